Context: an optimization exercise on an open-source flow, tuned for small area. The choices shown serve that exercise and are no tape-out recipe. RTL that was checked went through simulation tests only; none was proved equivalent to the original. Runs are listed by start time; runs that overlapped did not see each other's results, and the first one shown may already differ from the original design. The series may have gaps, and a smaller design here may also do less where the tests do not look. Only the layout flow was run in runs 2 and 3; the RTL was not checked for function there. Power figures rest on the tool's default switching activity, not on a simulated workload.

--- flow/design.v ---
`timescale 1ns/1ps
package dcupPkg;
  localparam logic [4:0] NOP  = 5'b00000, HALT = 5'b00001, LOAD = 5'b00010, STORE = 5'b00011,
                         LDIL = 5'b00100, LDIH = 5'b00101, JUMP = 5'b00110, JMPR  = 5'b00111,
                         BZ   = 5'b01000, BNZ  = 5'b01001, BN   = 5'b01010, BNN   = 5'b01011,
                         BC   = 5'b01100, BNC  = 5'b01101, BB   = 5'b01110, BS    = 5'b01111,
                         ADD  = 5'b10000, ADDI = 5'b10001, ADDC = 5'b10010, SUB   = 5'b10011,
                         SUBI = 5'b10100, SUBB = 5'b10101, INC  = 5'b10110, CMP   = 5'b10111,
                         BE   = 5'b11000, XOR  = 5'b11001, AND  = 5'b11010, OR    = 5'b11011,
                         SLL  = 5'b11100, SLA  = 5'b11101, SRL  = 5'b11110, SRA   = 5'b11111;
  localparam logic [3:0] AluPassB = 4'd0, AluAdd = 4'd1, AluSub = 4'd2,
                         AluCmp   = 4'd3,    
                         AluAnd   = 4'd4, AluOr  = 4'd5, AluXor = 4'd6,
                         AluSll   = 4'd7, AluSrl = 4'd8;
endpackage
`timescale 1ns/1ps
module fetchUnit (
  input  logic        CLK,
  input  logic        RST,
  input  logic        EN,
  input  logic        Start,
  input  logic [15:0] Inst,
  input  logic        branchTaken,
  input  logic [7:0]  branchTarget,
  input  logic        haltSeen,
  output logic [7:0]  pc,
  output logic [15:0] fetchedInstr,
  output logic        running
);
  logic state;
  logic nextState;
  always_comb begin
    nextState = state;
    if (!state) begin
      if (EN && Start) nextState = 1'b1;
    end else begin
      if (!EN || haltSeen) nextState = 1'b0;
    end
  end
  always_ff @(posedge CLK, posedge RST) begin
    if (RST) state <= 1'b0;
    else     state <= nextState;
  end
  assign running = state;
  always_ff @(posedge CLK, posedge RST) begin
    if (RST) begin
      pc           <= '0;
      fetchedInstr <= '0;
    end else if (running) begin
      fetchedInstr <= Inst;
      if (branchTaken) pc <= branchTarget;    
      else             pc <= pc + 1'b1;
    end else if (EN && Start) begin
      pc <= '0;                               
    end
  end
endmodule
`timescale 1ns/1ps
module decodeUnit (
  input  logic        CLK,
  input  logic        RST,
  input  logic        running,
  input  logic [15:0] fetchedInstr,
  input  logic [15:0] rdData1,
  input  logic [15:0] rdData2,
  input  logic [15:0] rdData3,
  output logic [2:0]  rdIdx1,
  output logic [2:0]  rdIdx2,
  output logic [2:0]  rdIdx3,
  output logic [15:0] exInstr,       
  output logic [3:0]  exAluOp,
  output logic [15:0] exOpA,
  output logic [15:0] exOpB,
  output logic [15:0] exStoreData,   
  output logic        exSetsFlag     
);
  logic [4:0]  opcode;
  logic [15:0] imm8;
  logic [15:0] offset4;
  logic [3:0]  nxtAluOp;
  logic [15:0] nxtOpA;
  logic [15:0] nxtOpB;
  logic [15:0] nxtStoreData;
  logic        nxtSetsFlag;
  logic        keep;            
  assign rdIdx1 = fetchedInstr[10:8];
  assign rdIdx2 = fetchedInstr[6:4];
  assign rdIdx3 = fetchedInstr[2:0];
  assign opcode  = fetchedInstr[15:11];
  assign imm8    = {8'h00, fetchedInstr[7:0]};
  assign offset4 = {12'h000, fetchedInstr[3:0]};
  always_comb begin
    nxtAluOp     = dcupPkg::AluPassB;
    nxtOpA       = '0;
    nxtOpB       = '0;
    nxtStoreData = '0;
    nxtSetsFlag  = 1'b0;
    keep         = 1'b1;
    case (opcode)
      dcupPkg::NOP, dcupPkg::HALT: begin
        keep = 1'b1;
      end
      dcupPkg::LOAD, dcupPkg::STORE: begin
        nxtAluOp     = dcupPkg::AluAdd;    
        nxtOpA       = rdData2;
        nxtOpB       = offset4;
        nxtStoreData = rdData1;
      end
      dcupPkg::LDIL, dcupPkg::JUMP: begin
        nxtOpB = imm8;
      end
      dcupPkg::LDIH: begin
        nxtOpB = {fetchedInstr[7:0], 8'h00};
      end
      dcupPkg::BZ, dcupPkg::BNZ: begin
        nxtAluOp = dcupPkg::AluAdd;        
        nxtOpA   = rdData1;
        nxtOpB   = imm8;
      end
      dcupPkg::ADDI: begin
        nxtAluOp    = dcupPkg::AluAdd;
        nxtOpA      = rdData1;
        nxtOpB      = imm8;
        nxtSetsFlag = 1'b1;
      end
      dcupPkg::ADD, dcupPkg::SUB, dcupPkg::CMP, dcupPkg::AND, dcupPkg::OR, dcupPkg::XOR, dcupPkg::SLL, dcupPkg::SRL: begin
        nxtOpA      = rdData2;
        nxtOpB      = rdData3;
        nxtSetsFlag = 1'b1;
        case (opcode)
          dcupPkg::ADD:     nxtAluOp = dcupPkg::AluAdd;
          dcupPkg::SUB:     nxtAluOp = dcupPkg::AluSub;
          dcupPkg::CMP:     nxtAluOp = dcupPkg::AluCmp;
          dcupPkg::AND:     nxtAluOp = dcupPkg::AluAnd;
          dcupPkg::OR:      nxtAluOp = dcupPkg::AluOr;
          dcupPkg::XOR:     nxtAluOp = dcupPkg::AluXor;
          dcupPkg::SLL:     nxtAluOp = dcupPkg::AluSll;
          default: nxtAluOp = dcupPkg::AluSrl;
        endcase
      end
      default: begin
        keep = 1'b0;    
      end
    endcase
  end
  always_ff @(posedge CLK, posedge RST) begin
    if (RST) begin
      exInstr     <= '0;
      exAluOp     <= dcupPkg::AluPassB;
      exOpA       <= '0;
      exOpB       <= '0;
      exStoreData <= '0;
      exSetsFlag  <= 1'b0;
    end else if (running) begin
      exInstr     <= keep ? fetchedInstr : '0;    
      exAluOp     <= nxtAluOp;
      exOpA       <= nxtOpA;
      exOpB       <= nxtOpB;
      exStoreData <= nxtStoreData;
      exSetsFlag  <= nxtSetsFlag;
    end
  end
endmodule
`timescale 1ns/1ps
module registerFile (
  input  logic        CLK,
  input  logic        RST,
  input  logic        wbEn,
  input  logic [2:0]  wbIdx,
  input  logic [15:0] wbData,
  input  logic [2:0]  rdIdx1,
  input  logic [2:0]  rdIdx2,
  input  logic [2:0]  rdIdx3,
  output logic [15:0] rdData1,
  output logic [15:0] rdData2,
  output logic [15:0] rdData3
);
  logic [15:0] regs [8];
  always_ff @(posedge CLK, posedge RST) begin
    if (RST) begin
      for (int i = 0; i < 8; i++) begin
        regs[i] <= '0;
      end
    end else if (wbEn) begin
      regs[wbIdx] <= wbData;
    end
  end
  assign rdData1 = regs[rdIdx1];
  assign rdData2 = regs[rdIdx2];
  assign rdData3 = regs[rdIdx3];
endmodule
`timescale 1ns/1ps
module executeUnit (
  input  logic        CLK,
  input  logic        RST,
  input  logic        running,
  input  logic [15:0] exInstr,
  input  logic [3:0]  exAluOp,
  input  logic [15:0] exOpA,
  input  logic [15:0] exOpB,
  input  logic [15:0] exStoreData,
  input  logic        exSetsFlag,
  input  logic [15:0] DataIn,
  output logic [7:0]  dataAddr,
  output logic        dataWe,
  output logic [15:0] dataOut,
  output logic        branchTaken,
  output logic [7:0]  branchTarget,
  output logic        haltSeen,
  output logic        wbEn,
  output logic [2:0]  wbIdx,
  output logic [15:0] wbData
);
  logic [15:0] aluResult;
  logic [3:0]  shiftAmt;    
  logic [15:0] exeInstr;
  logic [15:0] exeResult;
  logic [15:0] exeStoreData;
  logic        exeWe;
  logic        zeroFlag;
  logic [15:0] memInstr;
  logic [15:0] memData;
  logic        memWrites;
  assign shiftAmt = exOpB[3:0];
  always_comb begin
    case (exAluOp)
      dcupPkg::AluPassB:       aluResult = exOpB;
      dcupPkg::AluAdd:         aluResult = exOpA + exOpB;
      dcupPkg::AluSub, dcupPkg::AluCmp: aluResult = exOpA - exOpB;
      dcupPkg::AluAnd:         aluResult = exOpA & exOpB;
      dcupPkg::AluOr:          aluResult = exOpA | exOpB;
      dcupPkg::AluXor:         aluResult = exOpA ^ exOpB;
      dcupPkg::AluSll:         aluResult = exOpA << shiftAmt;
      dcupPkg::AluSrl:         aluResult = exOpA >> shiftAmt;
      default:        aluResult = '0;
    endcase
  end
  always_ff @(posedge CLK, posedge RST) begin
    if (RST) begin
      exeInstr     <= '0;
      exeResult    <= '0;
      exeStoreData <= '0;
      exeWe        <= 1'b0;
      zeroFlag     <= 1'b0;
    end else if (running) begin
      exeInstr     <= exInstr;
      exeResult    <= aluResult;
      exeStoreData <= exStoreData;
      exeWe        <= (exInstr[15:11] == dcupPkg::STORE);
      if (exSetsFlag) begin
        zeroFlag <= (aluResult == '0);    
      end
    end else begin
      exeWe <= 1'b0;    
    end
  end
  assign dataAddr = exeResult[7:0];
  assign dataWe   = exeWe;
  assign dataOut  = exeStoreData;
  always_comb begin
    case (exeInstr[15:11])
      dcupPkg::JUMP:    branchTaken = 1'b1;
      dcupPkg::BZ:      branchTaken = zeroFlag;
      dcupPkg::BNZ:     branchTaken = !zeroFlag;
      default: branchTaken = 1'b0;
    endcase
  end
  assign branchTarget = exeResult[7:0];
  always_ff @(posedge CLK, posedge RST) begin
    if (RST) begin
      memInstr <= '0;
      memData  <= '0;
    end else if (running) begin
      memInstr <= exeInstr;
      if (exeInstr[15:11] == dcupPkg::LOAD) begin
        memData <= DataIn;
      end else begin
        memData <= exeResult;
      end
    end else begin
      memInstr <= '0;    
      memData  <= '0;
    end
  end
  always_comb begin
    case (memInstr[15:11])
      dcupPkg::LOAD, dcupPkg::LDIL, dcupPkg::LDIH, dcupPkg::ADD, dcupPkg::ADDI, dcupPkg::SUB, dcupPkg::AND, dcupPkg::OR, dcupPkg::XOR, dcupPkg::SLL, dcupPkg::SRL: memWrites = 1'b1;
      default: memWrites = 1'b0;    
    endcase
  end
  assign wbEn     = running && memWrites;
  assign wbIdx    = memInstr[10:8];
  assign wbData   = memData;
  assign haltSeen = (memInstr[15:11] == dcupPkg::HALT);
endmodule
`timescale 1ns/1ps
module dcupTop (
  input  logic        CLK,
  input  logic        RST,
  input  logic        EN,
  input  logic        Start,
  output logic [7:0]  InstMemAddr,
  input  logic [15:0] Inst,
  output logic [7:0]  DataMemAddr,
  input  logic [15:0] DataIn,
  output logic        DataMemWE,
  output logic [15:0] DataOut,
  output logic        Running
);
  logic [15:0] fetchedInstr;
  logic        branchTaken;
  logic [7:0]  branchTarget;
  logic        haltSeen;
  logic [2:0]  rdIdx1;
  logic [2:0]  rdIdx2;
  logic [2:0]  rdIdx3;
  logic [15:0] rdData1;
  logic [15:0] rdData2;
  logic [15:0] rdData3;
  logic        wbEn;
  logic [2:0]  wbIdx;
  logic [15:0] wbData;
  logic [15:0] exInstr;
  logic [3:0]  exAluOp;
  logic [15:0] exOpA;
  logic [15:0] exOpB;
  logic [15:0] exStoreData;
  logic        exSetsFlag;
  fetchUnit fetch_i (
    .CLK          (CLK),
    .RST          (RST),
    .EN           (EN),
    .Start        (Start),
    .Inst         (Inst),
    .branchTaken  (branchTaken),
    .branchTarget (branchTarget),
    .haltSeen     (haltSeen),
    .pc           (InstMemAddr),
    .fetchedInstr (fetchedInstr),
    .running      (Running)
  );
  decodeUnit decode_i (
    .CLK          (CLK),
    .RST          (RST),
    .running      (Running),
    .fetchedInstr (fetchedInstr),
    .rdData1      (rdData1),
    .rdData2      (rdData2),
    .rdData3      (rdData3),
    .rdIdx1       (rdIdx1),
    .rdIdx2       (rdIdx2),
    .rdIdx3       (rdIdx3),
    .exInstr      (exInstr),
    .exAluOp      (exAluOp),
    .exOpA        (exOpA),
    .exOpB        (exOpB),
    .exStoreData  (exStoreData),
    .exSetsFlag   (exSetsFlag)
  );
  registerFile regFile_i (
    .CLK     (CLK),
    .RST     (RST),
    .wbEn    (wbEn),
    .wbIdx   (wbIdx),
    .wbData  (wbData),
    .rdIdx1  (rdIdx1),
    .rdIdx2  (rdIdx2),
    .rdIdx3  (rdIdx3),
    .rdData1 (rdData1),
    .rdData2 (rdData2),
    .rdData3 (rdData3)
  );
  executeUnit execute_i (
    .CLK          (CLK),
    .RST          (RST),
    .running      (Running),
    .exInstr      (exInstr),
    .exAluOp      (exAluOp),
    .exOpA        (exOpA),
    .exOpB        (exOpB),
    .exStoreData  (exStoreData),
    .exSetsFlag   (exSetsFlag),
    .DataIn       (DataIn),
    .dataAddr     (DataMemAddr),
    .dataWe       (DataMemWE),
    .dataOut      (DataOut),
    .branchTaken  (branchTaken),
    .branchTarget (branchTarget),
    .haltSeen     (haltSeen),
    .wbEn         (wbEn),
    .wbIdx        (wbIdx),
    .wbData       (wbData)
  );
endmodule
--- flow/run.sh ---
#!/bin/bash
# synth_recipe.tcl (not shown) runs the flow's synth.tcl, then flattens the netlist and writes it again
# the make line also repeats each setting of config.mk as NAME=value (left out here)
make -C /OpenROAD-flow-scripts/flow DESIGN_CONFIG=/design/flow/config.mk WORK_HOME=/design/flow/orfs CLKGATE_MAP_FILE= SYNTH_SCRIPT=/design/flow/synth_recipe.tcl finish
--- flow/config.mk ---
export PLATFORM = sky130hd
export DESIGN_NAME = dcupTop
export DESIGN_NICKNAME = dcupTop
export VERILOG_FILES = /design/flow/design.v
export SDC_FILE = /design/flow/constraint.sdc
export NUM_CORES = 4
export LEC_CHECK = 0
export CAP_MARGIN = 20
export CORE_MARGIN = 2
export CORE_UTILIZATION = 40
export SLEW_MARGIN = 20
--- flow/constraint.sdc ---
create_clock -name core_clock -period 4.5 [get_ports {CLK}]
set_input_delay 0.9000 -clock core_clock [delete_from_list [all_inputs] [get_ports {CLK}]]
set_output_delay 0.9000 -clock core_clock [all_outputs]
set_load 0.01 [all_outputs]
==> reports/qor.yml, run 1 <==
cts_resized: 0
wl_per_cell_um: 25.6
fmaxAchievable_mhz: 239
p_per_area_nw_per_um2: 464
cts_sinks: 280
cts_buffers: 31
grt_max_degree: 146
drtPass1Iterations: 5
p_int_uw: 5750
cts_max_path_buffers: 3
power.switching_uw: 3800
fin_crit_sh_pct: 92.8
required_ns: 4.98
die_y_um: 218
htreeDepth: 1
nNetsFinal: 1945
finalNonFillerCells: 2483
ys_seq_elements: 280
relSlewSlack_pct: 33.2
finalSetupViolations: 0
drive_above_1_share_pct: 20.1
vias_per_cell: 6.25
p_seq_share_pct: 36.4
placed_cells: 2425
synth_edf_count: 0
antenna_found_initial: 4
grtUsageTotal_pct: 26.6
regArea_um2: 7020
cp_max_fo: 12
ys_seq_area_share_pct: 38.4
status: "timing/DRC/antenna clean"
gp_congestion: 0.991
cpMaxStageDelayCell: "a221oi_1"
worstMarginPinSlew_ns: 1.00
ant_nets: 0
netlist_instances: 1844
insertion_delay_ns: 0.60
multiInputGateArea_um2: 10300
combPwrFrac_pct: 37.7
start_util_pct: 40.4
final_util_pct: 45.6
boundaryPins: 70
rows: 78
rsz0062_at_grt: "false"
hold_path_class: "register to register"
power_uw: 9550
p_leak_uw: 0.00876
overflow: 0
max_cap_violations: 0
cts_root_buffer: "clkbuf_16"
pwr-share-clk_pct: 25.9
cp_data_arrival_time_ns: 4.66
ys_warn_count: 5
synth_cell_types: 90
cp-end-kind: "register"
r2r_setup_slack_ns: 0.32
tritoncts: "done"
cp-start-kind: "register"
switching_share_pct: 39.8
period_needed_ns: 4.18
netlist_area_um2: 18300
drc_errors: 0
synthArstFlopShare_pct: 100
syn_nets: 1931
ys.flop_type: "dfrtp_1"
slew_viol_final: 0
avgSynthCellArea_um2: 9.90
cpPeakStageDelay_ns: 0.61
drt_wl_total_um: 63600
port_buffers: 69
hold_violations: 0
fillCellCount: 4308
grt_pass1_vias: 15103
holdBufCountCts: 0
clk_pin_slew_worst_paths_ns: 0.06
hpwl_um: 44100
finClkSkew_ns: 0.0326
synthToLayoutAreaGrowth_pct: 12.8
grt_first_pass_wirelength_um: 96000
fp.dieW_um: 218
worstSetupPathType: "register to register"
peakVddDrop_v: 0.000358
drt_iter0_drc: 1646
dieArea_um2: 47400
path_cells: "nor4_1 > buf_4 > nand3_1 > nor2_1 > a21oi_1 > xnor2_1 > ha_1 > mux2_2 > a221oi_1 > o21ai_0 > a211oi_2 > o211ai_1 > o41ai_2"
core_area_um2: 45200
vias: 15510
postCtsSetupRepairBufs: 0
power by group through the flow:
stage / Clock, µW / Combinational [µW] / Sequential [µW]
final: 2470 / 3600 / 3480
after global routing: 2630 / 3880 / 3520
after CTS: 2520 / 3550 / 3460
after detailed placement: 0 / 3530 / 3500
after global placement: 0 / 3520 / 3490
after floorplan: 0 / 2550 / 3190
sequential cells by signal, summed over array words and instances (netlist names), 16 cells and up:
signal and flops:
regFile_i.regs 128, decode_i.exOpA 16, decode_i.exOpB 16, decode_i.exStoreData 16
execute_i.exeResult 16, execute_i.exeStoreData 16, execute_i.memData 16, fetch_i.fetchedInstr 16
final timing paths:
| check | start | end | cells after the start |
|---|---|---|---|
| max reg2reg | decode_i.exOpB[3]$_DFFE_PP0P_ | execute_i.zeroFlag$_DFFE_PP0P_ | 13 |
| min reg2reg | decode_i.exInstr[13]$_DFFE_PP0P_ | execute_i.exeWe$_DFF_PP0_ | 1 |
| max in group asynchronous | RST | decode_i.exOpB[1]$_DFFE_PP0P_ | 3 |
| min in group asynchronous | RST | fetch_i.fetchedInstr[10]$_DFFE_PP0P_ | 2 |
| max | decode_i.exOpB[3]$_DFFE_PP0P_ | execute_i.zeroFlag$_DFFE_PP0P_ | 13 |
| min | decode_i.exInstr[13]$_DFFE_PP0P_ | execute_i.exeWe$_DFF_PP0_ | 1 |
cell families (layout without fill, tap and decap cells):
kind of cell / after synthesis / after routing / synth area share [%]
xor gates and xnor gates: 22 / 22 / 1.06
muxes: 311 / 311 / 22.0
buffers and inverters: 221 / 259 / 5.12
DFF: 280 / 280 / 38.4
other: 0 / 1 / 0
and+or+nand+nor: 478 / 478 / 12.5
adders and majority gates: 51 / 51 / 3.54
AOI/OAI and AO/OA: 481 / 481 / 17.4
worst max-delay path: cells and delay by family (launching register included):
| family | cells | cell delay (ns) |
|---|---|---|
| muxes | 1 | 0.35 |
| adders and majority gates | 1 | 0.35 |
| and+or+nand+nor | 3 | 0.61 |
| DFF | 1 | 0.54 |
| AOI/OAI and AO/OA | 6 | 1.90 |
| xor gates and xnor gates | 1 | 0.15 |
| buffers and inverters | 1 | 0.18 |
cell usage after synthesis (10+ instances only):
cell type    n  area, µm²
nand2_1    147        552
buf_1       17       63.8
a221oi_1    36        315
nor2b_1     16        100
a221o_1     11        110
a21oi_1    126        631
buf_2       26        130
and2_1      14       87.6
a31oi_1     16        100
o22ai_1     28        175
a211oi_1    24        180
inv_1       69        259
nand2b_1    15       93.8
mux2i_1     64        641
mux2_2     185       2080
xnor2_1     19        166
mux4_2      53       1190
nor2_1     142        533
dfrtp_1    280       7010
a22o_1      18        158
clkbuf_1    92        345
nor3_1      28        140
o2bb2ai_1   21        184
ha_1        50        626
nor4_1      17        106
o211ai_1    10       75.1
nand3_1     36        180
o21ai_0    116        581
metrics by stage:
step           hold WS, ns  setup TNS (ns)  area [µm²]  worst slack [ns]
2_1_floorplan        0.424          -30.05       18300            -0.107
3_3_place_gp         0.465               0       19600             0.238
3_5_place_dp         0.466               0       19600             0.210
4_1_cts              0.477               0       20600             0.186
5_1_grt              0.492               0       20600             0.113
6_report             0.478               0       20600             0.323
cell usage in the layout, fill, tap and decap left out, types with 56 or more instances in the layout:
cell type,synthesis,routed
dfrtp_1,280,275
mux2_2,185,185
nand2_1,147,147
nor2_1,142,142
a21oi_1,126,125
o21ai_0,116,116
clkdlybuf4s50_1,0,69
inv_1,69,68
mux2i_1,64,64
buf_4,8,56
area by class of cell:
class / instances / area share (%)
Multi-Input combinational cell: 1343 / 50.2
Sequential cell: 280 / 34.1
Timing Repair Buffer: 130 / 5.88
Clock buffer: 47 / 4.45
Tap cell: 600 / 3.65
Inverter: 72 / 1.33
Clock inverter: 10 / 0.365
Antenna cell: 1 / 0.0122
metal layers:
layer | track usage (%) | vias up | wire (µm)
li1 | - | 6868 | -
met1 | 35.0 | 7756 | 26400
met2 | 42.4 | 716 | 29100
met3 | 4.80 | 168 | 4720
met4 | 12.9 | 2 | 3280
met5 | 0 | - | 9
==> inputs of run 2 (changes only) <==
==> flow/design.v (replaced) <==
`timescale 1ns/1ps
module c_a222oi (input logic a1, a2, b1, b2, c1, c2, output logic y);
  assign y = ~((a1 & a2) | (b1 & b2) | (c1 & c2));
endmodule
module c_mux2i (input logic a0, a1, s, output logic y);
  assign y = ~(s ? a1 : a0);
endmodule
module c_nor2 (input logic a, b, output logic y);
  assign y = ~(a | b);
endmodule
module c_nand2 (input logic a, b, output logic y);
  assign y = ~(a & b);
endmodule
module c_and2 (input logic a, b, output logic y);
  assign y = a & b;
endmodule
module c_xor2 (input logic a, b, output logic y);
  assign y = a ^ b;
endmodule
module c_xnor2 (input logic a, b, output logic y);
  assign y = ~(a ^ b);
endmodule
module c_a21oi (input logic a1, a2, b1, output logic y);
  assign y = ~((a1 & a2) | b1);
endmodule
module c_o21ai (input logic a1, a2, b1, output logic y);
  assign y = ~((a1 | a2) & b1);
endmodule
`timescale 1ns/1ps
module rd_bit (input logic [7:0] s, input logic [7:0] r, output logic y);
  logic t1, t2;
  c_a222oi g1 (.a1(s[0]), .a2(r[0]), .b1(s[1]), .b2(r[1]), .c1(s[2]), .c2(r[2]), .y(t1));
  c_a222oi g2 (.a1(s[3]), .a2(r[3]), .b1(s[4]), .b2(r[4]), .c1(s[5]), .c2(r[5]), .y(t2));
  assign y = ~(t1 & t2 & ~((s[6] & r[6]) | (s[7] & r[7])));
endmodule
module rd_port (
  input  logic [7:0]   sel,
  input  logic [127:0] regs,    
  output logic [15:0]  y
);
  for (genvar b = 0; b < 16; b++) begin : g_bit
    rd_bit u (
      .s (sel),
      .r ({regs[112+b], regs[96+b], regs[80+b], regs[64+b], regs[48+b], regs[32+b], regs[16+b], regs[b]}),
      .y (y[b])
    );
  end
endmodule
`timescale 1ns/1ps
module alu_even (input logic a, b, c, output logic p, g, cn);
  c_xor2  u_p (.a(a), .b(b), .y(p));
  c_and2  u_g (.a(a), .b(b), .y(g));
  c_a21oi u_c (.a1(p), .a2(c), .b1(g), .y(cn));
endmodule
module alu_odd (input logic a, b, cn, output logic pn, gn, c);
  c_xnor2 u_p (.a(a), .b(b), .y(pn));
  c_nand2 u_g (.a(a), .b(b), .y(gn));
  c_o21ai u_c (.a1(pn), .a2(cn), .b1(gn), .y(c));
endmodule
module res_t (input logic p, c, g, sh, mP, mC, mG, mS, output logic y);
  assign y = (p & mP) ^ ((c & mC) | (g & mG) | (sh & mS));
endmodule
module res_n (input logic pn, cn, gn, sh, mPn, mCn, mGn, mS, output logic y);
  assign y = ~(pn | mPn) ^ (~(cn | mCn) | ~(gn | mGn) | (sh & mS));
endmodule
module shifter16 (
  input  logic [15:0] a,
  input  logic [3:0]  s,
  input  logic        dir,
  output logic [15:0] y
);
  logic [15:0] un, v, wn, x, yn;
  logic        s1n, s3n;
  assign s1n = ~s[1];
  assign s3n = ~s[3];
  for (genvar i = 0; i < 16; i++) begin : g_bit
    c_mux2i u_in (.a0(a[i]), .a1(a[15-i]), .s(dir), .y(un[i]));
    if (i >= 1) begin : g1
      c_mux2i u (.a0(un[i]), .a1(un[i-1]), .s(s[0]), .y(v[i]));
    end else begin : g1z
      c_nor2 u (.a(s[0]), .b(un[i]), .y(v[i]));
    end
    if (i >= 2) begin : g2
      c_mux2i u (.a0(v[i]), .a1(v[i-2]), .s(s[1]), .y(wn[i]));
    end else begin : g2z
      c_nand2 u (.a(s1n), .b(v[i]), .y(wn[i]));
    end
    if (i >= 4) begin : g3
      c_mux2i u (.a0(wn[i]), .a1(wn[i-4]), .s(s[2]), .y(x[i]));
    end else begin : g3z
      c_nor2 u (.a(s[2]), .b(wn[i]), .y(x[i]));
    end
    if (i >= 8) begin : g4
      c_mux2i u (.a0(x[i]), .a1(x[i-8]), .s(s[3]), .y(yn[i]));
    end else begin : g4z
      c_nand2 u (.a(s3n), .b(x[i]), .y(yn[i]));
    end
    c_mux2i u_out (.a0(yn[i]), .a1(yn[15-i]), .s(dir), .y(y[i]));
  end
endmodule
module alu16 (
  input  logic [15:0] a,
  input  logic [15:0] b,
  input  logic        cin,
  input  logic        mP, mC, mG, mS,    
  input  logic        dir,               
  output logic [15:0] y
);
  logic [16:0] c;       
  logic [15:0] p, g;    
  logic [15:0] sh;
  logic        mPn, mCn, mGn;
  assign c[0] = cin;
  assign mPn  = ~mP;
  assign mCn  = ~mC;
  assign mGn  = ~mG;
  shifter16 u_sh (.a(a), .s(b[3:0]), .dir(dir), .y(sh));
  for (genvar i = 0; i < 16; i++) begin : g_bit
    if (i % 2 == 0) begin : ev
      alu_even u_a (.a(a[i]), .b(b[i]), .c(c[i]), .p(p[i]), .g(g[i]), .cn(c[i+1]));
      res_t    u_r (.p(p[i]), .c(c[i]), .g(g[i]), .sh(sh[i]), .mP(mP), .mC(mC), .mG(mG), .mS(mS), .y(y[i]));
    end else begin : od
      alu_odd  u_a (.a(a[i]), .b(b[i]), .cn(c[i]), .pn(p[i]), .gn(g[i]), .c(c[i+1]));
      res_n    u_r (.pn(p[i]), .cn(c[i]), .gn(g[i]), .sh(sh[i]), .mPn(mPn), .mCn(mCn), .mGn(mGn), .mS(mS), .y(y[i]));
    end
  end
endmodule
`timescale 1ns/1ps
module dcupTop (
  input  logic        CLK,
  input  logic        RST,
  input  logic        EN,
  input  logic        Start,
  output logic [7:0]  InstMemAddr,
  input  logic [15:0] Inst,
  output logic [7:0]  DataMemAddr,
  input  logic [15:0] DataIn,
  output logic        DataMemWE,
  output logic [15:0] DataOut,
  output logic        Running
);
  localparam logic [3:0] CNone = 4'b0000, CHalt = 4'b0001, CStore = 4'b0010, CCmp  = 4'b0011,
                         CJump = 4'b0100, CBz   = 4'b0101, CBnz   = 4'b0110,
                         CLdi  = 4'b1000, CLoad = 4'b1001, CAlu   = 4'b1011;
  localparam logic [2:0] FAdd = 3'b000, FXor = 3'b001, FAnd = 3'b010, FOr = 3'b011,
                         FSll = 3'b100, FSrl = 3'b101;
  logic        running;
  logic [7:0]  pc;
  logic [4:0]  dOp;
  logic [10:0] dF;
  logic [3:0]  eCls;
  logic [2:0]  eFn;
  logic        eCin;
  logic [15:0] eA;         
  logic [15:0] eB;         
  logic [2:0]  eIdx;
  logic        mTaken;
  logic        mWe;
  logic [1:0]  mCls;       
  logic [7:0]  mR;
  logic [15:0] mS;
  logic [2:0]  mIdx;
  logic        zeroFlag;
  logic        wWr;
  logic        wHalt;
  logic [2:0]  wIdx;
  logic [15:0] wData;
  logic [15:0] regs [8];
  logic        clr;
  assign Running     = running;
  assign InstMemAddr = pc;
  assign DataMemAddr = mR;
  assign DataMemWE   = mWe;
  assign DataOut     = mS;
  always_ff @(posedge CLK, posedge RST) begin
    if (RST) running <= 1'b0;
    else     running <= running ? (EN && !wHalt) : (EN && Start);
  end
  always_ff @(posedge CLK) begin
    if (!running)    pc <= '0;
    else if (mTaken) pc <= mR;
    else             pc <= pc + 1'b1;
  end
  always_ff @(posedge CLK, posedge RST) begin
    if (RST)          dOp <= '0;
    else if (running) dOp <= Inst[15:11];
  end
  always_ff @(posedge CLK) begin
    if (running) dF <= Inst[10:0];
  end
  logic [2:0]  r1, r2, r3;
  logic [7:0]  imm8;
  logic [3:0]  cls;
  logic [2:0]  fn;
  logic        yR1, yEn, xEn, isStore, sub;
  logic [1:0]  bSel;       
  logic        bReg;
  logic [2:0]  idxY, idxX;
  logic [15:0] rY, rX;
  logic [15:0] opA, opB;
  assign r1   = dF[10:8];
  assign r2   = dF[6:4];
  assign r3   = dF[2:0];
  assign imm8 = dF[7:0];
  always_comb begin
    cls     = CNone;
    fn      = FAdd;
    yR1     = 1'b0;
    yEn     = 1'b0;
    sub     = 1'b0;
    bSel    = 2'd0;
    bReg    = 1'b0;
    isStore = 1'b0;
    case (dOp)
      5'b00001: cls = CHalt;
      5'b00010: begin cls = CLoad;  yEn = 1'b1; bSel = 2'd2; end
      5'b00011: begin cls = CStore; yEn = 1'b1; bSel = 2'd2; isStore = 1'b1; end
      5'b00100: begin cls = CLdi;   bSel = 2'd1; end
      5'b00101: begin cls = CLdi;   bSel = 2'd3; end
      5'b00110: begin cls = CJump;  bSel = 2'd1; end
      5'b01000: begin cls = CBz;    bSel = 2'd1; yEn = 1'b1; yR1 = 1'b1; end
      5'b01001: begin cls = CBnz;   bSel = 2'd1; yEn = 1'b1; yR1 = 1'b1; end
      5'b10000: begin cls = CAlu;   yEn = 1'b1; bReg = 1'b1; end
      5'b10001: begin cls = CAlu;   yEn = 1'b1; bSel = 2'd1; yR1 = 1'b1; end
      5'b10011: begin cls = CAlu;   yEn = 1'b1; bReg = 1'b1; sub = 1'b1; end
      5'b10111: begin cls = CCmp;   yEn = 1'b1; bReg = 1'b1; sub = 1'b1; end
      5'b11001: begin cls = CAlu;   yEn = 1'b1; bReg = 1'b1; fn = FXor; end
      5'b11010: begin cls = CAlu;   yEn = 1'b1; bReg = 1'b1; fn = FAnd; end
      5'b11011: begin cls = CAlu;   yEn = 1'b1; bReg = 1'b1; fn = FOr;  end
      5'b11100: begin cls = CAlu;   yEn = 1'b1; bReg = 1'b1; fn = FSll; end
      5'b11110: begin cls = CAlu;   yEn = 1'b1; bReg = 1'b1; fn = FSrl; end
      default: ;
    endcase
  end
  assign xEn  = bReg || isStore;
  assign idxY = yR1 ? r1 : r2;
  assign idxX = isStore ? r1 : r3;
  logic [7:0]   selY, selX;
  logic [127:0] regBits;
  always_comb begin
    for (int i = 0; i < 8; i++) begin
      selY[i] = yEn && idxY == 3'(i);
      selX[i] = xEn && idxX == 3'(i);
      regBits[16*i +: 16] = regs[i];
    end
  end
  rd_port u_rdY (.sel(selY), .regs(regBits), .y(rY));
  rd_port u_rdX (.sel(selX), .regs(regBits), .y(rX));
  always_comb begin
    opA = isStore ? {rX[7:0], rY[7:0]} : rY;
    opB = bReg ? (rX ^ {16{sub}}) : {isStore ? rX[15:8] : 8'h00, 8'h00};
    case (bSel)
      2'd1:    opB[7:0]  = imm8;
      2'd2:    opB[3:0]  = imm8[3:0];
      2'd3:    opB[15:8] = imm8;
      default: ;
    endcase
  end
  always_ff @(posedge CLK, posedge RST) begin
    if (RST) begin
      eCls     <= CNone;
      eCin     <= 1'b0;
      eA[7:0]  <= '0;
      eB[7:0]  <= '0;
    end else if (running) begin
      eCls     <= cls;
      eCin     <= sub;
      eA[7:0]  <= opA[7:0];
      eB[7:0]  <= opB[7:0];
    end
  end
  always_ff @(posedge CLK) begin
    if (running) begin
      eFn       <= fn;
      eA[15:8]  <= opA[15:8];
      eB[15:8]  <= opB[15:8];
      eIdx      <= r1;
    end
  end
  logic [15:0] res;
  alu16 u_alu (
    .a   (eA),
    .b   (eB),
    .cin (eCin),
    .mP  (!eFn[2] && (!eFn[1] || eFn[0])),
    .mC  (eFn == FAdd),
    .mG  (!eFn[2] && eFn[1]),
    .mS  (eFn[2]),
    .dir (eFn[0]),
    .y   (res)
  );
  logic eFlag;
  assign eFlag = (eCls == CCmp) || (eCls == CAlu);
  always_ff @(posedge CLK, posedge RST) begin
    if (RST) begin
      zeroFlag <= 1'b0;
      mTaken   <= 1'b0;
      mCls     <= 2'b00;
      mR       <= '0;
    end else if (running) begin
      if (eFlag) zeroFlag <= (res == 16'h0000);
      mTaken <= (eCls == CJump) || (eCls == CBz && zeroFlag) || (eCls == CBnz && !zeroFlag);
      mCls   <= (eCls == CHalt) ? 2'b01 : (eCls == CLoad) ? 2'b11 : eCls[3] ? 2'b10 : 2'b00;
      mR     <= res[7:0];
    end
  end
  always_ff @(posedge CLK, posedge RST) begin
    if (RST) mWe <= 1'b0;
    else     mWe <= running && (eCls == CStore);
  end
  always_ff @(posedge CLK) begin
    if (running) begin
      mS[15:8] <= (eCls == CStore) ? eB[15:8] : res[15:8];
      mIdx     <= eIdx;
    end
    mS[7:0] <= eA[15:8];    
  end
  always_ff @(posedge CLK, posedge RST) begin
    if (RST) begin
      wWr   <= 1'b0;
      wHalt <= 1'b0;
    end else begin
      wWr   <= running && mCls[1];
      wHalt <= running && (mCls == 2'b01);
    end
  end
  always_ff @(posedge CLK) begin
    wIdx  <= mIdx;
    wData <= mCls[0] ? DataIn : {mS[15:8], mR};
  end
  always_ff @(posedge CLK, posedge RST) begin
    if (RST) clr <= 1'b1;
    else     clr <= 1'b0;
  end
  always_ff @(posedge CLK) begin
    for (int i = 0; i < 8; i++) begin
      if (clr || (running && wWr && wIdx == 3'(i))) regs[i] <= clr ? 16'h0000 : wData;
    end
  end
endmodule
--- a/flow/config.mk
+++ b/flow/config.mk
@@ -9,3 +9,5 @@
 export CORE_MARGIN = 2
-export CORE_UTILIZATION = 40
+export CORE_UTILIZATION = 65
+export CTS_BUF_LIST = sky130_fd_sc_hd__clkbuf_4
 export SLEW_MARGIN = 20
+export SYNTH_HIERARCHICAL = 1
==> run 2 against run 1 <==
  * Combinational power decreased by about 50%
  * Via count decreased by 39%
  * Clock power decreased by 21%
  * First-iteration DRC count decreased by 0.36%
  * Critical path depth increased by 7
  * Register-to-register slack improved by 0.10 ns
  * Global-route usage increased by 9.1 points
  * Clock skew increased by 0.0095 ns
  * Largest cell class is now flip-flops and latches
  * Hold slack got worse by 0.13 ns
  * Non-clock buffer count decreased by 25
  * Power decreased by 25%
  * Still clean
  * Core utilization increased by 31 points
==> reports/qor.yml, run 2 <==
start_util_pct: 65.7
fmaxAchievable_mhz: 246
largest_register: "regs"
whs_ns: 0.351
layout_commonest_cell: "edfxtp_1"
gp_congestion: 0.941
overflow: 0
largest_reg_flops: 128
boundaryPins: 70
cpPeakStageDelay_ns: 0.45
period_needed_ns: 4.07
cp-start-kind: "register"
drt_iter0_drc: 1640
synthToLayoutAreaGrowth_pct: 16.6
fin_area_um2: 14200
drtPass1Iterations: 17
hpwl_um: 24200
netlist_instances: 930
htreeDepth: 2
avgSynthCellArea_um2: 13.1
grt_first_pass_wirelength_um: 53600
cp-end-kind: "register"
status: "timing/DRC/antenna clean"
worstMarginPinSlew_ns: 0.842
finClkSkew_ns: 0.0421
path_cells: "xor2_1 > a21oi_2 > o21ai_1 > a21oi_2 > o21ai_1 > a21oi_2 > o21ai_1 > a21oi_2 > o21ai_1 > a21oi_2 > o21ai_1 > a21oi_2 > o21ai_1 > a21oi_2 > o21ai_1 > a222oi_1 > xor2_1 > nor4_1 > nand4_1 > o21ai_0"
wl_per_cell_um: 26.0
cts_sinks: 250
postCtsSetupRepairBufs: 0
insertion_delay_ns: 0.71
min_path_cells: 0
required_ns: 5.09
cp_data_arrival_time_ns: 4.66
drive_above_1_share_pct: 19.8
p_leak_uw: 0.00537
ant_nets: 0
port_buffers: 69
vias: 9537
rows: 50
finalSetupViolations: 0
cts_root_buffer: "clkbuf_4"
peakVddDrop_v: 0.000379
clk_pin_slew_worst_paths_ns: 0.08
cp_max_fo: 4
rr_endpoint: "zeroFlag$_DFFE_PP0P_"
fp.dieW_um: 141
worstSetupPathType: "register to register"
cpMaxStageDelayCell: "nor4_1"
grt_max_degree: 62
max_cap_violations: 0
netlist_area_um2: 12200
grtUsageTotal_pct: 35.7
hold_start: "mIdx[0]$_DFFE_PP_"
syn_nets: 976
cts_buffers: 61
vias_per_cell: 6.99
holdBufCountCts: 0
fin_crit_sh_pct: 90.5
dieArea_um2: 19800
grt_pass1_vias: 9375
cts_resized: 0
core_area_um2: 18500
critPathLaunch: "eB[0]$_DFFE_PP0P_"
relSlewSlack_pct: 43.8
hold_violations: 0
antenna_found_initial: 2
drt_wl_total_um: 35500
reg2reg_from: "eB[0]$_DFFE_PP0P_"
tritoncts: "done"
placed_area_um2: 13300
drc_errors: 0
die_y_um: 141
mostFrequentLayoutCells: "edfxtp_1, clkbuf_4, mux2i_1"
hold_end: "wIdx[0]$_DFF_P_"
rsz0062_at_grt: "false"
hold_path_class: "register to register"
rr_worst_depth: 20
cts_max_path_buffers: 3
nNetsFinal: 1122
p_per_area_nw_per_um2: 502
ys_warn_count: 8
r2r_setup_slack_ns: 0.43
slew_viol_final: 0
tns_ns: 0
==> run 2: worst max path at each step <==
stage                     slack, ns  cells after the start              endpoint
after global placement         0.61                     20  zeroFlag$_DFFE_PP0P_
after CTS                      0.47                     20  zeroFlag$_DFFE_PP0P_
after floorplan                0.66                     20  zeroFlag$_DFFE_PP0P_
after detailed placement       0.51                     20  zeroFlag$_DFFE_PP0P_
final                          0.43                     20  zeroFlag$_DFFE_PP0P_
after global routing           0.15                     20  zeroFlag$_DFFE_PP0P_
==> run 2: metrics by stage <==
| step | instances | utilization, % | setup WS, ns | power, µW |
|---|---|---|---|---|
| final | 1364 | 76.6 | 0.428 | 7120 |
| after global routing | 1364 | 76.6 | 0.154 | 7410 |
| after CTS | 1362 | 76.4 | 0.469 | 7100 |
| after detailed placement | 1246 | 71.8 | 0.508 | 5130 |
| after global placement | 1246 | 71.8 | 0.607 | 5070 |
| after floorplan | 930 | - | 0.659 | 4400 |
==> run 2: final cells by class <==
type	count	area [µm²]
flip-flops and latches	250	6950
multi-input cells	641	5040
fillers	1138	4340
repair buffers	105	981
clock buffers	99	743
well taps	234	293
clock inverters	17	104
inverters	17	63.8
diodes	1	2.50
==> run 2: power breakdown <==
part           internal, µW  switching (µW)
clock                  1060             899
combinational           789            1000
sequential             2950             417
total                  4800            2320
==> run 2: routing by layer <==
layer	GRT usage, %	up-vias	part of all wire (%)
met3	8.32	147	11
met2	57.9	742	48
met1	45.7	4560	36
met5	0	-	0.048
met4	17.3	2	4.7
li1	-	4086	-
==> run 2: critical path, delay by kind of cell, from the launching register on <==
kind,cells,cell delay [ns]
simple gates,2,0.60
compound gates,16,2.50
flops,1,0.41
xor+xnor,2,0.47
==> inputs of run 3 (changes only) <==
--- a/flow/design.v
+++ b/flow/design.v
@@ -28,2 +28,11 @@
 endmodule
+module c_o22ai (input logic a1, a2, b1, b2, output logic y);
+  assign y = ~((a1 | a2) & (b1 | b2));
+endmodule
+module c_a22oi (input logic a1, a2, b1, b2, output logic y);
+  assign y = ~((a1 & a2) | (b1 & b2));
+endmodule
+module c_a22o (input logic a1, a2, b1, b2, output logic y);
+  assign y = (a1 & a2) | (b1 & b2);
+endmodule
 `timescale 1ns/1ps
@@ -60,6 +69,40 @@
 module res_t (input logic p, c, g, sh, mP, mC, mG, mS, output logic y);
-  assign y = (p & mP) ^ ((c & mC) | (g & mG) | (sh & mS));
+  logic pmn, tn;
+  c_nand2   u_p (.a(p), .b(mP), .y(pmn));
+  c_a222oi  u_t (.a1(c), .a2(mC), .b1(g), .b2(mG), .c1(sh), .c2(mS), .y(tn));
+  c_xor2    u_y (.a(pmn), .b(tn), .y(y));
 endmodule
-module res_n (input logic pn, cn, gn, sh, mPn, mCn, mGn, mS, output logic y);
-  assign y = ~(pn | mPn) ^ (~(cn | mCn) | ~(gn | mGn) | (sh & mS));
+module res_n (input logic pn, cn, gn, sh, mPn, mCn, mGn, output logic y);
+  logic pm, t1, tn;
+  c_nor2  u_p (.a(pn), .b(mPn), .y(pm));
+  c_o22ai u_t (.a1(cn), .a2(mCn), .b1(gn), .b2(mGn), .y(t1));
+  c_nor2  u_s (.a(t1), .b(sh), .y(tn));
+  c_xnor2 u_y (.a(pm), .b(tn), .y(y));
+endmodule
+module sh_stage #(parameter int K = 1, parameter bit POL = 0) (
+  input  logic [15:0] x,
+  input  logic        l, r, n,
+  output logic [15:0] y
+);
+  for (genvar i = 0; i < 16; i++) begin : g_bit
+    if (i >= K && i + K <= 15) begin : g3
+      c_a222oi u (.a1(l), .a2(x[i-K]), .b1(r), .b2(x[i+K]), .c1(n), .c2(x[i]), .y(y[i]));
+    end else if (i >= K) begin : gl
+      if (POL == 0) begin : t
+        c_a22oi u (.a1(l), .a2(x[i-K]), .b1(n), .b2(x[i]), .y(y[i]));
+      end else begin : f
+        logic t;
+        c_a22o u1 (.a1(l), .a2(x[i-K]), .b1(n), .b2(x[i]), .y(t));
+        c_nor2 u2 (.a(r), .b(t), .y(y[i]));
+      end
+    end else begin : gr
+      if (POL == 0) begin : t
+        c_a22oi u (.a1(r), .a2(x[i+K]), .b1(n), .b2(x[i]), .y(y[i]));
+      end else begin : f
+        logic t;
+        c_a22o u1 (.a1(r), .a2(x[i+K]), .b1(n), .b2(x[i]), .y(t));
+        c_nor2 u2 (.a(l), .b(t), .y(y[i]));
+      end
+    end
+  end
 endmodule
@@ -69,32 +112,19 @@
   input  logic        dir,
+  input  logic        en,
   output logic [15:0] y
 );
-  logic [15:0] un, v, wn, x, yn;
-  logic        s1n, s3n;
-  assign s1n = ~s[1];
-  assign s3n = ~s[3];
-  for (genvar i = 0; i < 16; i++) begin : g_bit
-    c_mux2i u_in (.a0(a[i]), .a1(a[15-i]), .s(dir), .y(un[i]));
-    if (i >= 1) begin : g1
-      c_mux2i u (.a0(un[i]), .a1(un[i-1]), .s(s[0]), .y(v[i]));
-    end else begin : g1z
-      c_nor2 u (.a(s[0]), .b(un[i]), .y(v[i]));
-    end
-    if (i >= 2) begin : g2
-      c_mux2i u (.a0(v[i]), .a1(v[i-2]), .s(s[1]), .y(wn[i]));
-    end else begin : g2z
-      c_nand2 u (.a(s1n), .b(v[i]), .y(wn[i]));
-    end
-    if (i >= 4) begin : g3
-      c_mux2i u (.a0(wn[i]), .a1(wn[i-4]), .s(s[2]), .y(x[i]));
-    end else begin : g3z
-      c_nor2 u (.a(s[2]), .b(wn[i]), .y(x[i]));
-    end
-    if (i >= 8) begin : g4
-      c_mux2i u (.a0(x[i]), .a1(x[i-8]), .s(s[3]), .y(yn[i]));
-    end else begin : g4z
-      c_nand2 u (.a(s3n), .b(x[i]), .y(yn[i]));
-    end
-    c_mux2i u_out (.a0(yn[i]), .a1(yn[15-i]), .s(dir), .y(y[i]));
-  end
+  logic [15:0] un, v, wn;
+  logic [3:0]  l, r, n;
+  assign l[3] = en && s[3] && !dir;
+  assign r[3] = en && s[3] && dir;
+  assign n[3] = en && !s[3];
+  for (genvar k = 0; k < 3; k++) begin : g_sel
+    assign l[k] = s[k] && !dir;
+    assign r[k] = s[k] && dir;
+    assign n[k] = !s[k];
+  end
+  sh_stage #(.K(8), .POL(0)) u8 (.x(a),  .l(l[3]), .r(r[3]), .n(n[3]), .y(un));
+  sh_stage #(.K(4), .POL(1)) u4 (.x(un), .l(l[2]), .r(r[2]), .n(n[2]), .y(v));
+  sh_stage #(.K(2), .POL(0)) u2 (.x(v),  .l(l[1]), .r(r[1]), .n(n[1]), .y(wn));
+  sh_stage #(.K(1), .POL(1)) u1 (.x(wn), .l(l[0]), .r(r[0]), .n(n[0]), .y(y));
 endmodule
@@ -116,3 +146,3 @@
   assign mGn  = ~mG;
-  shifter16 u_sh (.a(a), .s(b[3:0]), .dir(dir), .y(sh));
+  shifter16 u_sh (.a(a), .s(b[3:0]), .dir(dir), .en(mS), .y(sh));
   for (genvar i = 0; i < 16; i++) begin : g_bit
@@ -123,3 +153,3 @@
       alu_odd  u_a (.a(a[i]), .b(b[i]), .cn(c[i]), .pn(p[i]), .gn(g[i]), .c(c[i+1]));
-      res_n    u_r (.pn(p[i]), .cn(c[i]), .gn(g[i]), .sh(sh[i]), .mPn(mPn), .mCn(mCn), .mGn(mGn), .mS(mS), .y(y[i]));
+      res_n    u_r (.pn(p[i]), .cn(c[i]), .gn(g[i]), .sh(sh[i]), .mPn(mPn), .mCn(mCn), .mGn(mGn), .y(y[i]));
     end
@@ -258,14 +288,6 @@
   end
-  always_ff @(posedge CLK, posedge RST) begin
-    if (RST) begin
-      eCls     <= CNone;
-      eCin     <= 1'b0;
-      eA[7:0]  <= '0;
-      eB[7:0]  <= '0;
-    end else if (running) begin
-      eCls     <= cls;
-      eCin     <= sub;
-      eA[7:0]  <= opA[7:0];
-      eB[7:0]  <= opB[7:0];
-    end
+  logic stepE;
+  assign stepE = running || clr;
+  always_ff @(posedge CLK) begin
+    if (stepE) eCls <= clr ? CNone : cls;
   end
@@ -273,6 +295,7 @@
     if (running) begin
-      eFn       <= fn;
-      eA[15:8]  <= opA[15:8];
-      eB[15:8]  <= opB[15:8];
-      eIdx      <= r1;
+      eFn  <= fn;
+      eCin <= sub;
+      eA   <= opA;
+      eB   <= opB;
+      eIdx <= r1;
     end
@@ -293,13 +316,10 @@
   assign eFlag = (eCls == CCmp) || (eCls == CAlu);
-  always_ff @(posedge CLK, posedge RST) begin
-    if (RST) begin
-      zeroFlag <= 1'b0;
-      mTaken   <= 1'b0;
-      mCls     <= 2'b00;
-      mR       <= '0;
-    end else if (running) begin
-      if (eFlag) zeroFlag <= (res == 16'h0000);
-      mTaken <= (eCls == CJump) || (eCls == CBz && zeroFlag) || (eCls == CBnz && !zeroFlag);
-      mCls   <= (eCls == CHalt) ? 2'b01 : (eCls == CLoad) ? 2'b11 : eCls[3] ? 2'b10 : 2'b00;
-      mR     <= res[7:0];
+  logic [7:0] resLo;
+  assign resLo = (eCls == CNone || clr) ? 8'h00 : res[7:0];
+  always_ff @(posedge CLK) begin
+    if ((running && eFlag) || clr) zeroFlag <= !clr && (res == 16'h0000);
+    if (stepE) begin
+      mTaken <= !clr && ((eCls == CJump) || (eCls == CBz && zeroFlag) || (eCls == CBnz && !zeroFlag));
+      mCls   <= clr ? 2'b00 : (eCls == CHalt) ? 2'b01 : (eCls == CLoad) ? 2'b11 : eCls[3] ? 2'b10 : 2'b00;
+      mR     <= resLo;
     end
@@ -317,14 +337,10 @@
   end
-  always_ff @(posedge CLK, posedge RST) begin
-    if (RST) begin
-      wWr   <= 1'b0;
-      wHalt <= 1'b0;
-    end else begin
-      wWr   <= running && mCls[1];
-      wHalt <= running && (mCls == 2'b01);
-    end
-  end
   always_ff @(posedge CLK) begin
+    wWr   <= running && mCls[1];
+    wHalt <= running && (mCls == 2'b01);
     wIdx  <= mIdx;
-    wData <= mCls[0] ? DataIn : {mS[15:8], mR};
+  end
+  always_ff @(posedge CLK, posedge RST) begin
+    if (RST) wData <= '0;
+    else     wData <= mCls[0] ? DataIn : {mS[15:8], mR};
   end
@@ -336,3 +352,3 @@
     for (int i = 0; i < 8; i++) begin
-      if (clr || (running && wWr && wIdx == 3'(i))) regs[i] <= clr ? 16'h0000 : wData;
+      if (clr || (running && wWr && wIdx == 3'(i))) regs[i] <= wData;
     end
==> flow/flow/run.sh (new file) <==
#!/bin/bash
# Standard layout, with smaller port buffers, a clock tree without dummy
# loads, and power recovery (downsizing where slack allows) after global route.
set -euo pipefail
bash standard.sh \
  BUFFER_PORTS_ARGS="-buffer_cell sky130_fd_sc_hd__buf_1" \
  CTS_ARGS="-sink_clustering_enable -repair_clock_nets -buf_list sky130_fd_sc_hd__clkbuf_4 -dont_use_dummy_load" \
  RECOVER_POWER=100 \
  finish > make.log 2>&1
==> flow/standard.sh (new file) <==
#!/bin/bash
# synth_recipe.tcl (not shown) runs the flow's synth.tcl, then flattens the netlist and writes it again
# the make line also repeats each setting of config.mk as NAME=value (left out here)
make -C /OpenROAD-flow-scripts/flow DESIGN_CONFIG=/design/flow/config.mk WORK_HOME=/design/flow/orfs CLKGATE_MAP_FILE= SYNTH_SCRIPT=/design/flow/synth_recipe.tcl "${@:-finish}"
removed: flow/run.sh
==> run 3 against run 2 <==
  * The layout now fails its checks (max-capacitance violations, max-slew violations)
  * Register-to-register slack worse by 0.21 ns
  * Via count shrank 1.9%
  * Largest cell class unchanged
  * Die area shrank 1.2%
  * Clock skew is 0.048 ns higher
  * Worst setup slack worse by 0.21 ns
==> reports/qor.yml, run 3 <==
clk_pin_slew_worst_paths_ns: 0.06
tritoncts: "done"
fmaxAchievable_mhz: 233
worstMarginPinSlew_ns: 1.98
cp-start-kind: "register"
largest_reg_flops: 128
cp-end-kind: "register"
fin_crit_sh_pct: 95.2
start_util_pct: 66.6
tns_ns: 0
endpoint: "eB[11]$_DFFE_PP_"
hold_path_class: "register to register"
period_needed_ns: 4.28
hold_violations: 0
grt_pass1_vias: 9102
antenna_found_initial: 1
p_leak_uw: 0.00452
pwr-share-clk_pct: 23.6
ant_nets: 0
rows: 49
status: "finished with violations"
cts_max_path_buffers: 3
worst-path-buf-inv: 3
gp_congestion: 0.923
cts_root_buffer: "clkbuf_4"
multiInputGateArea_um2: 4630
synthToLayoutAreaGrowth_pct: 9.14
nNetsFinal: 1080
grt_max_degree: 56
htreeDepth: 2
port_buffers: 69
crit_family: "buffers and inverters"
path_cells: "inv_1 > ha_1 > nor2b_1 > a2111oi_4 > buf_4 > o21bai_1 > a21oi_1 > clkbuf_1 > a222oi_1 > nand3_1 > xnor2_1 > o21ai_1 > a21oi_1"
cpPeakStageDelay_ns: 0.81
cpMaxStageDelayCell: "clkbuf_1"
wl_per_cell_um: 27.4
grt_first_pass_wirelength_um: 52100
die_y_um: 140
fp.dieW_um: 140
power.switching_uw: 1800
r2r_setup_slack_ns: 0.22
grtUsageTotal_pct: 35.2
fillCellCount: 1230
placed_area_um2: 12700
rr_worst_depth: 13
cts_buffers: 61
avgSynthCellArea_um2: 13.5
overflow: 0
max_cap_violations: 1
netlist_instances: 889
boundaryPins: 70
vias: 9357
netlist_area_um2: 12000
crit_cells: 13
rsz0062_at_grt: "false"
cp_common_cell: "a21oi_1"
drive_above_1_share_pct: 15.9
cp_data_arrival_time_ns: 4.67
ys_warn_count: 8
peakVddDrop_v: 0.000297
p_seq_share_pct: 55.9
combPwrFrac_pct: 20.5
dieArea_um2: 19600
layout_commonest_cell: "edfxtp_1"
p_per_area_nw_per_um2: 440
fin_area_um2: 13100
postCtsSetupRepairBufs: 0
check-failures: "max-capacitance violations, max-slew violations"
required_ns: 4.89
syn_nets: 935
hpwl_um: 23400
drc_errors: 0
drtPass1Iterations: 13
regArea_um2: 7180
largest_register: "regs"
core_area_um2: 18000
drt_iter0_drc: 1847
relSlewSlack_pct: -32.2
reg2reg_from: "dOp[1]$_DFFE_PP0P_"
rr_endpoint: "eB[11]$_DFFE_PP_"
vias_per_cell: 7.41
switching_share_pct: 31.1
p_int_uw: 3970
insertion_delay_ns: 0.72
finClkSkew_ns: 0.0900
drt_wl_total_um: 34600
worstSetupPathType: "register to register"
critPathLaunch: "dOp[1]$_DFFE_PP0P_"
slew_viol_final: 25
cts_sinks: 250
cp_max_fo: 16
finalSetupViolations: 0
mostFrequentLayoutCells: "edfxtp_1, a222oi_1, buf_1"
-- run 3: final cells by class --
class | instances | share of cell area, %
inverters | 18 | 0.515
clock buffers | 61 | 3.49
multi-input cells | 599 | 35.3
well taps | 229 | 2.19
flip-flops and latches | 250 | 54.7
repair buffers | 104 | 3.73
diodes | 1 | 0.0191
-- run 3: layer usage --
| layer | up-vias | GRT usage [%] | part of all wire, % |
|---|---|---|---|
| li1 | 3991 | - | - |
| met1 | 4479 | 48.0 | 37 |
| met2 | 762 | 54.3 | 45 |
| met3 | 125 | 8.34 | 13 |
| met4 | 0 | 16.5 | 5.0 |
| met5 | - | 0 | 0 |
-- run 3: metrics by stage --
stage	hold slack (ns)	std cells	total power [µW]	utilization, %	setup slack (ns)
6_report	0.360	1262	5770	72.7	0.216
3_3_place_gp	0.337	1200	4370	70.5	0.511
3_5_place_dp	0.336	1200	4420	70.5	0.545
4_1_cts	0.218	1261	5760	73.1	0.491
5_1_grt	0.355	1262	6000	72.7	0.0176
2_1_floorplan	0.323	889	3960	-	0.774
-- run 3: worst min path at each step --
stage / cells past startpoint / slack [ns] / endpoint / startpoint
6_report: 0 / 0.36 / wIdx[0]$_DFF_P_ / mIdx[0]$_DFFE_PP_
5_1_grt: 1 / 0.35 / dF[7]$_DFFE_PP_ / Inst[7]
4_1_cts: 3 / 0.22 / wData[6]$_DFF_PP0_ / RST
3_5_place_dp: 0 / 0.34 / wIdx[0]$_DFF_P_ / mIdx[0]$_DFFE_PP_
3_3_place_gp: 0 / 0.34 / wIdx[0]$_DFF_P_ / mIdx[0]$_DFFE_PP_
2_1_floorplan: 0 / 0.32 / wIdx[0]$_DFF_P_ / mIdx[0]$_DFFE_PP_
-- run 3: worst register-to-register path: stages, from the launching register on --
cell	delay, ns
dfrtp_1	0.57
inv_1	0.23
ha_1	0.32
nor2b_1	0.17
a2111oi_4	0.39
buf_4	0.25
o21bai_1	0.14
a21oi_1	0.18
clkbuf_1	0.81
a222oi_1	0.30
nand3_1	0.34
xnor2_1	0.12
o21ai_1	0.11
a21oi_1	0.08
-- run 3: repair_timing --
item,4_1_cts,5_1_grt
endpoints found under the setup margin,0,1
hold buffers,0,0
gates resized for setup,0,1
-- run 3: power by group through the flow --
stage / Clock, µW / Combinational [µW] / Sequential [µW]
3_5_place_dp: 0 / 1160 / 3260
4_1_cts: 1380 / 1170 / 3210
3_3_place_gp: 0 / 1150 / 3220
5_1_grt: 1480 / 1250 / 3260
2_1_floorplan: 0 / 817 / 3140
6_report: 1360 / 1180 / 3220
==> inputs of run 4 (changes only) <==
--- a/flow/design.v
+++ b/flow/design.v
@@ -37,2 +37,27 @@
 endmodule
+module c_a21o (input logic a1, a2, b1, output logic y);
+  assign y = (a1 & a2) | b1;
+endmodule
+module sel2 #(parameter int W = 1) (
+  input  logic [W-1:0] a0, a1,
+  input  logic         s, sn,
+  output logic [W-1:0] y
+);
+  for (genvar i = 0; i < W; i++) begin : g_bit
+    c_a22o u (.a1(s), .a2(a1[i]), .b1(sn), .b2(a0[i]), .y(y[i]));
+  end
+endmodule
+`timescale 1ns/1ps
+module pc_next (
+  input  logic [7:0] pc,
+  input  logic [7:0] target,
+  input  logic       tk, nk,
+  output logic [7:0] y
+);
+  logic [7:0] inc;
+  assign inc = pc + 8'd1;
+  for (genvar i = 0; i < 8; i++) begin : g_bit
+    c_a22o u (.a1(tk), .a2(target[i]), .b1(nk), .b2(inc[i]), .y(y[i]));
+  end
+endmodule
 `timescale 1ns/1ps
@@ -57,2 +82,12 @@
 endmodule
+module opb_lo (input logic x, xe, imm, ie, inv, output logic y);
+  logic t;
+  c_a22o u_t (.a1(x), .a2(xe), .b1(imm), .b2(ie), .y(t));
+  c_xor2 u_y (.a(t), .b(inv), .y(y));
+endmodule
+module opb_hi (input logic x, imm, ie, inv, output logic y);
+  logic t;
+  c_a21o u_t (.a1(imm), .a2(ie), .b1(x), .y(t));
+  c_xor2 u_y (.a(t), .b(inv), .y(y));
+endmodule
 `timescale 1ns/1ps
@@ -171,7 +206,6 @@
 );
-  localparam logic [3:0] CNone = 4'b0000, CHalt = 4'b0001, CStore = 4'b0010, CCmp  = 4'b0011,
-                         CJump = 4'b0100, CBz   = 4'b0101, CBnz   = 4'b0110,
-                         CLdi  = 4'b1000, CLoad = 4'b1001, CAlu   = 4'b1011;
-  localparam logic [2:0] FAdd = 3'b000, FXor = 3'b001, FAnd = 3'b010, FOr = 3'b011,
-                         FSll = 3'b100, FSrl = 3'b101;
+  localparam logic [3:0] ENone = 4'b0000, ECmp = 4'b0001, EHalt = 4'b0010, ELoad = 4'b0011,
+                         EStore = 4'b0100, EJump = 4'b0101, EBz = 4'b0110, EBnz = 4'b0111,
+                         EAdd = 4'b1000, ESub = 4'b1001, EXor = 4'b1010, EAnd = 4'b1011,
+                         EOr = 4'b1100, ESll = 4'b1101, ESrl = 4'b1110, ELdi = 4'b1111;
   logic        running;
@@ -180,5 +214,3 @@
   logic [10:0] dF;
-  logic [3:0]  eCls;
-  logic [2:0]  eFn;
-  logic        eCin;
+  logic [3:0]  eOp;
   logic [15:0] eA;         
@@ -192,3 +224,4 @@
   logic [2:0]  mIdx;
-  logic        zeroFlag;
+  logic        mFlag;      
+  logic        zeroFlag;   
   logic        wWr;
@@ -208,13 +241,19 @@
   end
+  logic [7:0] pcNext;
+  pc_next u_pc (.pc(pc), .target(mR), .tk(running && mTaken), .nk(running && !mTaken), .y(pcNext));
   always_ff @(posedge CLK) begin
-    if (!running)    pc <= '0;
-    else if (mTaken) pc <= mR;
-    else             pc <= pc + 1'b1;
+    pc <= pcNext;
   end
+  logic [4:0] dOpNext;
+  sel2 #(.W(5)) u_dOp (.a0(dOp), .a1(Inst[15:11]), .s(running), .sn(runN), .y(dOpNext));
   always_ff @(posedge CLK, posedge RST) begin
-    if (RST)          dOp <= '0;
-    else if (running) dOp <= Inst[15:11];
+    if (RST) dOp <= '0;
+    else     dOp <= dOpNext;
   end
+  logic        runN;
+  logic [10:0] dFNext;
+  assign runN = !running;
+  sel2 #(.W(11)) u_dF (.a0(dF), .a1(Inst[10:0]), .s(running), .sn(runN), .y(dFNext));
   always_ff @(posedge CLK) begin
-    if (running) dF <= Inst[10:0];
+    dF <= dFNext;
   end
@@ -222,7 +261,5 @@
   logic [7:0]  imm8;
-  logic [3:0]  cls;
-  logic [2:0]  fn;
+  logic [3:0]  op;
   logic        yR1, yEn, xEn, isStore, sub;
-  logic [1:0]  bSel;       
-  logic        bReg;
+  logic        bReg, immLo, imm4, immHi;
   logic [2:0]  idxY, idxX;
@@ -235,4 +272,3 @@
   always_comb begin
-    cls     = CNone;
-    fn      = FAdd;
+    op      = ENone;
     yR1     = 1'b0;
@@ -240,23 +276,25 @@
     sub     = 1'b0;
-    bSel    = 2'd0;
     bReg    = 1'b0;
     isStore = 1'b0;
+    immLo   = 1'b0;
+    imm4    = 1'b0;
+    immHi   = 1'b0;
     case (dOp)
-      5'b00001: cls = CHalt;
-      5'b00010: begin cls = CLoad;  yEn = 1'b1; bSel = 2'd2; end
-      5'b00011: begin cls = CStore; yEn = 1'b1; bSel = 2'd2; isStore = 1'b1; end
-      5'b00100: begin cls = CLdi;   bSel = 2'd1; end
-      5'b00101: begin cls = CLdi;   bSel = 2'd3; end
-      5'b00110: begin cls = CJump;  bSel = 2'd1; end
-      5'b01000: begin cls = CBz;    bSel = 2'd1; yEn = 1'b1; yR1 = 1'b1; end
-      5'b01001: begin cls = CBnz;   bSel = 2'd1; yEn = 1'b1; yR1 = 1'b1; end
-      5'b10000: begin cls = CAlu;   yEn = 1'b1; bReg = 1'b1; end
-      5'b10001: begin cls = CAlu;   yEn = 1'b1; bSel = 2'd1; yR1 = 1'b1; end
-      5'b10011: begin cls = CAlu;   yEn = 1'b1; bReg = 1'b1; sub = 1'b1; end
-      5'b10111: begin cls = CCmp;   yEn = 1'b1; bReg = 1'b1; sub = 1'b1; end
-      5'b11001: begin cls = CAlu;   yEn = 1'b1; bReg = 1'b1; fn = FXor; end
-      5'b11010: begin cls = CAlu;   yEn = 1'b1; bReg = 1'b1; fn = FAnd; end
-      5'b11011: begin cls = CAlu;   yEn = 1'b1; bReg = 1'b1; fn = FOr;  end
-      5'b11100: begin cls = CAlu;   yEn = 1'b1; bReg = 1'b1; fn = FSll; end
-      5'b11110: begin cls = CAlu;   yEn = 1'b1; bReg = 1'b1; fn = FSrl; end
+      5'b00001: op = EHalt;
+      5'b00010: begin op = ELoad;  yEn = 1'b1; imm4 = 1'b1; end
+      5'b00011: begin op = EStore; yEn = 1'b1; imm4 = 1'b1; isStore = 1'b1; end
+      5'b00100: begin op = ELdi;   immLo = 1'b1; imm4 = 1'b1; end
+      5'b00101: begin op = ELdi;   immHi = 1'b1; end
+      5'b00110: begin op = EJump;  immLo = 1'b1; imm4 = 1'b1; end
+      5'b01000: begin op = EBz;    immLo = 1'b1; imm4 = 1'b1; yEn = 1'b1; yR1 = 1'b1; end
+      5'b01001: begin op = EBnz;   immLo = 1'b1; imm4 = 1'b1; yEn = 1'b1; yR1 = 1'b1; end
+      5'b10000: begin op = EAdd;   yEn = 1'b1; bReg = 1'b1; end
+      5'b10001: begin op = EAdd;   yEn = 1'b1; immLo = 1'b1; imm4 = 1'b1; yR1 = 1'b1; end
+      5'b10011: begin op = ESub;   yEn = 1'b1; bReg = 1'b1; sub = 1'b1; end
+      5'b10111: begin op = ECmp;   yEn = 1'b1; bReg = 1'b1; sub = 1'b1; end
+      5'b11001: begin op = EXor;   yEn = 1'b1; bReg = 1'b1; end
+      5'b11010: begin op = EAnd;   yEn = 1'b1; bReg = 1'b1; end
+      5'b11011: begin op = EOr;    yEn = 1'b1; bReg = 1'b1; end
+      5'b11100: begin op = ESll;   yEn = 1'b1; bReg = 1'b1; end
+      5'b11110: begin op = ESrl;   yEn = 1'b1; bReg = 1'b1; end
       default: ;
@@ -278,11 +316,10 @@
   rd_port u_rdX (.sel(selX), .regs(regBits), .y(rX));
-  always_comb begin
-    opA = isStore ? {rX[7:0], rY[7:0]} : rY;
-    opB = bReg ? (rX ^ {16{sub}}) : {isStore ? rX[15:8] : 8'h00, 8'h00};
-    case (bSel)
-      2'd1:    opB[7:0]  = imm8;
-      2'd2:    opB[3:0]  = imm8[3:0];
-      2'd3:    opB[15:8] = imm8;
-      default: ;
-    endcase
+  assign opA[7:0] = rY[7:0];
+  sel2 #(.W(8)) u_opA (.a0(rY[15:8]), .a1(rX[7:0]), .s(isStore), .sn(!isStore), .y(opA[15:8]));
+  for (genvar i = 0; i < 16; i++) begin : g_opb
+    if (i < 8) begin : lo
+      opb_lo u (.x(rX[i]), .xe(bReg), .imm(imm8[i]), .ie(i < 4 ? imm4 : immLo), .inv(sub), .y(opB[i]));
+    end else begin : hi
+      opb_hi u (.x(rX[i]), .imm(imm8[i-8]), .ie(immHi), .inv(sub), .y(opB[i]));
+    end
   end
@@ -290,15 +327,18 @@
   assign stepE = running || clr;
+  logic        stepEN;
+  logic [3:0]  eOpNext;
+  logic [34:0] eNext;
+  assign stepEN = !stepE;
+  sel2 #(.W(4)) u_eOp (.a0(eOp), .a1(op), .s(running), .sn(stepEN), .y(eOpNext));
+  sel2 #(.W(35)) u_e (.a0({eA, eB, eIdx}), .a1({opA, opB, r1}), .s(running), .sn(runN), .y(eNext));
   always_ff @(posedge CLK) begin
-    if (stepE) eCls <= clr ? CNone : cls;
-  end
-  always_ff @(posedge CLK) begin
-    if (running) begin
-      eFn  <= fn;
-      eCin <= sub;
-      eA   <= opA;
-      eB   <= opB;
-      eIdx <= r1;
-    end
+    eOp            <= eOpNext;
+    {eA, eB, eIdx} <= eNext;
   end
   logic [15:0] res;
+  logic eShift, eAnd, eOr, eFlag;
+  assign eShift = eOp[3] && eOp[2] && (eOp[1] != eOp[0]);
+  assign eAnd   = eOp == EAnd;
+  assign eOr    = eOp == EOr;
+  assign eFlag  = (eOp[3] && eOp != ELdi) || eOp == ECmp;
   alu16 u_alu (
@@ -306,21 +346,31 @@
     .b   (eB),
-    .cin (eCin),
-    .mP  (!eFn[2] && (!eFn[1] || eFn[0])),
-    .mC  (eFn == FAdd),
-    .mG  (!eFn[2] && eFn[1]),
-    .mS  (eFn[2]),
-    .dir (eFn[0]),
+    .cin (eOp[2:0] == 3'b001),
+    .mP  (!(eAnd || eShift)),
+    .mC  (!eOp[3] || eOp[2:1] == 2'b00 || eOp == ELdi),
+    .mG  (eAnd || eOr),
+    .mS  (eShift),
+    .dir (eOp[1]),
     .y   (res)
   );
-  logic eFlag;
-  assign eFlag = (eCls == CCmp) || (eCls == CAlu);
+  logic zNow;
+  assign zNow = mFlag ? (mR == 8'h00 && mS[15:8] == 8'h00) : zeroFlag;
   logic [7:0] resLo;
-  assign resLo = (eCls == CNone || clr) ? 8'h00 : res[7:0];
+  assign resLo = (eOp == ENone) ? 8'h00 : res[7:0];
+  logic       eStore;
+  logic [7:0] resHi;
+  assign eStore = eOp == EStore;
+  sel2 #(.W(8)) u_resHi (.a0(res[15:8]), .a1(eB[15:8]), .s(eStore), .sn(!eStore), .y(resHi));
+  logic        mTakenNew;
+  logic [1:0]  mClsNew;
+  logic [12:0] mNext;
+  assign mTakenNew = (eOp == EJump) || (eOp == EBz && zNow) || (eOp == EBnz && !zNow);
+  assign mClsNew   = (eOp == EHalt) ? 2'b01 : (eOp == ELoad) ? 2'b11 : eOp[3] ? 2'b10 : 2'b00;
+  sel2 #(.W(13)) u_m (
+    .a0 ({zeroFlag, mFlag, mTaken, mCls, mR}),
+    .a1 ({zNow, eFlag, mTakenNew, mClsNew, resLo}),
+    .s  (running), .sn (stepEN),
+    .y  (mNext)
+  );
   always_ff @(posedge CLK) begin
-    if ((running && eFlag) || clr) zeroFlag <= !clr && (res == 16'h0000);
-    if (stepE) begin
-      mTaken <= !clr && ((eCls == CJump) || (eCls == CBz && zeroFlag) || (eCls == CBnz && !zeroFlag));
-      mCls   <= clr ? 2'b00 : (eCls == CHalt) ? 2'b01 : (eCls == CLoad) ? 2'b11 : eCls[3] ? 2'b10 : 2'b00;
-      mR     <= resLo;
-    end
+    {zeroFlag, mFlag, mTaken, mCls, mR} <= mNext;
   end
@@ -328,9 +378,8 @@
     if (RST) mWe <= 1'b0;
-    else     mWe <= running && (eCls == CStore);
+    else     mWe <= running && (eOp == EStore);
   end
+  logic [10:0] mSNext;
+  sel2 #(.W(11)) u_mS (.a0({mS[15:8], mIdx}), .a1({resHi, eIdx}), .s(running), .sn(runN), .y(mSNext));
   always_ff @(posedge CLK) begin
-    if (running) begin
-      mS[15:8] <= (eCls == CStore) ? eB[15:8] : res[15:8];
-      mIdx     <= eIdx;
-    end
+    {mS[15:8], mIdx} <= mSNext;
     mS[7:0] <= eA[15:8];    
@@ -342,5 +391,6 @@
   end
-  always_ff @(posedge CLK, posedge RST) begin
-    if (RST) wData <= '0;
-    else     wData <= mCls[0] ? DataIn : {mS[15:8], mR};
+  logic [15:0] wNext;
+  sel2 #(.W(16)) u_wNext (.a0({mS[15:8], mR}), .a1(DataIn), .s(mCls[0]), .sn(!mCls[0]), .y(wNext));
+  always_ff @(posedge CLK) begin
+    wData <= wNext;
   end
@@ -350,5 +400,14 @@
   end
-  always_ff @(posedge CLK) begin
+  logic [7:0] we, keep;
+  always_comb begin
     for (int i = 0; i < 8; i++) begin
-      if (clr || (running && wWr && wIdx == 3'(i))) regs[i] <= wData;
+      we[i]   = running && wWr && wIdx == 3'(i);
+      keep[i] = !clr && !we[i];
+    end
+  end
+  for (genvar i = 0; i < 8; i++) begin : g_reg
+    logic [15:0] regNext;
+    sel2 #(.W(16)) u (.a0(regs[i]), .a1(wData), .s(we[i]), .sn(keep[i]), .y(regNext));
+    always_ff @(posedge CLK) begin
+      regs[i] <= regNext;
     end
==> flow/flow/run.sh (replaced) <==
#!/bin/bash
# Standard synthesis; then every combinational cell goes to the smallest
# size of its family (timing repair sizes up again where needed); then the
# standard layout with smaller port buffers and a clock tree with larger sink
# clusters and no dummy loads. Each tool writes its full output to a log here;
# each ORFS step also keeps its own log under orfs/logs.
set -euo pipefail
R=orfs/results/sky130hd/dcupTop/base
bash standard.sh synth > synth.log 2>&1
SYNTH_ODB=$R/1_synth.odb openroad -no_init -exit flow/downsize.tcl > downsize.log 2>&1
touch $R/1_synth.sdc
bash standard.sh \
  BUFFER_PORTS_ARGS="-buffer_cell sky130_fd_sc_hd__buf_1" \
  CTS_ARGS="-sink_clustering_enable -repair_clock_nets -buf_list sky130_fd_sc_hd__clkbuf_4 -sink_clustering_size 10 -sink_clustering_max_diameter 50 -dont_use_dummy_load" \
  finish > make.log 2>&1
==> flow/flow/downsize.tcl (new file) <==
# Swap each combinational cell of the synthesized netlist for the smallest
# cell of the same family (same pins); timing repair later sizes up again
# where needed. Registers keep the cell synthesis gave them.
set odb $::env(SYNTH_ODB)
read_db $odb
set db [ord::get_db]
foreach lib [$db getLibs] {
  foreach m [$lib getMasters] {
    set n [$m getName]
    if {[regexp {^(sky130_fd_sc_hd__[a-z0-9]+)_([0-9]+)$} $n -> base sz]} {
      lappend grp($base) $m
    }
  }
}
proc pins {m} {
  set l {}
  foreach t [$m getMTerms] { lappend l [$t getName] }
  return [lsort $l]
}
set block [ord::get_db_block]
set count 0
set saved 0
foreach inst [$block getInsts] {
  set m [$inst getMaster]
  set n [$m getName]
  if {![regexp {^(sky130_fd_sc_hd__[a-z0-9]+)_([0-9]+)$} $n -> base sz]} { continue }
  if {[regexp {__(df|edf|sdf|dl|conb|tap|fill|decap|clk|lpflow|probe)} $n]} { continue }
  set best $m
  set ba [expr {[$m getWidth] * [$m getHeight]}]
  foreach c $grp($base) {
    set a [expr {[$c getWidth] * [$c getHeight]}]
    if {$a < $ba && [pins $c] eq [pins $m]} { set best $c; set ba $a }
  }
  if {$best ne $m} {
    set saved [expr {$saved + [$m getWidth] * [$m getHeight] - $ba}]
    $inst swapMaster $best
    incr count
  }
}
puts "downsized $count cells, [expr {$saved / 1e6}] um2"
write_db $odb
--- a/flow/config.mk
+++ b/flow/config.mk
@@ -10,3 +10,2 @@
 export CORE_UTILIZATION = 65
-export CTS_BUF_LIST = sky130_fd_sc_hd__clkbuf_4
 export SLEW_MARGIN = 20
==> run 4 against run 3 <==
  * Now clean on timing, DRC and antenna
  * Largest cell class is now multi-input gates
  * Core utilization increased by 0.47 points
  * Power is 19% lower
  * Global-route usage grew 3.6 points
  * Non-clock buffer count grew 8
  * Combinational power down 11%
  * Wire length is 5.1% higher
  * Critical path depth up 10
  * Synthesized cell count grew 18%
  * Die area decreased by 8.0%
  * Area after synthesis fell by 8.2%
==> reports/qor.yml, run 4 <==
worst-path-buf-inv: 1
vias_per_cell: 7.58
overflow: 0
largest_register: "regs"
worstMarginPinSlew_ns: 1.09
cp_common_cell: "a21oi_1"
htreeDepth: 1
vias: 10632
fillCellCount: 1236
die_y_um: 134
cp_data_arrival_time_ns: 4.70
hpwl_um: 24400
ys_warn_count: 9
finalSetupViolations: 0
finClkSkew_ns: 0.0310
cpMaxStageDelayCell: "dfxtp_1"
drtPass1Iterations: 12
relSlewSlack_pct: 27.0
drc_errors: 0
grt_first_pass_wirelength_um: 55000
required_ns: 5.11
cp-end-kind: "register"
boundaryPins: 70
drt_iter0_drc: 2350
ant_nets: 0
layout_commonest_cell: "a22o_1"
insertion_delay_ns: 0.71
rows: 47
drt_wl_total_um: 36300
hold_violations: 0
synthToLayoutAreaGrowth_pct: 10.1
mostFrequentLayoutCells: "a22o_1, dfxtp_1, a222oi_1"
cts_resized: 0
max_cap_violations: 0
peakVddDrop_v: 0.000280
hold_path_class: "input port to async pin"
clk_pin_slew_worst_paths_ns: 0.11
avgSynthCellArea_um2: 10.5
cts_root_buffer: "clkbuf_4"
grt_pass1_vias: 9595
crit_family: "compound AO/OA/AOI/OAI gates"
slew_viol_final: 0
nNetsFinal: 1231
grt_max_degree: 65
critPathLaunch: "eOp[1]$_DFF_P_"
start_util_pct: 66.5
p_leak_uw: 0.00473
cts_sinks: 247
path_cells: "inv_1 > ha_1 > nor2b_1 > a21oi_1 > o21ai_1 > a21oi_1 > o21ai_1 > a21oi_1 > o21ai_1 > a21oi_1 > o21ai_1 > a21oi_1 > o21ai_1 > a21oi_1 > o21ai_1 > a21oi_1 > o21ai_1 > a21oi_1 > o22ai_1 > nor2_1 > xnor2_1 > a22o_1 > a22o_1"
fp.dieW_um: 134
dieArea_um2: 18000
worstSetupPathType: "register to register"
postCtsSetupRepairBufs: 0
r2r_setup_slack_ns: 0.42
drive_above_1_share_pct: 7.95
whs_ns: 0.109
tritoncts: "done"
status: "timing/DRC/antenna clean"
reg2reg_from: "eOp[1]$_DFF_P_"
cts_buffers: 30
wl_per_cell_um: 25.9
antenna_found_initial: 1
p_per_area_nw_per_um2: 384
finalNonFillerCells: 1403
gp_congestion: 1.00
cpPeakStageDelay_ns: 0.33
cp_max_fo: 4
core_area_um2: 16600
period_needed_ns: 4.08
cts_max_path_buffers: 3
grtUsageTotal_pct: 38.8
rsz0062_at_grt: "false"
fin_crit_sh_pct: 90.7
netlist_area_um2: 11000
cp-start-kind: "register"
holdBufCountCts: 0
syn_nets: 1097
placed_cells: 1372
netlist_instances: 1050
port_buffers: 69
largest_reg_flops: 128
tns_ns: 0
fmaxAchievable_mhz: 245
[run 4: routing by layer]
layer	up-vias	global-route usage, %	share of wire, %
li1	4653	-	-
met1	4958	56.6	40
met2	877	56.7	41
met3	144	8.81	14
met4	0	13.2	4.3
met5	-	0	0
[run 4: area by class of cell]
class,instances,area (µm²),share of cell area [%]
Timing Repair Buffer,112,582,4.79
Clock buffer,30,225,1.86
Tap cell,220,275,2.27
Inverter,18,67.6,0.557
Multi-Input combinational cell,775,6000,49.4
Sequential cell,247,4990,41.1
Antenna cell,1,2.50,0.0206
[run 4: per-stage QoR]
step | power [µW] | util (%) | area (µm²) | setup WS [ns]
2_1_floorplan | 3250 | - | 11000 | 0.558
3_3_place_gp | 3640 | 71.8 | 11900 | 0.639
3_5_place_dp | 3660 | 71.8 | 11900 | 0.555
4_1_cts | 4630 | 73.2 | 12100 | 0.520
5_1_grt | 4840 | 73.2 | 12100 | 0.0355
6_report | 4660 | 73.2 | 12100 | 0.417
[run 4: report_power, final]
| group | leakage (µW) | switching, µW | internal, µW |
|---|---|---|---|
| sequential | 0.00203 | 278 | 2330 |
| clock | 0.000138 | 700 | 304 |
| combinational | 0.00256 | 626 | 423 |
| total | 0.00473 | 1600 | 3060 |
[run 4: final timing paths]
| kind | to | cells after the start |
|---|---|---|
| max in group asynchronous | clr$_DFF_PP1_ | 2 |
| min in group core_clock | wIdx[1]$_DFF_P_ | 0 |
| hold reg to reg | wIdx[1]$_DFF_P_ | 0 |
| setup reg to reg | mS[15]$_DFF_P_ | 23 |
| setup / recovery | mS[15]$_DFF_P_ | 23 |
| hold / removal | dOp[3]$_DFF_PP0_ | 2 |
==> inputs of run 5 (changes only) <==
--- a/flow/flow/run.sh
+++ b/flow/flow/run.sh
@@ -13,3 +13,3 @@
   BUFFER_PORTS_ARGS="-buffer_cell sky130_fd_sc_hd__buf_1" \
-  CTS_ARGS="-sink_clustering_enable -repair_clock_nets -buf_list sky130_fd_sc_hd__clkbuf_4 -sink_clustering_size 10 -sink_clustering_max_diameter 50 -dont_use_dummy_load" \
+  CTS_ARGS="-sink_clustering_enable -repair_clock_nets -buf_list sky130_fd_sc_hd__clkbuf_8 -sink_clustering_size 20 -sink_clustering_max_diameter 60 -dont_use_dummy_load" \
   finish > make.log 2>&1
--- a/flow/config.mk
+++ b/flow/config.mk
@@ -9,3 +9,3 @@
 export CORE_MARGIN = 2
-export CORE_UTILIZATION = 65
+export CORE_UTILIZATION = 75
 export SLEW_MARGIN = 20
==> run 5 against run 4 <==
  * Still clean
  * Combinational power about the same
  * Register-to-register slack worse by 0.05 ns
  * Global-route usage up 4.8 points
  * Largest cell class unchanged
==> reports/qor.yml, run 5 <==
avgSynthCellArea_um2: 10.5
cts_root_buffer: "clkbuf_8"
finClkSkew_ns: 0.0690
finalWorstSetupSlack_ns: 0.370
fillCellCount: 889
p_leak_uw: 0.00470
ys_warn_count: 9
drive_above_1_share_pct: 6.77
cp-start-kind: "register"
required_ns: 4.94
vias: 10925
slew_viol_final: 0
cts_resized: 0
grt_first_pass_wirelength_um: 55000
ant_nets: 0
clk_pin_slew_worst_paths_ns: 0.12
cts_max_path_buffers: 3
fin_area_um2: 12100
insertion_delay_ns: 0.54
die_y_um: 125
max_cap_violations: 0
grtUsageTotal_pct: 43.6
wl_per_cell_um: 26.3
largest_register: "regs"
fin_crit_sh_pct: 91.8
placed_area_um2: 11800
power.switching_uw: 1560
peakVddDrop_v: 0.000336
antenna_found_initial: 0
cp_data_arrival_time_ns: 4.57
p_seq_share_pct: 56.0
placed_cells: 1334
switching_share_pct: 33.5
gp_congestion: 1.11
fp.dieW_um: 125
drt_wl_total_um: 35600
syn_nets: 1097
drtPass1Iterations: 12
period_needed_ns: 4.13
overflow: 0
netlist_instances: 1050
relSlewSlack_pct: 31.6
port_buffers: 69
status: "timing/DRC/antenna clean"
tns_ns: 0
postCtsSetupRepairBufs: 0
dieArea_um2: 15700
cts_sinks: 247
drt_iter0_drc: 2515
worstMarginPinSlew_ns: 1.02
finalNonFillerCells: 1351
p_int_uw: 3100
mostFrequentLayoutCells: "a22o_1, dfxtp_1, a222oi_1"
grt_max_degree: 66
rows: 44
layout_commonest_cell: "a22o_1"
grt_pass1_vias: 10139
cp-end-kind: "register"
holdBufCountCts: 0
core_area_um2: 14400
hpwl_um: 23600
rsz0062_at_grt: "false"
boundaryPins: 70
cts_buffers: 17
vias_per_cell: 8.09
dp_slack_ns: 0.593
drc_errors: 0
cp_max_fo: 4
largest_reg_flops: 128
netlist_area_um2: 11000
antenna_cells: 0
nNetsFinal: 1216
tritoncts: "done"
p_per_area_nw_per_um2: 386
finalSetupViolations: 0
synthToLayoutAreaGrowth_pct: 9.60
hold_violations: 0
start_util_pct: 76.5
worstSetupPathType: "register to register"
htreeDepth: 1
combPwrFrac_pct: 22.5
r2r_setup_slack_ns: 0.37
hold_path_class: "input port to async pin"
final_util_pct: 83.8
fmaxAchievable_mhz: 242
pwr-share-clk_pct: 21.5
run 5: path summary, 6_finish.rpt:
| path | from | to | cells past startpoint |
|---|---|---|---|
| worst max-delay path | eOp[0]$_DFF_P_ | mS[15]$_DFF_P_ | 22 |
| worst min-delay path | RST | dOp[0]$_DFF_PP0_ | 2 |
| worst max register to register | eOp[0]$_DFF_P_ | mS[15]$_DFF_P_ | 22 |
| worst min register to register | mIdx[2]$_DFF_P_ | wIdx[2]$_DFF_P_ | 0 |
| max in group asynchronous | RST | clr$_DFF_PP1_ | 2 |
| min in group core_clock | mIdx[2]$_DFF_P_ | wIdx[2]$_DFF_P_ | 0 |
run 5: area by class of cell:
cell class | count | area, µm² | area share, %
Sequential cell | 247 | 4990 | 41.3
Multi-Input combinational cell | 775 | 6000 | 49.6
Tap cell | 184 | 230 | 1.90
Clock buffer | 17 | 234 | 1.94
Inverter | 18 | 67.6 | 0.559
Timing Repair Buffer | 110 | 567 | 4.69
run 5: worst max-delay path, stage by stage (launching register included):
cell and delay (ns):
dfxtp_1 0.41, ha_1 0.23, nor2b_1 0.30, a21oi_1 0.15, o21ai_1 0.22, a21oi_1 0.11
o21ai_1 0.20, a21oi_1 0.12, o21ai_1 0.20, a21oi_1 0.11, o21ai_1 0.18, a21oi_1 0.11
o21ai_1 0.21, a21oi_1 0.12, o21ai_1 0.19, a21oi_1 0.13, o21ai_1 0.19, a21oi_1 0.09
o22ai_1 0.19, nor2_1 0.09, xnor2_1 0.13, a22o_1 0.18, a22o_1 0.20
run 5: power by group through the flow:
stage | Combinational, µW | Sequential (µW) | Clock, µW
3_3_place_gp | 972 | 2640 | 0
4_1_cts | 1000 | 2600 | 998
3_5_place_dp | 993 | 2640 | 0
5_1_grt | 1110 | 2630 | 1080
6_report | 1050 | 2610 | 1000
2_1_floorplan | 696 | 2560 | 0
run 5: metal layers:
| metal | GRT usage [%] | up-vias | routed length, µm |
|---|---|---|---|
| met2 | 62.3 | 1011 | 14700 |
| met3 | 10.4 | 242 | 5170 |
| li1 | - | 4636 | - |
| met5 | 0 | - | 0 |
| met4 | 23.3 | 0 | 2450 |
| met1 | 61.6 | 5036 | 13200 |
run 5: metrics by stage:
step                hold WS [ns]  total power (µW)
CTS                        0.284              4600
global placement           0.342              3610
finish                     0.277              4660
detailed placement         0.346              3640
global route               0.300              4810
floorplan                  0.332              3250
==> inputs of run 6 (changes only) <==
--- a/flow/design.v
+++ b/flow/design.v
@@ -49,2 +49,22 @@
 endmodule
+module sel3 #(parameter int W = 1) (
+  input  logic [W-1:0] a1, a2, a3,
+  input  logic         s1, s2, s3,
+  output logic [W-1:0] y
+);
+  for (genvar i = 0; i < W; i++) begin : g_bit
+    logic tn;
+    c_a222oi u (.a1(s1), .a2(a1[i]), .b1(s2), .b2(a2[i]), .c1(s3), .c2(a3[i]), .y(tn));
+    assign y[i] = ~tn;
+  end
+endmodule
+module c_nor2b (input logic a, bn, output logic y);
+  assign y = ~(a | ~bn);
+endmodule
+module dec2 (input logic [1:0] a, output logic [3:0] y);
+  c_nor2  u0 (.a(a[1]), .b(a[0]), .y(y[0]));
+  c_nor2b u1 (.a(a[1]), .bn(a[0]), .y(y[1]));
+  c_nor2b u2 (.a(a[0]), .bn(a[1]), .y(y[2]));
+  c_and2  u3 (.a(a[1]), .b(a[0]), .y(y[3]));
+endmodule
 `timescale 1ns/1ps
@@ -92,2 +112,34 @@
 endmodule
+module rd_bit_h (input logic [7:0] s, input logic [7:0] r, input logic h, q, output logic y);
+  logic t1, t2, t3;
+  c_a222oi g1 (.a1(s[0]), .a2(r[0]), .b1(s[1]), .b2(r[1]), .c1(s[2]), .c2(r[2]), .y(t1));
+  c_a222oi g2 (.a1(s[3]), .a2(r[3]), .b1(s[4]), .b2(r[4]), .c1(s[5]), .c2(r[5]), .y(t2));
+  c_a222oi g3 (.a1(s[6]), .a2(r[6]), .b1(s[7]), .b2(r[7]), .c1(h), .c2(q), .y(t3));
+  assign y = ~(t1 & t2 & t3);
+endmodule
+module rd_port_h (
+  input  logic [7:0]   sel,
+  input  logic [127:0] regs,
+  input  logic         h,
+  input  logic [15:0]  q,
+  output logic [15:0]  y
+);
+  for (genvar b = 0; b < 16; b++) begin : g_bit
+    rd_bit_h u (
+      .s (sel),
+      .r ({regs[112+b], regs[96+b], regs[80+b], regs[64+b], regs[48+b], regs[32+b], regs[16+b], regs[b]}),
+      .h (h),
+      .q (q[b]),
+      .y (y[b])
+    );
+  end
+endmodule
+module opb_lo_h (input logic x, xe, imm, ie, q, h, inv, output logic y);
+  logic tn;
+  c_a222oi u_t (.a1(x), .a2(xe), .b1(imm), .b2(ie), .c1(q), .c2(h), .y(tn));
+  c_xnor2  u_y (.a(tn), .b(inv), .y(y));
+endmodule
+module opb_hi_h (input logic x, imm, ie, q, h, inv, output logic y);
+  assign y = (x | (imm & ie) | (q & h)) ^ inv;
+endmodule
 `timescale 1ns/1ps
@@ -271,2 +323,5 @@
   assign imm8 = dF[7:0];
+  logic [3:0] dLo, eLo;
+  dec2 u_dLo (.a(dOp[1:0]), .y(dLo));
+  dec2 u_eLo (.a(eOp[1:0]), .y(eLo));
   always_comb begin
@@ -281,22 +336,19 @@
     immHi   = 1'b0;
-    case (dOp)
-      5'b00001: op = EHalt;
-      5'b00010: begin op = ELoad;  yEn = 1'b1; imm4 = 1'b1; end
-      5'b00011: begin op = EStore; yEn = 1'b1; imm4 = 1'b1; isStore = 1'b1; end
-      5'b00100: begin op = ELdi;   immLo = 1'b1; imm4 = 1'b1; end
-      5'b00101: begin op = ELdi;   immHi = 1'b1; end
-      5'b00110: begin op = EJump;  immLo = 1'b1; imm4 = 1'b1; end
-      5'b01000: begin op = EBz;    immLo = 1'b1; imm4 = 1'b1; yEn = 1'b1; yR1 = 1'b1; end
-      5'b01001: begin op = EBnz;   immLo = 1'b1; imm4 = 1'b1; yEn = 1'b1; yR1 = 1'b1; end
-      5'b10000: begin op = EAdd;   yEn = 1'b1; bReg = 1'b1; end
-      5'b10001: begin op = EAdd;   yEn = 1'b1; immLo = 1'b1; imm4 = 1'b1; yR1 = 1'b1; end
-      5'b10011: begin op = ESub;   yEn = 1'b1; bReg = 1'b1; sub = 1'b1; end
-      5'b10111: begin op = ECmp;   yEn = 1'b1; bReg = 1'b1; sub = 1'b1; end
-      5'b11001: begin op = EXor;   yEn = 1'b1; bReg = 1'b1; end
-      5'b11010: begin op = EAnd;   yEn = 1'b1; bReg = 1'b1; end
-      5'b11011: begin op = EOr;    yEn = 1'b1; bReg = 1'b1; end
-      5'b11100: begin op = ESll;   yEn = 1'b1; bReg = 1'b1; end
-      5'b11110: begin op = ESrl;   yEn = 1'b1; bReg = 1'b1; end
-      default: ;
-    endcase
+    if (dOp[4:2] == 3'b000 && dLo[1]) begin op = EHalt; end
+    if (dOp[4:2] == 3'b000 && dLo[2]) begin op = ELoad;  yEn = 1'b1; imm4 = 1'b1; end
+    if (dOp[4:2] == 3'b000 && dLo[3]) begin op = EStore; yEn = 1'b1; imm4 = 1'b1; isStore = 1'b1; end
+    if (dOp[4:2] == 3'b001 && dLo[0]) begin op = ELdi;   immLo = 1'b1; imm4 = 1'b1; end
+    if (dOp[4:2] == 3'b001 && dLo[1]) begin op = ELdi;   immHi = 1'b1; end
+    if (dOp[4:2] == 3'b001 && dLo[2]) begin op = EJump;  immLo = 1'b1; imm4 = 1'b1; end
+    if (dOp[4:2] == 3'b010 && dLo[0]) begin op = EBz;    immLo = 1'b1; imm4 = 1'b1; yEn = 1'b1; yR1 = 1'b1; end
+    if (dOp[4:2] == 3'b010 && dLo[1]) begin op = EBnz;   immLo = 1'b1; imm4 = 1'b1; yEn = 1'b1; yR1 = 1'b1; end
+    if (dOp[4:2] == 3'b100 && dLo[0]) begin op = EAdd;   yEn = 1'b1; bReg = 1'b1; end
+    if (dOp[4:2] == 3'b100 && dLo[1]) begin op = EAdd;   yEn = 1'b1; immLo = 1'b1; imm4 = 1'b1; yR1 = 1'b1; end
+    if (dOp[4:2] == 3'b100 && dLo[3]) begin op = ESub;   yEn = 1'b1; bReg = 1'b1; sub = 1'b1; end
+    if (dOp[4:2] == 3'b101 && dLo[3]) begin op = ECmp;   yEn = 1'b1; bReg = 1'b1; sub = 1'b1; end
+    if (dOp[4:2] == 3'b110 && dLo[1]) begin op = EXor;   yEn = 1'b1; bReg = 1'b1; end
+    if (dOp[4:2] == 3'b110 && dLo[2]) begin op = EAnd;   yEn = 1'b1; bReg = 1'b1; end
+    if (dOp[4:2] == 3'b110 && dLo[3]) begin op = EOr;    yEn = 1'b1; bReg = 1'b1; end
+    if (dOp[4:2] == 3'b111 && dLo[0]) begin op = ESll;   yEn = 1'b1; bReg = 1'b1; end
+    if (dOp[4:2] == 3'b111 && dLo[2]) begin op = ESrl;   yEn = 1'b1; bReg = 1'b1; end
   end
@@ -309,4 +361,4 @@
     for (int i = 0; i < 8; i++) begin
-      selY[i] = yEn && idxY == 3'(i);
-      selX[i] = xEn && idxX == 3'(i);
+      selY[i] = running && yEn && idxY == 3'(i);
+      selX[i] = running && xEn && idxX == 3'(i);
       regBits[16*i +: 16] = regs[i];
@@ -314,11 +366,20 @@
   end
-  rd_port u_rdY (.sel(selY), .regs(regBits), .y(rY));
+  rd_port_h u_rdY (.sel(selY), .regs(regBits), .h(runN), .q(eA), .y(rY));
   rd_port u_rdX (.sel(selX), .regs(regBits), .y(rX));
   assign opA[7:0] = rY[7:0];
-  sel2 #(.W(8)) u_opA (.a0(rY[15:8]), .a1(rX[7:0]), .s(isStore), .sn(!isStore), .y(opA[15:8]));
+  logic storeR;
+  assign storeR = running && isStore;
+  sel2 #(.W(8)) u_opA (.a0(rY[15:8]), .a1(rX[7:0]), .s(storeR), .sn(!storeR), .y(opA[15:8]));
+  logic bRegR, imm4R, immLoR, immHiR, subR;
+  assign bRegR  = running && bReg;
+  assign imm4R  = running && imm4;
+  assign immLoR = running && immLo;
+  assign immHiR = running && immHi;
+  assign subR   = running && sub;
   for (genvar i = 0; i < 16; i++) begin : g_opb
     if (i < 8) begin : lo
-      opb_lo u (.x(rX[i]), .xe(bReg), .imm(imm8[i]), .ie(i < 4 ? imm4 : immLo), .inv(sub), .y(opB[i]));
+      opb_lo_h u (.x(rX[i]), .xe(bRegR), .imm(imm8[i]), .ie(i < 4 ? imm4R : immLoR), .q(eB[i]), .h(runN),
+                  .inv(subR), .y(opB[i]));
     end else begin : hi
-      opb_hi u (.x(rX[i]), .imm(imm8[i-8]), .ie(immHi), .inv(sub), .y(opB[i]));
+      opb_hi_h u (.x(rX[i]), .imm(imm8[i-8]), .ie(immHiR), .q(eB[i]), .h(runN), .inv(subR), .y(opB[i]));
     end
@@ -329,9 +390,11 @@
   logic [3:0]  eOpNext;
-  logic [34:0] eNext;
+  logic [2:0]  eIdxNext;
   assign stepEN = !stepE;
   sel2 #(.W(4)) u_eOp (.a0(eOp), .a1(op), .s(running), .sn(stepEN), .y(eOpNext));
-  sel2 #(.W(35)) u_e (.a0({eA, eB, eIdx}), .a1({opA, opB, r1}), .s(running), .sn(runN), .y(eNext));
+  sel2 #(.W(3)) u_e (.a0(eIdx), .a1(r1), .s(running), .sn(runN), .y(eIdxNext));
   always_ff @(posedge CLK) begin
     eOp            <= eOpNext;
-    {eA, eB, eIdx} <= eNext;
+    eA   <= opA;    
+    eB   <= opB;
+    eIdx <= eIdxNext;
   end
@@ -339,6 +402,6 @@
   logic eShift, eAnd, eOr, eFlag;
-  assign eShift = eOp[3] && eOp[2] && (eOp[1] != eOp[0]);
-  assign eAnd   = eOp == EAnd;
-  assign eOr    = eOp == EOr;
-  assign eFlag  = (eOp[3] && eOp != ELdi) || eOp == ECmp;
+  assign eShift = eOp[3] && eOp[2] && (eLo[1] || eLo[2]);
+  assign eAnd   = (eOp[3:2] == 2'b10 && eLo[3]);
+  assign eOr    = (eOp[3:2] == 2'b11 && eLo[0]);
+  assign eFlag  = (eOp[3] && !(eOp[2] && eLo[3])) || (eOp[3:2] == 2'b00 && eLo[1]);
   alu16 u_alu (
@@ -346,5 +409,5 @@
     .b   (eB),
-    .cin (eOp[2:0] == 3'b001),
+    .cin (!eOp[2] && eLo[1]),
     .mP  (!(eAnd || eShift)),
-    .mC  (!eOp[3] || eOp[2:1] == 2'b00 || eOp == ELdi),
+    .mC  (!eOp[3] || (!eOp[2] && (eLo[0] || eLo[1])) || (eOp[2] && eLo[3])),
     .mG  (eAnd || eOr),
@@ -356,16 +419,23 @@
   assign zNow = mFlag ? (mR == 8'h00 && mS[15:8] == 8'h00) : zeroFlag;
-  logic [7:0] resLo;
-  assign resLo = (eOp == ENone) ? 8'h00 : res[7:0];
+  logic resKeep;
+  assign resKeep = running && eOp != ENone;
   logic       eStore;
-  logic [7:0] resHi;
-  assign eStore = eOp == EStore;
-  sel2 #(.W(8)) u_resHi (.a0(res[15:8]), .a1(eB[15:8]), .s(eStore), .sn(!eStore), .y(resHi));
+  assign eStore = (eOp[3:2] == 2'b01 && eLo[0]);
+  logic [7:0]  mSHiNext;
+  sel3 #(.W(8)) u_mSHi (
+    .a1 (eB[15:8]), .s1 (running && eStore),
+    .a2 (res[15:8]), .s2 (running && !eStore),
+    .a3 (mS[15:8]), .s3 (runN),
+    .y  (mSHiNext)
+  );
   logic        mTakenNew;
   logic [1:0]  mClsNew;
-  logic [12:0] mNext;
-  assign mTakenNew = (eOp == EJump) || (eOp == EBz && zNow) || (eOp == EBnz && !zNow);
-  assign mClsNew   = (eOp == EHalt) ? 2'b01 : (eOp == ELoad) ? 2'b11 : eOp[3] ? 2'b10 : 2'b00;
-  sel2 #(.W(13)) u_m (
-    .a0 ({zeroFlag, mFlag, mTaken, mCls, mR}),
-    .a1 ({zNow, eFlag, mTakenNew, mClsNew, resLo}),
+  logic [4:0]  mNext;
+  logic [7:0]  mRNext;
+  assign mTakenNew = (eOp[3:2] == 2'b01 && eLo[1]) || ((eOp[3:2] == 2'b01 && eLo[2]) && zNow) || ((eOp[3:2] == 2'b01 && eLo[3]) && !zNow);
+  assign mClsNew   = (eOp[3:2] == 2'b00 && eLo[2]) ? 2'b01 : (eOp[3:2] == 2'b00 && eLo[3]) ? 2'b11 : eOp[3] ? 2'b10 : 2'b00;
+  sel2 #(.W(8)) u_mR (.a0(mR), .a1(res[7:0]), .s(resKeep), .sn(stepEN), .y(mRNext));
+  sel2 #(.W(5)) u_m (
+    .a0 ({zeroFlag, mFlag, mTaken, mCls}),
+    .a1 ({zNow, eFlag, mTakenNew, mClsNew}),
     .s  (running), .sn (stepEN),
@@ -374,3 +444,4 @@
   always_ff @(posedge CLK) begin
-    {zeroFlag, mFlag, mTaken, mCls, mR} <= mNext;
+    {zeroFlag, mFlag, mTaken, mCls} <= mNext;
+    mR <= mRNext;
   end
@@ -378,8 +449,9 @@
     if (RST) mWe <= 1'b0;
-    else     mWe <= running && (eOp == EStore);
+    else     mWe <= running && (eOp[3:2] == 2'b01 && eLo[0]);
   end
-  logic [10:0] mSNext;
-  sel2 #(.W(11)) u_mS (.a0({mS[15:8], mIdx}), .a1({resHi, eIdx}), .s(running), .sn(runN), .y(mSNext));
+  logic [2:0] mIdxNext;
+  sel2 #(.W(3)) u_mIdx (.a0(mIdx), .a1(eIdx), .s(running), .sn(runN), .y(mIdxNext));
   always_ff @(posedge CLK) begin
-    {mS[15:8], mIdx} <= mSNext;
+    mS[15:8] <= mSHiNext;
+    mIdx     <= mIdxNext;
     mS[7:0] <= eA[15:8];    
--- a/flow/flow/run.sh
+++ b/flow/flow/run.sh
@@ -13,3 +13,3 @@
   BUFFER_PORTS_ARGS="-buffer_cell sky130_fd_sc_hd__buf_1" \
-  CTS_ARGS="-sink_clustering_enable -repair_clock_nets -buf_list sky130_fd_sc_hd__clkbuf_8 -sink_clustering_size 20 -sink_clustering_max_diameter 60 -dont_use_dummy_load" \
+  CTS_ARGS="-sink_clustering_enable -repair_clock_nets -buf_list sky130_fd_sc_hd__clkbuf_4 -sink_clustering_size 10 -sink_clustering_max_diameter 50 -dont_use_dummy_load" \
   finish > make.log 2>&1
--- a/flow/flow/downsize.tcl
+++ b/flow/flow/downsize.tcl
@@ -1,4 +1 @@
-# Swap each combinational cell of the synthesized netlist for the smallest
-# cell of the same family (same pins); timing repair later sizes up again
-# where needed. Registers keep the cell synthesis gave them.
 set odb $::env(SYNTH_ODB)
@@ -27,2 +24,10 @@
   if {[regexp {__(df|edf|sdf|dl|conb|tap|fill|decap|clk|lpflow|probe)} $n]} { continue }
+  # Keep the size of cells that drive many pins
+  set loads 0
+  foreach it [$inst getITerms] {
+    if {[$it isOutputSignal] && [$it getNet] ne "NULL"} {
+      set loads [expr {$loads + [llength [[$it getNet] getITerms]] + [llength [[$it getNet] getBTerms]] - 1}]
+    }
+  }
+  if {$loads > 4} { continue }
   set best $m
--- a/flow/config.mk
+++ b/flow/config.mk
@@ -9,3 +9,3 @@
 export CORE_MARGIN = 2
-export CORE_UTILIZATION = 75
+export CORE_UTILIZATION = 65
 export SLEW_MARGIN = 20
==> run 6 against run 5 <==
  * Clock skew is 0.030 ns lower
  * Clock power hardly changed
  * Clock-buffer cell count is 12 higher
  * Combinational power is 16% lower
  * Register-to-register slack better by 0.21 ns
  * Hold slack worse by 0.18 ns
  * Power is 4.5% lower
  * Sequential share of layout area is 1.4 points higher
  * Synthesized cell count is 3.5% lower
  * Non-clock buffer count stayed put
==> reports/qor.yml, run 6 <==
cts_max_path_buffers: 3
tritoncts: "done"
start_util_pct: 66.9
fillCellCount: 1235
cpMaxStageDelayCell: "o32ai_2"
cts_sinks: 247
port_buffers: 69
path_cells: "nor2b_1 > or4_1 > nand4_1 > a21oi_2 > nand2b_1 > o32ai_2 > a222oi_1 > nand3_1 > a222oi_1 > xnor2_1"
finalSetupViolations: 0
core_area_um2: 15900
wl_met3_um: 5120
wl_per_cell_um: 25.7
placed_cells: 1327
cts_root_buffer: "clkbuf_4"
largest_reg_flops: 128
required_ns: 5.04
cts_resized: 0
slew_viol_final: 0
tns_ns: 0
mostFrequentLayoutCells: "dfxtp_1, a22o_1, a222oi_1"
dp_slack_ns: 0.744
cp-end-kind: "register"
die_y_um: 132
syn_nets: 1050
boundaryPins: 70
rsz0062_at_grt: "false"
regArea_um2: 4990
ys_warn_count: 9
cpPeakStageDelay_ns: 0.70
insertion_delay_ns: 0.70
hpwl_um: 23300
grt_pass1_vias: 9652
wl_met1_um: 13400
drt_wl_total_um: 34900
ant_nets: 0
postCtsSetupRepairBufs: 0
p_leak_uw: 0.00433
overflow: 0
clk_pin_slew_worst_paths_ns: 0.10
p_per_area_nw_per_um2: 381
cp_max_fo: 11
status: "timing/DRC/antenna clean"
htreeDepth: 1
grt_first_pass_wirelength_um: 53300
worstMarginPinSlew_ns: 1.23
drc_errors: 0
hold_path_class: "input port to async pin"
vias_per_cell: 7.73
period_needed_ns: 3.92
fp.dieW_um: 132
fmaxAchievable_mhz: 255
max_cap_violations: 0
gp_congestion: 1.00
dieArea_um2: 17500
cts_buffers: 29
netlist_instances: 1013
drive_above_1_share_pct: 7.02
fin_crit_sh_pct: 87.2
wl_met2_um: 14500
cp-start-kind: "register"
grt_max_degree: 69
relSlewSlack_pct: 18.2
finalWorstSetupSlack_ns: 0.577
avgSynthCellArea_um2: 10.5
finalNonFillerCells: 1357
layout_commonest_cell: "dfxtp_1"
rows: 46
worst-path-buf-inv: 0
drtPass1Iterations: 14
drt_iter0_drc: 2446
peakVddDrop_v: 0.000291
nNetsFinal: 1179
hold_violations: 0
vias: 10494
holdBufCountCts: 0
synthToLayoutAreaGrowth_pct: 9.61
grtUsageTotal_pct: 38.5
r2r_setup_slack_ns: 0.58
netlist_area_um2: 10700
crit_family: "compound AO/OA/AOI/OAI gates"
multiInputGateArea_um2: 5550
largest_register: "regs"
routed.top_layer: "met4"
finClkSkew_ns: 0.0395
antenna_found_initial: 1
worstSetupPathType: "register to register"
cp_common_cell: "a222oi_1"
cp_data_arrival_time_ns: 4.46
## run 6: cell type report
type	instances	area share, %
Multi-Input combinational cell	728	47.5
Sequential cell	247	42.6
Timing Repair Buffer	110	4.85
Tap cell	216	2.31
Clock buffer	29	1.86
Inverter	26	0.835
Antenna cell	1	0.0214
## run 6: worst paths after layout
path | depth (start not counted) | start | end
min in group core_clock | 0 | mIdx[0]$_DFF_P_ | wIdx[0]$_DFF_P_
max in group asynchronous | 2 | RST | clr$_DFF_PP1_
setup reg to reg | 10 | dOp[0]$_DFF_PP0_ | eB[5]$_DFF_P_
hold reg to reg | 0 | mIdx[0]$_DFF_P_ | wIdx[0]$_DFF_P_
setup / recovery | 10 | dOp[0]$_DFF_PP0_ | eB[5]$_DFF_P_
hold / removal | 2 | RST | dOp[3]$_DFF_PP0_
## run 6: layer usage
metal	global-route usage [%]	vias up
li1	-	4562
met1	53.6	4881
met2	56.3	893
met3	9.77	158
met4	17.9	0
met5	0	-
## run 6: metrics by stage
step                area (µm²)  utilization, %  power (µW)  hold WS, ns
global placement         11500            71.9        3470        0.347
detailed placement       11500            71.9        3480        0.344
global route             11700            73.3        4620       0.0894
finish                   11700            73.3        4450       0.0923
CTS                      11700            73.3        4420       0.0750
floorplan                10700               -        3170        0.332
## run 6: power by group
group	switching (µW)	internal, µW	leakage, µW
Clock	682	294	0.000133
Combinational	516	363	0.00217
Sequential	264	2330	0.00204
## run 6: worst register-to-register path, stage by stage, from the launching register on
cell	delay [ns]
dfrtp_1	0.41
nor2b_1	0.59
or4_1	0.20
nand4_1	0.15
a21oi_2	0.53
nand2b_1	0.25
o32ai_2	0.70
a222oi_1	0.23
nand3_1	0.32
a222oi_1	0.19
xnor2_1	0.19
==> inputs of run 7 (changes only) <==
--- a/flow/design.v
+++ b/flow/design.v
@@ -298,11 +298,10 @@
   end
+  logic       runN;
   logic [4:0] dOpNext;
-  sel2 #(.W(5)) u_dOp (.a0(dOp), .a1(Inst[15:11]), .s(running), .sn(runN), .y(dOpNext));
-  always_ff @(posedge CLK, posedge RST) begin
-    if (RST) dOp <= '0;
-    else     dOp <= dOpNext;
+  assign runN = !running;
+  sel2 #(.W(5)) u_dOp (.a0(dOp), .a1(Inst[15:11]), .s(running), .sn(runN && !clr), .y(dOpNext));
+  always_ff @(posedge CLK) begin
+    dOp <= dOpNext;
   end
-  logic        runN;
   logic [10:0] dFNext;
-  assign runN = !running;
   sel2 #(.W(11)) u_dF (.a0(dF), .a1(Inst[10:0]), .s(running), .sn(runN), .y(dFNext));
--- a/flow/config.mk
+++ b/flow/config.mk
@@ -9,3 +9,3 @@
 export CORE_MARGIN = 2
-export CORE_UTILIZATION = 65
+export CORE_UTILIZATION = 50
 export SLEW_MARGIN = 20
==> run 7 against run 6 <==
  * Clock-buffer cell count rose by 1
  * Global-route usage fell by 5.4 points
  * Still clean on timing, DRC and antenna
  * Worst setup slack got worse by 0.15 ns
==> reports/qor.yml, run 7 <==
rr_endpoint: "mS[15]$_DFF_P_"
ant_nets: 0
cp_data_arrival_time_ns: 4.67
vias: 10290
clk_pin_slew_worst_paths_ns: 0.12
die_y_um: 150
htreeDepth: 1
tritoncts: "done"
layout_commonest_cell: "dfxtp_1"
grt_first_pass_wirelength_um: 56600
drt_wl_total_um: 38400
finalSetupViolations: 0
fin_crit_sh_pct: 90.5
rows: 53
netlist_instances: 1013
mostFrequentLayoutCells: "dfxtp_1, a22o_1, a222oi_1"
placed_area_um2: 11500
rr_worst_depth: 22
largest_reg_flops: 128
cp_max_fo: 6
cts_buffers: 30
drt_iter0_drc: 1802
netlist_area_um2: 10600
grt_max_degree: 64
grtUsageTotal_pct: 33.1
cts_resized: 0
status: "timing/DRC/antenna clean"
whs_ns: 0.342
fin_area_um2: 11800
dieArea_um2: 22500
cts_max_path_buffers: 3
relSlewSlack_pct: 22.2
fmaxAchievable_mhz: 245
ys_warn_count: 9
cts_sinks: 247
vias_per_cell: 7.27
cts_root_buffer: "clkbuf_4"
peakVddDrop_v: 0.000238
worstMarginPinSlew_ns: 1.16
required_ns: 5.10
port_buffers: 69
synthToLayoutAreaGrowth_pct: 10.4
drtPass1Iterations: 14
core_area_um2: 21000
nNetsFinal: 1179
finClkSkew_ns: 0.0574
hold_violations: 0
overflow: 0
period_needed_ns: 4.07
insertion_delay_ns: 0.73
wl_per_cell_um: 27.1
tns_ns: 0
reg2reg_from: "eOp[0]$_DFF_P_"
antenna_found_initial: 1
hold_path_class: "register to register"
avgSynthCellArea_um2: 10.5
drc_errors: 0
boundaryPins: 70
final_util_pct: 56.1
slew_viol_final: 0
start_util_pct: 50.8
critPathLaunch: "eOp[0]$_DFF_P_"
drive_above_1_share_pct: 7.19
cp-start-kind: "register"
syn_nets: 1050
rsz0062_at_grt: "false"
p_leak_uw: 0.00431
max_cap_violations: 0
worstSetupPathType: "register to register"
cp-end-kind: "register"
endpoint: "mS[15]$_DFF_P_"
gp_congestion: 0.949
r2r_setup_slack_ns: 0.43
hpwl_um: 25400
p_per_area_nw_per_um2: 354
grt_pass1_vias: 9294
largest_register: "regs"
fp.dieW_um: 150
## run 7: metrics by stage
stage / worst slack, ns / instances / total power [µW]
finish: 0.426 / 1416 / 4160
global placement: 0.446 / 1384 / 3180
global route: 0.118 / 1416 / 4330
CTS: 0.504 / 1415 / 4170
floorplan: 0.207 / 1013 / 2920
detailed placement: 0.533 / 1384 / 3180
## run 7: where the power goes
part | internal (µW) | switching (µW) | leakage [µW]
logic | 264 | 373 | 0.00216
registers | 2290 | 216 | 0.00201
clock network | 304 | 712 | 0.000138
total | 2860 | 1300 | 0.00431
## run 7: worst min-delay path by stage
stage	startpoint	cells past startpoint	slack [ns]	end
after CTS	Inst[11]	2	0.34	dOp[0]$_DFF_P_
final	mIdx[2]$_DFF_P_	0	0.34	wIdx[2]$_DFF_P_
after global placement	mIdx[0]$_DFF_P_	0	0.35	wIdx[0]$_DFF_P_
after global routing	mIdx[1]$_DFF_P_	0	0.35	wIdx[1]$_DFF_P_
after detailed placement	mIdx[2]$_DFF_P_	0	0.35	wIdx[2]$_DFF_P_
after floorplan	mIdx[0]$_DFF_P_	0	0.33	wIdx[0]$_DFF_P_
## run 7: routing by layer
layer | routed length (µm) | up-vias | GRT usage, %
met5 | 0 | - | 0
met4 | 1270 | 0 | 11.0
met3 | 4530 | 86 | 7.20
met2 | 16400 | 684 | 48.9
met1 | 16200 | 4948 | 47.7
li1 | - | 4572 | -
## run 7: worst max-delay path, cell delays in order (launching register included)
cell      delay, ns
dfxtp_1        0.42
nor2b_4        0.22
nor2b_1        0.28
a21oi_1        0.15
o21ai_1        0.20
a21oi_1        0.11
o21ai_1        0.23
a21oi_1        0.12
o21ai_1        0.24
a21oi_1        0.12
o21ai_1        0.21
a21oi_1        0.11
o21ai_1        0.20
a21oi_1        0.12
o21ai_1        0.20
a21oi_1        0.12
o21ai_1        0.20
a21oi_1        0.08
o22ai_1        0.16
nor2_1         0.07
xnor2_1        0.13
a222oi_1       0.21
inv_1          0.06
## run 7: repair_timing
action,4_1_cts,5_1_grt
hold buffers,1,0
setup buffers,0,0
endpoints found under the hold margin,2,0
## run 7: final cells by class
type | count | area [µm²]
inverter | 26 | 97.6
fill | 1945 | 9210
clock buffer | 30 | 225
tap | 275 | 344
sequential | 247 | 4960
timing repair buffer | 109 | 562
multi-input combinational | 728 | 5560
antenna | 1 | 2.50

[what the ideal ports hide]
The results above use ideal ports. As a check the final layouts listed here were re-extracted and re-timed, cells and wires unchanged. Step 1 assumes that a clkbuf_16 drives the clock port and a buf_2 every other input. Step 2 times the ports against the registers' clock, not the clock port: input delays grow and output delays shrink by t, the midpoint of the rising clock arrivals with the driver on. a / b / c = ideal ports / drivers / drivers and shift; a / b = the first two.
run | shift t [ns] | setup slack, ns | worst setup path after step 2
run 1 | 0.641 | 0.323 / 0.323 / 0.323 | register to register
run 2 | 0.735 | 0.428 / 0.428 / 0.428 | register to register
run 3 | 0.718 | 0.216 / 0.216 / 0.216 | register to register
run 4 | 0.736 | 0.417 / 0.417 / 0.417 | register to register
run 5 | 0.543 | 0.370 / 0.370 / 0.370 | register to register
run 6 | 0.718 | 0.577 / 0.577 / 0.577 | register to register
run 7 | 0.749 | 0.426 / 0.426 / 0.426 | register to register
